Context: an optimization exercise on an open-source flow, tuned for small area. The choices shown serve that exercise and are no tape-out recipe.
Only simulation tests tie the RTL to the original design; equivalence was not proved.
The runs stand in the order in which they began. Some may have run side by side, so a run need not build on the results above it, and the first need not be the original design.
Some runs may be left out. An edit can pass the tests and still lose a function that they never use.
No activity file was given, so power comes from the tool's default toggle rates.

===== flow/run.sh =====
#!/bin/bash
# synth_recipe.tcl (not shown) runs the flow's synth.tcl, then flattens the netlist and writes it again
# the make line also repeats each setting of config.mk as NAME=value (left out here)
make -C /OpenROAD-flow-scripts/flow DESIGN_CONFIG=/design/flow/config.mk WORK_HOME=/design/flow/orfs CLKGATE_MAP_FILE= SYNTH_SCRIPT=/design/flow/synth_recipe.tcl finish

===== flow/config.mk =====
export PLATFORM = sky130hd
export DESIGN_NAME = mem_wb_stage
export DESIGN_NICKNAME = mem_wb_stage
export VERILOG_FILES = /design/flow/design.v
export SDC_FILE = /design/flow/constraint.sdc
export NUM_CORES = 4
export LEC_CHECK = 0
export CAP_MARGIN = 20
export CORE_MARGIN = 2
export CORE_UTILIZATION = 25
export SLEW_MARGIN = 20

===== flow/constraint.sdc =====
create_clock -name core_clock -period 10.0 [get_ports {clk}]
set_input_delay 2.0000 -clock core_clock [delete_from_list [all_inputs] [get_ports {clk}]]
set_output_delay 2.0000 -clock core_clock [all_outputs]
set_load 0.01 [all_outputs]

===== flow/design.v =====
`default_nettype none
module mem_wb_stage (
    input  wire logic          clk,
    input  wire logic          reset,    
    input  wire logic [7:0]    ans_ex,
    input  wire logic [7:0]    B_Bypass,
    input  wire logic          mem_en_ex,
    input  wire logic          mem_rw_ex,
    input  wire logic          mem_mux_sel_ex,
    input  wire logic [4:0]    RW_ex,
    input  wire logic [7:0]    dbg_addr,
    output logic      [7:0]    wb_data,
    output logic      [4:0]    RW_wb,
    output logic               ld_hit,
    output logic      [7:0]    dbg_data
);
    localparam int c_DEPTH = 256;
    logic [7:0] r_mem [c_DEPTH];
    logic [7:0] r_wb_data;
    logic [4:0] r_rw_wb;
    logic       r_ld_hit;
    logic       w_load;
    logic       w_store;
    logic [7:0] w_wb_next;
    logic [4:0] w_rw_next;
    assign w_load  = mem_en_ex & ~mem_rw_ex;
    assign w_store = mem_en_ex &  mem_rw_ex;
    always_comb begin
        w_wb_next = ans_ex;
        w_rw_next = RW_ex;
        if (mem_mux_sel_ex) begin
            if (w_load) begin
                w_wb_next = r_mem[ans_ex];
            end else begin
                w_wb_next = 8'h00;
                w_rw_next = {1'b0, RW_ex[3:0]};
            end
        end
    end
    always_ff @(posedge clk) begin
        if (reset && w_store) begin
            r_mem[ans_ex] <= B_Bypass;
        end
    end
    always_ff @(posedge clk or negedge reset) begin
        if (!reset) begin
            r_wb_data <= 8'h00;
            r_rw_wb   <= 5'h00;
            r_ld_hit  <= 1'b0;
        end else begin
            r_wb_data <= w_wb_next;
            r_rw_wb   <= w_rw_next;
            r_ld_hit  <= w_load;
        end
    end
    assign wb_data  = r_wb_data;
    assign RW_wb    = r_rw_wb;
    assign ld_hit   = r_ld_hit;
    assign dbg_data = r_mem[dbg_addr];
endmodule
`default_nettype wire

==> results.yml, run 1 <==
run_status:
  outcome: "timing/DRC/antenna clean"
sta:
  rsz0062_at_grt: "false"
  max_slew_margin_pct: 16.8
  tightest_slew_ns: 1.24
  fmax_mhz: 120
  worst_slack_ns: 1.67
  hold-worst-slack_ns: 1.02
  skew_ns: 0.125
  hold_viol: 0
  finalCriticalPeriod_ns: 8.33
  min_period_over_period_pct: 83.3
  finalSetupTns_ns: 0
  setup_viol_count_final: 0
  drv_slew: 0
global_routing:
  antenna_found_initial: 26
  first_global_vias: 55200
  grt_use_total_pct: 17.2
  grt_pass1_wl_um: 468000
  grt_overflow: 0
  grt_max_degree: 127
critical_path:
  endpoint: "dbg_data[2]"
  startpoint: "dbg_addr[0]"
  r2r_setup_slack_ns: 6.23
  reg2reg_depth: 6
  worstReg2RegStart: "r_mem[166][7]"
  end_kind: "output pin"
  critPathKind: "in2out"
  critPathArrivalTime_ns: 6.33
  worstSetupStartpointType: "primary input"
  r2r_end: "r_wb_data[7]"
  cp_max_fo: 73
  required_ns: 8.00
synthesis:
  synth_largest_area_cell: "edfxtp_1"
  avgSynthCellArea_um2: 20.2
  ys_async_sr_fraction_pct: 0.679
  syn-cell-area_um2: 96000
  syn-num-nets: 4800
  synth-seq-area-share_pct: 64.4
  ys.flop_type: "edfxtp_1"
  synthTopCellsByArea: "edfxtp_1, mux4_2, mux2i_1, nor2_1, buf_2"
  synth_cell_type_count: 66
  yosys_warnings: 1
  ys_ff_latch: 2062
  synth_cells: 4766
  synth_edf_count: 2048
  synth.top_cell.area_share_pct: 64.0
clock_network:
  clk_path_buf_depth: 4
  h-tree-depth: 4
  clock_latency_ns: 0.95
  cts_buffers: 214
  postCtsSetupRepairBufs: 0
  cts_root_buf: "clkbuf_16"
  clk_pin_slew_worst_paths_ns: 0.06
  clock-sinks: 2062
  cts_tree: "done"
  cts-hold-fix-buffers: 0
  cts_resized: 0
drt:
  dr.pass1.iters: 12
  vias: 56400
  drt_iter0_markers: 10100
  wire_per_inst_um: 34.2
  ant_nets: 0
  via_per_inst: 5.61
  routed_wirelength_um: 345000
  drc_errors: 0
floorplanning:
  coreArea_um2: 382000
  die_w_um: 624
  pin_count: 56
  initial_core_util_pct: 25.1
  die_height_um: 624
  die_area_um2: 389000
  num_rows: 227
cells_and_area:
  syn_to_final_growth_pct: 14.4
  utilization_pct: 28.7
  finalNonFillerCells: 10100
  final_area_um2: 110000
  nNetsFinal: 4881
  drive_above_1_share_pct: 34.3
pwr:
  power_mw: 19.1
  p_per_area_nw_per_um2: 174
  p_leak_nw: 32.8
  ir_drop_v: 0.000153
hold_path:
  min-delay-start: "r_mem[122][0]"
  hold_class: "reg2reg"
place:
  pre_cts_slack_ns: 1.92
  place_hpwl_um: 226000
  placed_area_um2: 103000
  placedCellCount: 9667
  gp_congestion: 0.986
  port_buffers: 55
run:
  drv_cap: 0
placed cells by master, fill, tap and decap left out, types with 57 or more instances in the layout:
| cell type | Yosys | layout |
|---|---|---|
| a22oi_1 | 73 | 73 |
| o22ai_1 | 76 | 76 |
| mux2i_1 | 155 | 155 |
| nor2_1 | 314 | 270 |
| mux4_2 | 1109 | 1109 |
| edfxtp_1 | 2048 | 2048 |
| a21oi_1 | 57 | 57 |
| nand2_1 | 144 | 142 |
| buf_4 | 41 | 163 |
| clkbuf_16 | 0 | 216 |
kinds of logic after synthesis:
group           after synthesis  share of synthesized area [%]
mux                        1298                           28.0
flops                      2062                           64.4
compound gates              369                           2.62
simple gates                650                           3.01
buf+inv                     387                           1.95
final cells by class:
cell class	count	area [um2]
well taps	5038	6300
clock buffers	256	5590
clock inverters	121	1200
inverters	7	31.3
multi-input cells	2317	32500
repair buffers	245	2380
flip-flops and latches	2062	61800
diodes	17	42.5
fillers	37300	272000
per-layer routing:
metal	GRT usage [%]	up-vias	share of wire (%)
li1	-	20900	-
met2	25.8	4128	44
met4	8.40	14	5.9
met1	22.2	30600	37
met5	0	-	0.029
met3	5.72	794	13
power by group:
| part | switching, mW | internal, mW | leakage [nW] |
|---|---|---|---|
| sequential | 0.00544 | 9.51 | 18.6 |
| clock | 3.47 | 4.51 | 3.33 |
| combinational | 1.05 | 0.594 | 10.9 |
worst max-delay path, stage by stage:
cell	delay, ns
buf_8	0.58
buf_12	0.61
mux4_2	0.63
mux4_2	0.59
o22ai_1	0.65
nor4_1	0.27
and3_1	0.34
clkdlybuf4s50_1	0.54
worst min-delay path by stage:
stage | endpoint | slack, ns | depth (start not counted)
after detailed placement | r_wb_data[0] | 1.04 | 4
after CTS | r_wb_data[0] | 1.00 | 4
after global routing | r_wb_data[0] | 1.07 | 4
after floorplan | r_wb_data[0] | 0.83 | 4
after global placement | r_wb_data[0] | 1.02 | 4
final | r_wb_data[0] | 1.02 | 4
cell usage after synthesis, drive strengths merged (4+ instances only):
cell	n
o22ai	76
clkbuf	154
a311oi	4
o2111ai	6
buf	226
nor2	314
o21ai	45
nand3	50
a41oi	4
a21oi	57
a32oi	6
o211ai	12
and3	17
o221ai	6
nor3b	4
a31oi	9
clkinv	4
nand2	144
nor3	26
a22oi	73
and2	11
nand4b	4
a2111oi	6
a221oi	13
a22o	4
o32ai	9
mux4	1109
edfxtp	2048
mux2	34
nand2b	6
nor4	23
nand4	14
o21a	4
o22a	7
a211oi	11
dfrtp	14
mux2i	155
nor2b	20
state kept, by name (all words and copies together), names as in the netlist:
register and cells:
r_mem 2048, r_ld_hit 1, r_rw_wb 5, r_wb_data 8
==> run 2, diff against run 1 <==
--- a/flow/design.v
+++ b/flow/design.v
@@ -1,4 +1,22 @@
 `default_nettype none
+module mem_wb_wsel (
+    input  wire logic i_new,
+    input  wire logic i_old,
+    input  wire logic i_we,
+    input  wire logic i_we_n,
+    output logic      o_d
+);
+    assign o_d = (i_new & i_we) | (i_old & i_we_n);
+endmodule
+module mem_wb_rsel (
+    input  wire logic i_d0,
+    input  wire logic i_d1,
+    input  wire logic i_sel0_n,
+    input  wire logic i_sel1_n,
+    output logic      o_y
+);
+    assign o_y = ~((i_d0 | i_sel0_n) & (i_d1 | i_sel1_n));
+endmodule
 module mem_wb_stage (
     input  wire logic          clk,
     input  wire logic          reset,    
@@ -15,31 +33,71 @@
     output logic      [7:0]    dbg_data
 );
     localparam int c_DEPTH = 256;
-    logic [7:0] r_mem [c_DEPTH];
+    logic [c_DEPTH-1:0][7:0] r_mem;
+    logic [c_DEPTH-1:0][7:0] w_mem_d;
     logic [7:0] r_wb_data;
     logic [4:0] r_rw_wb;
     logic       r_ld_hit;
     logic       w_load;
     logic       w_store;
+    logic [7:0] w_ld_data;
     logic [7:0] w_wb_next;
     logic [4:0] w_rw_next;
+    logic [c_DEPTH-1:0]         w_we;
+    logic [c_DEPTH-1:0]         w_ld_sel_n;
+    logic [c_DEPTH-1:0]         w_dbg_sel_n;
+    logic [c_DEPTH/2-1:0][7:0]  w_ld_y;
+    logic [c_DEPTH/2-1:0][7:0]  w_dbg_y;
     assign w_load  = mem_en_ex & ~mem_rw_ex;
-    assign w_store = mem_en_ex &  mem_rw_ex;
+    assign w_store = mem_en_ex &  mem_rw_ex & reset;
+    for (genvar k = 0; k < c_DEPTH; k++) begin : g_word
+        assign w_we[k]        = w_store & (ans_ex == k[7:0]);
+        assign w_ld_sel_n[k]  = ~(ans_ex == k[7:0]);
+        assign w_dbg_sel_n[k] = ~(dbg_addr == k[7:0]);
+        for (genvar b = 0; b < 8; b++) begin : g_bit
+            mem_wb_wsel u_wsel (
+                .i_new(B_Bypass[b]), .i_old(r_mem[k][b]), .i_we(w_we[k]), .i_we_n(~w_we[k]),
+                .o_d(w_mem_d[k][b])
+            );
+        end
+        always_ff @(posedge clk) begin
+            r_mem[k] <= w_mem_d[k];
+        end
+    end
+    for (genvar p = 0; p < c_DEPTH / 2; p++) begin : g_pair
+        for (genvar b = 0; b < 8; b++) begin : g_bit
+            mem_wb_rsel u_ld (
+                .i_d0(r_mem[2*p][b]), .i_d1(r_mem[2*p+1][b]),
+                .i_sel0_n(w_ld_sel_n[2*p]), .i_sel1_n(w_ld_sel_n[2*p+1]),
+                .o_y(w_ld_y[p][b])
+            );
+            mem_wb_rsel u_dbg (
+                .i_d0(r_mem[2*p][b]), .i_d1(r_mem[2*p+1][b]),
+                .i_sel0_n(w_dbg_sel_n[2*p]), .i_sel1_n(w_dbg_sel_n[2*p+1]),
+                .o_y(w_dbg_y[p][b])
+            );
+        end
+    end
+    always_comb begin
+        w_ld_data = 8'h00;
+        dbg_data  = 8'h00;
+        for (int p = 0; p < c_DEPTH / 2; p++) begin
+            w_ld_data = w_ld_data | w_ld_y[p];
+            dbg_data  = dbg_data  | w_dbg_y[p];
+        end
+        w_ld_data = ~w_ld_data;
+        dbg_data  = ~dbg_data;
+    end
     always_comb begin
         w_wb_next = ans_ex;
         w_rw_next = RW_ex;
         if (mem_mux_sel_ex) begin
             if (w_load) begin
-                w_wb_next = r_mem[ans_ex];
+                w_wb_next = w_ld_data;
             end else begin
                 w_wb_next = 8'h00;
                 w_rw_next = {1'b0, RW_ex[3:0]};
             end
-        end
-    end
-    always_ff @(posedge clk) begin
-        if (reset && w_store) begin
-            r_mem[ans_ex] <= B_Bypass;
         end
     end
     always_ff @(posedge clk or negedge reset) begin
@@ -56,6 +114,5 @@
     assign wb_data  = r_wb_data;
     assign RW_wb    = r_rw_wb;
     assign ld_hit   = r_ld_hit;
-    assign dbg_data = r_mem[dbg_addr];
 endmodule
 `default_nettype wire
--- a/flow/config.mk
+++ b/flow/config.mk
@@ -7,5 +7,7 @@
 export LEC_CHECK = 0
 export CAP_MARGIN = 20
 export CORE_MARGIN = 2
-export CORE_UTILIZATION = 25
+export CORE_UTILIZATION = 50
 export SLEW_MARGIN = 20
+export SYNTH_HIERARCHICAL = 1
+export SYNTH_MINIMUM_KEEP_SIZE = 0
==> results.yml, run 2 <==
clock_network:
  clk_path_buf_depth: 3
  h-tree-depth: 4
  postCtsSetupRepairBufs: 0
  cts-hold-fix-buffers: 0
  clock-sinks: 2062
  clk_pin_slew_worst_paths_ns: 0.06
  clock_latency_ns: 0.91
  cts_resized: 0
  cts_root_buf: "clkbuf_16"
  cts_tree: "done"
  cts_buffers: 206
floorplanning:
  die_w_um: 409
  num_rows: 148
  initial_core_util_pct: 50.4
  pin_count: 56
  die_height_um: 409
  coreArea_um2: 163000
  die_area_um2: 167000
cells_and_area:
  finalNonFillerCells: 10900
  nNetsFinal: 8520
  final_cell_mix: "a22o_1, dfxtp_1, o22ai_1, nand2_1, nor4_1"
  fillCellCount: 14000
  top_register: "r_mem"
  multi_input_area_um2: 40300
  drive_above_1_share_pct: 7.69
  syn_to_final_growth_pct: 14.4
  top_regs: "r_mem (2048), r_wb_data (8), r_rw_wb (5)"
  seqCellArea_um2: 41300
  largest_reg_flops: 2048
global_routing:
  grt_overflow: 0
  grt_use_total_pct: 55.6
  grt_max_degree: 118
  first_global_vias: 79500
  antenna_found_initial: 77
  grt_pass1_wl_um: 657000
sta:
  rsz0062_at_grt: "false"
  max_slew_margin_pct: -1.30
  min_period_over_period_pct: 102
  hold-worst-slack_ns: 0.506
  finalSetupTns_ns: -0.251
  fmax_mhz: 97.7
  hold_viol: 0
  skew_ns: 0.0295
  setup_viol_count_final: 2
  finalCriticalPeriod_ns: 10.24
  drv_slew: 2
  worst_slack_ns: -0.238
  tightest_slew_ns: 1.51
synthesis:
  synth_cells: 8205
  syn-cell-area_um2: 82000
  yosys_warnings: 7
  synth_largest_area_cell: "dfxtp_1"
  synth.top_cell.area_share_pct: 50.0
  ys.flop_type: "dfxtp_1"
  ys_ff_latch: 2062
  synth_common_cells: "a22o_1, dfxtp_1, o22ai_1"
  synth-seq-area-share_pct: 50.4
  synth_cell_type_count: 34
  syn-num-nets: 8239
  synthTopCellsByArea: "dfxtp_1, a22o_1, o22ai_1, nor4_1, nand2_1"
  avgSynthCellArea_um2: 10.0
  synth_edf_count: 0
  ys_async_sr_fraction_pct: 0.679
run_status:
  so_faults: "capacitance limit, setup timing"
  outcome: "failed layout checks"
critical_path:
  required_ns: 8.00
  startpoint: "dbg_addr[2]"
  cp_max_fo: 11
  worstSetupStartpointType: "primary input"
  critPathArrivalTime_ns: 8.24
  end_kind: "output pin"
  critPathKind: "in2out"
  worstReg2RegStart: "r_mem[272]"
place:
  gp_congestion: 1.17
  placedCellCount: 10500
  place_hpwl_um: 337000
  port_buffers: 55
  pre_cts_slack_ns: 0.472
drt:
  ant_nets: 0
  via_per_inst: 8.40
  routed_wirelength_um: 490000
  drc_errors: 0
  drt_iter0_markers: 19900
  dr.pass1.iters: 15
  wire_per_inst_um: 44.8
  vias: 91800
hold_path:
  min-delay-start: "r_mem[764]"
  hold_class: "reg2reg"
pwr:
  p_leak_nw: 36.9
  ir_drop_v: 0.000211
  p_per_area_nw_per_um2: 189
  power_mw: 17.8
run:
  drv_cap: 2
-- run 2: cell types whose count changed after synthesis, moves of 155 or more --
cell / before / now
mux2i_1: 155 / 0
edfxtp_1: 2048 / 0
a22o_1: 4 / 2048
nand2_1: 144 / 808
o22ai_1: 76 / 2048
nor4_1: 22 / 521
dfxtp_1: 0 / 2048
mux4_2: 1109 / 0
-- run 2: layer usage --
layer  share of wire, %  vias to the layer above  wire [um]  global-route usage (%)
met1                 33                    43400     164000                    65.3
li1                   -                    35400          -                       -
met5               0.13                        -        636                    2.24
met4                 11                       60      54700                    47.9
met3                 18                     2910      87200                    30.2
met2                 38                    10100     184000                    72.3
-- run 2: power by group --
group | total [mW] | internal [mW] | switching [mW]
Sequential | 8.49 | 8.35 | 0.145
Clock | 8.27 | 4.75 | 3.52
Combinational | 1.03 | 0.244 | 0.787
-- run 2: critical path: stages --
cell,delay (ns)
clkdlybuf4s50_1,0.90
nand2b_1,0.46
nor3_4,0.20
buf_4,0.36
nand2_1,0.31
o22ai_1,0.13
nor4_1,1.08
nand4_1,0.69
or4_1,0.95
nor2_1,0.44
clkdlybuf4s50_1,0.63
-- run 2: final timing paths --
kind	slack [ns]	to	cells after the start
setup / recovery	-0.24	dbg_data[1]	11
setup reg to reg	5.84	r_wb_data[0]	5
hold reg to reg	0.51	r_mem[764]	1
hold / removal	0.51	r_mem[764]	1
max in group asynchronous	7.66	r_wb_data[6]	1
min in group asynchronous	1.68	r_wb_data[0]	1
-- run 2: modules after synthesis, one instance, submodules excluded --
| module | area, um2 | copies in the design | cells | flip-flops and latches |
|---|---|---|---|---|
| mem_wb_wsel | 8.76 | 2048 | 1 | 0 |
| mem_wb_rsel | 6.26 | 2048 | 1 | 0 |
| mem_wb_stage | 51300 | 1 | 4109 | 2062 |
-- run 2: per-stage QoR --
| stage | instance area [um2] | utilization, % |
|---|---|---|
| 6_report | 93900 | 57.7 |
| 5_1_grt | 93700 | 57.6 |
| 4_1_cts | 93500 | 57.5 |
| 3_5_place_dp | 86400 | 53.1 |
| 3_3_place_gp | 86400 | 53.1 |
| 2_1_floorplan | 82000 | - |
-- run 2: layout make-up --
| type | instances | share of cell area (%) |
|---|---|---|
| sequential | 2062 | 44.0 |
| clock inverter | 94 | 1.19 |
| tap | 2175 | 2.90 |
| clock buffer | 286 | 6.38 |
| timing repair buffer | 249 | 2.27 |
| inverter | 9 | 0.0360 |
| antenna | 94 | 0.251 |
| multi-input combinational | 5958 | 42.9 |
-- run 2: cell families (layout without fill, tap and decap cells) --
family,count (synthesis),count (layout),synth area share (%)
other cells,0,94,0
flops,2062,2062,50.4
compound gates,4105,4105,37.6
buf+inv,185,638,1.03
simple gates,1853,1853,11.0
==> run 3, diff against run 2 <==
--- a/flow/config.mk
+++ b/flow/config.mk
@@ -5,9 +5,13 @@
 export SDC_FILE = /design/flow/constraint.sdc
 export NUM_CORES = 4
 export LEC_CHECK = 0
-export CAP_MARGIN = 20
+export CAP_MARGIN = 40
 export CORE_MARGIN = 2
-export CORE_UTILIZATION = 50
+export CORE_UTILIZATION = 35
+export CTS_BUF_LIST = sky130_fd_sc_hd__clkbuf_16
+export CTS_CLUSTER_DIAMETER = 100
+export CTS_CLUSTER_SIZE = 20
+export SETUP_SLACK_MARGIN = 0.3
 export SLEW_MARGIN = 20
 export SYNTH_HIERARCHICAL = 1
 export SYNTH_MINIMUM_KEEP_SIZE = 0
==> results.yml, run 3 <==
run_status:
  outcome: "timing/DRC/antenna clean"
cells_and_area:
  final_cell_mix: "o22ai_1, a22o_1, dfxtp_1, nand2_1, nor4_1"
  finalNonFillerCells: 11700
  top_regs: "r_mem (2048), r_wb_data (8), r_rw_wb (5)"
  fillCellCount: 22800
  drive_above_1_share_pct: 6.57
  largest_reg_flops: 2048
  syn_to_final_growth_pct: 12.6
  top_register: "r_mem"
  nNetsFinal: 8547
global_routing:
  grt_pass1_wl_um: 660000
  antenna_found_initial: 51
  first_global_vias: 78500
  grt_overflow: 0
  grt_max_degree: 110
  grt_use_total_pct: 39.2
drt:
  dr.pass1.iters: 14
  drt_iter0_markers: 18000
  ant_nets: 0
  drc_errors: 0
  routed_wirelength_um: 492000
  via_per_inst: 7.63
  vias: 89600
  wire_per_inst_um: 41.9
pwr:
  p_leak_nw: 35.6
  ir_drop_v: 0.000140
  p_per_area_nw_per_um2: 159
hold_path:
  min-delay-start: "r_mem[1998]"
  whs_path_depth: 1
  hold_class: "reg2reg"
  min_to: "r_mem[1998]"
synthesis:
  synthTopCellsByArea: "dfxtp_1, a22o_1, o22ai_1, nor4_1, nand2_1"
  yosys_warnings: 7
  synth_cells: 8205
  ys_ff_latch: 2062
  synth_common_cells: "a22o_1, dfxtp_1, o22ai_1"
  avgSynthCellArea_um2: 10.0
  synth_edf_count: 0
  synth_cell_type_count: 34
  ys.flop_type: "dfxtp_1"
  syn-num-nets: 8239
  synth.top_cell.area_share_pct: 50.0
  synth_largest_area_cell: "dfxtp_1"
  ys_async_sr_fraction_pct: 0.679
  syn-cell-area_um2: 82000
  synth-seq-area-share_pct: 50.4
clock_network:
  h-tree-depth: 3
  cts_tree: "done"
  cts_buffers: 116
  clk_pin_slew_worst_paths_ns: 0.10
  cts_root_buf: "clkbuf_16"
  clock_latency_ns: 0.87
  postCtsSetupRepairBufs: 0
  cts_resized: 0
  cts-hold-fix-buffers: 0
  clock-sinks: 2062
  clk_path_buf_depth: 3
run:
  drv_cap: 0
sta:
  tightest_slew_ns: 1.14
  finalCriticalPeriod_ns: 9.51
  max_slew_margin_pct: 23.8
  rsz0062_at_grt: "false"
  fmax_mhz: 105
  setup_viol_count_final: 0
  hold-worst-slack_ns: 0.507
  skew_ns: 0.0455
  drv_slew: 0
  finalSetupTns_ns: 0
  min_period_over_period_pct: 95.1
  hold_viol: 0
critical_path:
  startpoint: "dbg_addr[2]"
  end_kind: "output pin"
  worstSetupStartpointType: "primary input"
  critical_path_buf_inv_count: 3
  crit_top_cell: "clkdlybuf4s50_1"
  required_ns: 8.00
  r2r_setup_slack_ns: 6.30
  cp_max_fo: 11
  worstPathCellList: "clkdlybuf4s50_1 -> nand2b_1 -> nor2_4 -> buf_4 -> nand2_1 -> o22ai_1 -> nor4_1 -> nand4_1 -> or4_1 -> nor2_1 -> clkdlybuf4s50_1"
  reg2reg_depth: 6
  critPathArrivalTime_ns: 7.51
  crit_family: "simple AND/OR/NAND/NOR gates"
  critPathKind: "in2out"
  cp_slowest_cell: "clkdlybuf4s50_1"
  max_stage_delay_ns: 0.91
  r2r_end: "r_wb_data[6]"
  worstReg2RegStart: "r_mem[1878]"
floorplanning:
  die_w_um: 488
  num_rows: 177
  die_area_um2: 238000
  pin_count: 56
  coreArea_um2: 233000
  initial_core_util_pct: 35.2
  die_height_um: 488
place:
  gp_congestion: 1.15
  placedCellCount: 11500
  place_hpwl_um: 344000
  port_buffers: 55
==> run 3: cell count changes in the layout (fill, tap and decap cells not counted), sizes merged <==
| cell | delta |
|---|---|
| clkinv | -40 |
| buf | +92 |
| clkdlybuf4s15 | +16 |
| diode | -16 |
| clkinvlp | -14 |
| inv | +1 |
| clkbuf | -163 |
| clkdlybuf4s18 | +5 |
| bufinv | -19 |
==> run 3: how the worst max path moves through the flow <==
stage / end / cells after the start
floorplan: dbg_data[0] / 9
global placement: dbg_data[1] / 12
detailed placement: dbg_data[6] / 11
CTS: dbg_data[6] / 11
global route: dbg_data[6] / 11
finish: dbg_data[6] / 11
==> run 3: layout make-up <==
class	count	area, um2	area share, %
flip-flops and latches	2062	41300	44.8
clock buffers	119	2980	3.22
repair buffers	366	3400	3.68
diodes	78	195	0.211
inverters	9	33.8	0.0366
well taps	3132	3920	4.24
clock inverters	22	239	0.259
multi-input cells	5958	40300	43.6
==> run 3: layer usage <==
| metal | vias to the layer above | track usage (%) | share of wire [%] |
|---|---|---|---|
| met3 | 2233 | 15.6 | 15 |
| met4 | 36 | 30.3 | 9.5 |
| met2 | 8851 | 53.9 | 39 |
| li1 | 35300 | - | - |
| met1 | 43200 | 48.4 | 36 |
| met5 | - | 0.122 | 0.059 |
==> run 3: power by group <==
part           switching [mW]  internal [mW]
clock network            2.97           2.21
registers               0.145           8.34
logic                   0.793          0.270
==> run 3: worst register-to-register path: cells and delay by family, from the launching register on <==
kind	cells	cell delay, ns
buf+inv	1	0.29
flops	1	0.67
simple gates	3	1.86
compound gates	2	0.80
==> run 3: kinds of logic after synthesis <==
group	count (synthesis)	share of synthesized area, %
AOI/OAI and AO/OA	4105	37.6
buffers and inverters	185	1.03
DFF	2062	50.4
and+or+nand+nor	1853	11.0
==> run 3: per-stage QoR <==
step / setup WS [ns] / instance area (um2) / total power [mW] / utilization, %
finish: 0.495 / 92400 / 14.7 / 39.7
CTS: 0.832 / 92000 / 14.6 / 39.5
global placement: 0.608 / 87800 / 9.61 / 37.7
detailed placement: 0.832 / 88800 / 9.64 / 38.2
global route: 0.677 / 92200 / 14.9 / 39.6
floorplan: 4.17 / 82000 / 8.91 / -
==> run 3: Yosys stat by module (local to each module, per instance) <==
| module | flops+latches | times used | cell area (um2) | cells |
|---|---|---|---|---|
| mem_wb_stage | 2062 | 1 | 51300 | 4109 |
| mem_wb_rsel | 0 | 2048 | 6.26 | 1 |
| mem_wb_wsel | 0 | 2048 | 8.76 | 1 |
==> run 4, diff against run 3 <==
--- a/flow/design.v
+++ b/flow/design.v
@@ -17,6 +17,42 @@
 );
     assign o_y = ~((i_d0 | i_sel0_n) & (i_d1 | i_sel1_n));
 endmodule
+module mem_wb_nand2 (
+    input  wire logic i_a,
+    input  wire logic i_b,
+    output logic      o_y
+);
+    assign o_y = ~(i_a & i_b);
+endmodule
+module mem_wb_nor2 (
+    input  wire logic i_a,
+    input  wire logic i_b,
+    output logic      o_y
+);
+    assign o_y = ~(i_a | i_b);
+endmodule
+module mem_wb_or16 (
+    input  wire logic [15:0] i_a,
+    output logic             o_y
+);
+    assign o_y = |i_a;
+endmodule
+module mem_wb_or8 (
+    input  wire logic [7:0] i_a,
+    output logic            o_y
+);
+    assign o_y = |i_a;
+endmodule
+module mem_wb_or128 (
+    input  wire logic [127:0] i_a,
+    output logic              o_y
+);
+    logic [7:0] w_l2;
+    for (genvar i = 0; i < 8; i++) begin : g_l2
+        mem_wb_or16 u_g (.i_a(i_a[16*i +: 16]), .o_y(w_l2[i]));
+    end
+    mem_wb_or8 u_l3 (.i_a(w_l2), .o_y(o_y));
+endmodule
 module mem_wb_stage (
     input  wire logic          clk,
     input  wire logic          reset,    
@@ -33,60 +69,68 @@
     output logic      [7:0]    dbg_data
 );
     localparam int c_DEPTH = 256;
-    logic [c_DEPTH-1:0][7:0] r_mem;
+    logic [c_DEPTH-1:0][7:0] r_mem_n;
     logic [c_DEPTH-1:0][7:0] w_mem_d;
     logic [7:0] r_wb_data;
     logic [4:0] r_rw_wb;
     logic       r_ld_hit;
     logic       w_load;
     logic       w_store;
+    logic [7:0] w_new_n;
     logic [7:0] w_ld_data;
     logic [7:0] w_wb_next;
     logic [4:0] w_rw_next;
-    logic [c_DEPTH-1:0]         w_we;
+    logic [15:0] w_a_hi, w_a_lo, w_a_hi_n, w_st_lo, w_st_lo_n;
+    logic [15:0] w_d_hi, w_d_lo;
+    logic [c_DEPTH-1:0]         w_we, w_we_n;
     logic [c_DEPTH-1:0]         w_ld_sel_n;
     logic [c_DEPTH-1:0]         w_dbg_sel_n;
-    logic [c_DEPTH/2-1:0][7:0]  w_ld_y;
-    logic [c_DEPTH/2-1:0][7:0]  w_dbg_y;
+    logic [7:0][c_DEPTH/2-1:0]  w_ld_y;
+    logic [7:0][c_DEPTH/2-1:0]  w_dbg_y;
     assign w_load  = mem_en_ex & ~mem_rw_ex;
     assign w_store = mem_en_ex &  mem_rw_ex & reset;
+    assign w_new_n = ~B_Bypass;
+    for (genvar i = 0; i < 16; i++) begin : g_pre
+        assign w_a_hi[i]    = (ans_ex[7:4] == i[3:0]);
+        assign w_a_lo[i]    = (ans_ex[3:0] == i[3:0]);
+        assign w_a_hi_n[i]  = ~w_a_hi[i];
+        assign w_st_lo[i]   = w_a_lo[i] & w_store;
+        assign w_st_lo_n[i] = ~w_st_lo[i];
+        assign w_d_hi[i]    = (dbg_addr[7:4] == i[3:0]);
+        assign w_d_lo[i]    = (dbg_addr[3:0] == i[3:0]);
+    end
     for (genvar k = 0; k < c_DEPTH; k++) begin : g_word
-        assign w_we[k]        = w_store & (ans_ex == k[7:0]);
-        assign w_ld_sel_n[k]  = ~(ans_ex == k[7:0]);
-        assign w_dbg_sel_n[k] = ~(dbg_addr == k[7:0]);
+        mem_wb_nor2  u_we   (.i_a(w_a_hi_n[k/16]), .i_b(w_st_lo_n[k%16]), .o_y(w_we[k]));
+        mem_wb_nand2 u_we_n (.i_a(w_a_hi[k/16]),   .i_b(w_st_lo[k%16]),   .o_y(w_we_n[k]));
+        mem_wb_nand2 u_ld   (.i_a(w_a_hi[k/16]),   .i_b(w_a_lo[k%16]),    .o_y(w_ld_sel_n[k]));
+        mem_wb_nand2 u_dbg  (.i_a(w_d_hi[k/16]),   .i_b(w_d_lo[k%16]),    .o_y(w_dbg_sel_n[k]));
         for (genvar b = 0; b < 8; b++) begin : g_bit
             mem_wb_wsel u_wsel (
-                .i_new(B_Bypass[b]), .i_old(r_mem[k][b]), .i_we(w_we[k]), .i_we_n(~w_we[k]),
+                .i_new(w_new_n[b]), .i_old(r_mem_n[k][b]), .i_we(w_we[k]), .i_we_n(w_we_n[k]),
                 .o_d(w_mem_d[k][b])
             );
         end
         always_ff @(posedge clk) begin
-            r_mem[k] <= w_mem_d[k];
+            r_mem_n[k] <= w_mem_d[k];
         end
     end
     for (genvar p = 0; p < c_DEPTH / 2; p++) begin : g_pair
         for (genvar b = 0; b < 8; b++) begin : g_bit
             mem_wb_rsel u_ld (
-                .i_d0(r_mem[2*p][b]), .i_d1(r_mem[2*p+1][b]),
+                .i_d0(r_mem_n[2*p][b]), .i_d1(r_mem_n[2*p+1][b]),
                 .i_sel0_n(w_ld_sel_n[2*p]), .i_sel1_n(w_ld_sel_n[2*p+1]),
-                .o_y(w_ld_y[p][b])
+                .o_y(w_ld_y[b][p])
             );
             mem_wb_rsel u_dbg (
-                .i_d0(r_mem[2*p][b]), .i_d1(r_mem[2*p+1][b]),
+                .i_d0(r_mem_n[2*p][b]), .i_d1(r_mem_n[2*p+1][b]),
                 .i_sel0_n(w_dbg_sel_n[2*p]), .i_sel1_n(w_dbg_sel_n[2*p+1]),
-                .o_y(w_dbg_y[p][b])
+                .o_y(w_dbg_y[b][p])
             );
         end
     end
-    always_comb begin
-        w_ld_data = 8'h00;
-        dbg_data  = 8'h00;
-        for (int p = 0; p < c_DEPTH / 2; p++) begin
-            w_ld_data = w_ld_data | w_ld_y[p];
-            dbg_data  = dbg_data  | w_dbg_y[p];
-        end
-        w_ld_data = ~w_ld_data;
-        dbg_data  = ~dbg_data;
+    for (genvar b = 0; b < 8; b++) begin : g_tree
+        mem_wb_or128 u_ld  (.i_a(w_ld_y[b]),  .o_y(w_ld_data[b]));
+        mem_wb_or128 u_dbg (.i_a(w_dbg_y[b]), .o_y(dbg_data[b]));
     end
     always_comb begin
         w_wb_next = ans_ex;
==> results.yml, run 4 <==
drt:
  ant_nets: 0
  wire_per_inst_um: 37.3
  drt_iter0_markers: 14400
  drc_errors: 0
  routed_wirelength_um: 429000
  dr.pass1.iters: 11
  via_per_inst: 7.38
  vias: 85000
synthesis:
  synth_largest_area_cell: "dfxtp_1"
  synth.top_cell.area_share_pct: 50.5
  ys.flop_type: "dfxtp_1"
  synth_edf_count: 0
  synth_most_common_cell: "o22ai_1"
  avgSynthCellArea_um2: 10.1
  synthTopCellsByArea: "dfxtp_1, a22o_1, o22ai_1, nor4_1, nand2_1"
  ys_async_sr_fraction_pct: 0.679
  syn-cell-area_um2: 81200
  synth-seq-area-share_pct: 50.9
  synth_cell_type_count: 25
  yosys_warnings: 7
  syn-num-nets: 8098
  synth_cells: 8064
  synth_common_cells: "o22ai_1, a22o_1, dfxtp_1"
  ys_ff_latch: 2062
clock_network:
  clock-sinks: 2062
  clk_path_buf_depth: 3
  cts_root_buf: "clkbuf_16"
  clk_pin_slew_worst_paths_ns: 0.09
  cts_resized: 0
  clock_latency_ns: 0.84
  cts_buffers: 117
  h-tree-depth: 3
  cts_tree: "done"
  postCtsSetupRepairBufs: 0
  cts-hold-fix-buffers: 0
sta:
  worst_slack_ns: 0.810
  drv_slew: 0
  hold_viol: 0
  tightest_slew_ns: 1.11
  min_period_over_period_pct: 91.9
  setup_viol_count_final: 0
  max_slew_margin_pct: 25.5
  skew_ns: 0.0274
  finalSetupTns_ns: 0
  fmax_mhz: 109
  finalCriticalPeriod_ns: 9.19
  rsz0062_at_grt: "false"
critical_path:
  cp_max_fo: 8
  r2r_end: "r_wb_data[7]"
  critPathArrivalTime_ns: 7.19
  critPathKind: "in2out"
  worstReg2RegStart: "r_mem_n[1815]"
  worstSetupStartpointType: "primary input"
  r2r_setup_slack_ns: 6.14
  reg2reg_depth: 7
  end_kind: "output pin"
  required_ns: 8.00
pwr:
  p_seq_share_pct: 58.1
  p_leak_nw: 35.1
  switching_power_mw: 3.81
  ir_drop_v: 0.000144
  p_per_area_nw_per_um2: 160
  internal-power_mw: 10.8
  swShare_pct: 26.2
  pwr-share-comb_pct: 7.1
  clockPowerShare_pct: 34.7
place:
  port_buffers: 55
  gp_congestion: 1.05
  place_hpwl_um: 293000
  pre_cts_slack_ns: 1.21
  placedCellCount: 11300
floorplanning:
  coreArea_um2: 230000
  initial_core_util_pct: 35.3
  die_area_um2: 236000
  die_height_um: 486
  pin_count: 56
  num_rows: 176
  die_w_um: 486
global_routing:
  first_global_vias: 76300
  grt_use_total_pct: 34.4
  grt_max_degree: 118
  grt_overflow: 0
  antenna_found_initial: 33
  grt_pass1_wl_um: 592000
cells_and_area:
  fillCellCount: 22500
  seqCellArea_um2: 41300
  syn_to_final_growth_pct: 12.2
  top_register: "r_mem_n"
  drive_above_1_share_pct: 5.24
  largest_reg_flops: 2048
  finalNonFillerCells: 11500
  multi_input_area_um2: 40200
  nNetsFinal: 8464
  top_regs: "r_mem_n (2048), r_wb_data (8), r_rw_wb (5)"
  final_cell_mix: "o22ai_1, a22o_1, dfxtp_1, nand2_1, nor4_1"
  layout_commonest_cell: "o22ai_1"
run_status:
  outcome: "timing/DRC/antenna clean"
hold_path:
  min-delay-start: "r_mem_n[1914]"
  whs_path_depth: 1
  min_to: "r_mem_n[1914]"
  hold_class: "reg2reg"
run:
  drv_cap: 0
## run 4: worst max path at each step
stage | from | to | depth (start not counted)
after floorplan | B_Bypass[0] | r_mem_n[0] | 2
after global placement | dbg_addr[2] | dbg_data[4] | 12
after detailed placement | dbg_addr[3] | dbg_data[5] | 12
after CTS | dbg_addr[3] | dbg_data[5] | 12
after global routing | dbg_addr[0] | dbg_data[3] | 11
final | dbg_addr[0] | dbg_data[5] | 11
## run 4: worst max-delay path: stages
cell and delay [ns]:
clkdlybuf4s50_1 0.76, nand2b_1 0.41, nor2_4 0.21, nand2_1 0.53
o22ai_1 0.21, nor4_1 0.73, nand4_1 0.51, nor4_1 0.76
buf_4 0.31, nand2_1 0.18, clkdlybuf4s50_1 0.53
## run 4: layer usage
layer / vias to the layer above / share of wire [%] / global-route usage [%]
li1: 35100 / - / -
met1: 41500 / 39 / 45.9
met2: 6904 / 40 / 48.7
met3: 1466 / 12 / 9.21
met4: 26 / 7.7 / 21.9
met5: - / 0.047 / 0
## run 4: per-stage QoR
stage | utilization, % | area (um2) | hold slack [ns] | total power, mW
floorplan | - | 81200 | 0.466 | 8.99
global placement | 37.8 | 87100 | 0.481 | 9.61
detailed placement | 38.1 | 87800 | 0.483 | 9.63
CTS | 39.5 | 91000 | 0.507 | 14.5
global route | 39.5 | 91100 | 0.522 | 14.9
finish | 39.6 | 91100 | 0.510 | 14.6
## run 4: area by class of cell
cell class,instances,area share [%]
diodes,28,0.0769
inverters,19,0.144
flip-flops and latches,2062,45.4
repair buffers,263,2.68
clock buffers,120,3.30
multi-input cells,5967,44.1
clock inverters,22,0.207
well taps,3026,4.15
## run 4: kinds of logic (layout without fill, tap and decap cells)
kind of cell / Yosys count / count (layout) / synth area share, %
compound gates: 4105 / 4105 / 37.9
buf+inv: 35 / 424 / 0.169
flops: 2062 / 2062 / 50.9
other cells: 0 / 28 / 0
simple gates: 1862 / 1862 / 11.0
## run 4: power groups by stage
stage / Clock (mW) / Sequential (mW) / Combinational, mW
CTS: 5.09 / 8.46 / 0.979
floorplan: 0 / 8.61 / 0.383
global route: 5.36 / 8.49 / 1.02
finish: 5.06 / 8.47 / 1.04
global placement: 0 / 8.66 / 0.950
detailed placement: 0 / 8.66 / 0.978
## run 4: Yosys stat by module (local to each module, per instance), a selection
module	flip-flops and latches	times used
mem_wb_or8	0	16
mem_wb_nor2	0	256
mem_wb_rsel	0	2048
mem_wb_stage	2062	1
mem_wb_or16	0	128
mem_wb_nand2	0	768
mem_wb_wsel	0	2048
==> run 5, diff against run 4 <==
--- a/flow/design.v
+++ b/flow/design.v
@@ -1,12 +1,12 @@
 `default_nettype none
 module mem_wb_wsel (
-    input  wire logic i_new,
+    input  wire logic i_new_n,
     input  wire logic i_old,
     input  wire logic i_we,
     input  wire logic i_we_n,
     output logic      o_d
 );
-    assign o_d = (i_new & i_we) | (i_old & i_we_n);
+    assign o_d = ~((i_old | i_we) & (i_new_n | i_we_n));
 endmodule
 module mem_wb_rsel (
     input  wire logic i_d0,
@@ -69,7 +69,8 @@
     output logic      [7:0]    dbg_data
 );
     localparam int c_DEPTH = 256;
-    logic [c_DEPTH-1:0][7:0] r_mem_n;
+    logic [c_DEPTH-1:0][7:0] r_mem_p;
+    logic                    r_phase;
     logic [c_DEPTH-1:0][7:0] w_mem_d;
     logic [7:0] r_wb_data;
     logic [4:0] r_rw_wb;
@@ -77,6 +78,8 @@
     logic       w_load;
     logic       w_store;
     logic [7:0] w_new_n;
+    logic [7:0] w_ld_tree;
+    logic [7:0] w_dbg_tree;
     logic [7:0] w_ld_data;
     logic [7:0] w_wb_next;
     logic [4:0] w_rw_next;
@@ -89,7 +92,10 @@
     logic [7:0][c_DEPTH/2-1:0]  w_dbg_y;
     assign w_load  = mem_en_ex & ~mem_rw_ex;
     assign w_store = mem_en_ex &  mem_rw_ex & reset;
-    assign w_new_n = ~B_Bypass;
+    assign w_new_n = B_Bypass ^ {8{r_phase}};
+    always_ff @(posedge clk) begin
+        r_phase <= ~r_phase;
+    end
     for (genvar i = 0; i < 16; i++) begin : g_pre
         assign w_a_hi[i]    = (ans_ex[7:4] == i[3:0]);
         assign w_a_lo[i]    = (ans_ex[3:0] == i[3:0]);
@@ -106,32 +112,34 @@
         mem_wb_nand2 u_dbg  (.i_a(w_d_hi[k/16]),   .i_b(w_d_lo[k%16]),    .o_y(w_dbg_sel_n[k]));
         for (genvar b = 0; b < 8; b++) begin : g_bit
             mem_wb_wsel u_wsel (
-                .i_new(w_new_n[b]), .i_old(r_mem_n[k][b]), .i_we(w_we[k]), .i_we_n(w_we_n[k]),
+                .i_new_n(w_new_n[b]), .i_old(r_mem_p[k][b]), .i_we(w_we[k]), .i_we_n(w_we_n[k]),
                 .o_d(w_mem_d[k][b])
             );
         end
         always_ff @(posedge clk) begin
-            r_mem_n[k] <= w_mem_d[k];
+            r_mem_p[k] <= w_mem_d[k];
         end
     end
     for (genvar p = 0; p < c_DEPTH / 2; p++) begin : g_pair
         for (genvar b = 0; b < 8; b++) begin : g_bit
             mem_wb_rsel u_ld (
-                .i_d0(r_mem_n[2*p][b]), .i_d1(r_mem_n[2*p+1][b]),
+                .i_d0(r_mem_p[2*p][b]), .i_d1(r_mem_p[2*p+1][b]),
                 .i_sel0_n(w_ld_sel_n[2*p]), .i_sel1_n(w_ld_sel_n[2*p+1]),
                 .o_y(w_ld_y[b][p])
             );
             mem_wb_rsel u_dbg (
-                .i_d0(r_mem_n[2*p][b]), .i_d1(r_mem_n[2*p+1][b]),
+                .i_d0(r_mem_p[2*p][b]), .i_d1(r_mem_p[2*p+1][b]),
                 .i_sel0_n(w_dbg_sel_n[2*p]), .i_sel1_n(w_dbg_sel_n[2*p+1]),
                 .o_y(w_dbg_y[b][p])
             );
         end
     end
     for (genvar b = 0; b < 8; b++) begin : g_tree
-        mem_wb_or128 u_ld  (.i_a(w_ld_y[b]),  .o_y(w_ld_data[b]));
-        mem_wb_or128 u_dbg (.i_a(w_dbg_y[b]), .o_y(dbg_data[b]));
+        mem_wb_or128 u_ld  (.i_a(w_ld_y[b]),  .o_y(w_ld_tree[b]));
+        mem_wb_or128 u_dbg (.i_a(w_dbg_y[b]), .o_y(w_dbg_tree[b]));
     end
+    assign w_ld_data = ~(w_ld_tree ^ {8{r_phase}});
+    assign dbg_data  = ~(w_dbg_tree ^ {8{r_phase}});
     always_comb begin
         w_wb_next = ans_ex;
         w_rw_next = RW_ex;
==> results.yml, run 5 <==
cells_and_area:
  seqCellArea_um2: 41400
  top_register: "r_mem_p"
  final_cell_mix: "o22ai_1, dfxtp_1, nand2_1, nor4_1, nor2_1"
  fillCellCount: 21500
  layout_commonest_cell: "o22ai_1"
  syn_to_final_growth_pct: 13.0
  top_regs: "r_mem_p (2048), r_wb_data (8), r_rw_wb (5)"
  largest_reg_flops: 2048
  nNetsFinal: 8471
  multi_input_area_um2: 35400
  drive_above_1_share_pct: 5.21
global_routing:
  grt_util_met1_pct: 44.8
  grt-busiest-layer: "met2"
  grt.met3_usage_pct: 9.51
  grt_max_degree: 138
  grt_pass1_wl_um: 569000
  use_met2_pct: 50.1
  grt_overflow: 0
  antenna_found_initial: 30
  first_global_vias: 77100
  grt_use_total_pct: 35.0
pwr:
  swShare_pct: 25.9
  clockPowerShare_pct: 34.1
  p_seq_share_pct: 58.4
  p_leak_nw: 31.6
  switching_power_mw: 3.81
  ir_drop_v: 0.000159
  pwr-share-comb_pct: 7.5
  power_mw: 14.7
  internal-power_mw: 10.9
  p_per_area_nw_per_um2: 170
sta:
  drv_slew: 0
  finalCriticalPeriod_ns: 9.99
  min_period_over_period_pct: 99.9
  hold_viol: 0
  max_slew_margin_pct: 13.0
  skew_ns: 0.0639
  rsz0062_at_grt: "false"
  hold-worst-slack_ns: 0.474
  setup_viol_count_final: 0
  fmax_mhz: 100
  tightest_slew_ns: 1.30
  finalSetupTns_ns: 0
synthesis:
  synth_cells: 8075
  avgSynthCellArea_um2: 9.44
  synth_cell_type_count: 26
  ys_async_sr_fraction_pct: 0.679
  synthTopCellsByArea: "dfxtp_1, o22ai_1, nor4_1, nand2_1, nor2_1"
  synth_edf_count: 0
  ys.flop_type: "dfxtp_1"
  synth_common_cells: "o22ai_1, dfxtp_1, nand2_1"
  synth_most_common_cell: "o22ai_1"
  synth-seq-area-share_pct: 54.3
  synth_largest_area_cell: "dfxtp_1"
  syn-num-nets: 8109
  syn-cell-area_um2: 76200
  ys_ff_latch: 2063
  yosys_warnings: 7
  synth.top_cell.area_share_pct: 53.8
critical_path:
  cp.depth: 11
  end_kind: "output pin"
  critPathArrivalTime_ns: 7.99
  critPathKind: "in2out"
  r2r_setup_slack_ns: 6.22
  crit_family: "simple AND/OR/NAND/NOR gates"
  endpoint: "dbg_data[4]"
  max_stage_delay_ns: 0.96
  cp_slowest_cell: "nor4_1"
  worstReg2RegStart: "r_mem_p[1459]"
  cp_max_fo: 9
  critical_path_buf_inv_count: 2
  worstSetupStartpointType: "primary input"
  r2r_end: "r_wb_data[3]"
  worstPathCellList: "clkdlybuf4s50_1 -> nand2b_1 -> nor2_4 -> nand2_1 -> o22ai_1 -> nor4_1 -> nand4_1 -> nor4_1 -> nand2_1 -> xnor2_1 -> clkdlybuf4s50_1"
  startpoint: "dbg_addr[0]"
  required_ns: 8.00
  reg2reg_depth: 7
hold_path:
  hold_class: "reg2reg"
run_status:
  outcome: "timing/DRC/antenna clean"
floorplanning:
  coreArea_um2: 217000
  die_height_um: 471
  die_w_um: 471
  initial_core_util_pct: 35.2
  die_area_um2: 222000
  pin_count: 56
  num_rows: 171
clock_network:
  clock-sinks: 2063
  cts_tree: "done"
  clk_pin_slew_worst_paths_ns: 0.08
  cts_buffers: 115
  clk_path_buf_depth: 3
  cts_root_buf: "clkbuf_16"
  cts-hold-fix-buffers: 0
  clock_latency_ns: 0.84
  cts_resized: 0
  postCtsSetupRepairBufs: 0
  h-tree-depth: 3
drt:
  drt_iter0_markers: 14000
  dr.pass1.iters: 10
  wire_per_inst_um: 36.2
  routed_wirelength_um: 409000
  ant_nets: 0
  vias: 84200
  via_per_inst: 7.44
  drc_errors: 0
place:
  place_hpwl_um: 278000
  gp_congestion: 1.08
  port_buffers: 55
run:
  drv_cap: 0
==> run 5: cell types whose count changed in the layout (fill, tap and decap cells not counted), moves of 9 or more <==
| cell | previous run | this run |
|---|---|---|
| inv_8 | 11 | 1 |
| buf_12 | 9 | 21 |
| nor2_4 | 13 | 22 |
| diode_2 | 28 | 14 |
| a22o_1 | 2048 | 0 |
| o22ai_1 | 2056 | 4098 |
| buf_4 | 149 | 139 |
| or3_2 | 3 | 12 |
==> run 5: worst min-delay path by stage <==
| stage | start | to | slack [ns] | cells past startpoint |
|---|---|---|---|---|
| floorplan | r_mem_p[1000] | r_mem_p[1000] | 0.45 | 1 |
| global placement | r_mem_p[329] | r_mem_p[329] | 0.45 | 1 |
| detailed placement | r_mem_p[86] | r_mem_p[86] | 0.46 | 1 |
| CTS | r_mem_p[1966] | r_mem_p[1966] | 0.47 | 1 |
| global route | r_mem_p[313] | r_mem_p[313] | 0.49 | 1 |
| finish | r_mem_p[1414] | r_mem_p[1414] | 0.47 | 1 |
==> run 5: stage by stage <==
step	worst slack, ns	cell area, um2	cells	utilization, %
after detailed placement	0.479	82800	11200	38.2
after floorplan	2.48	76300	8075	-
after global placement	0.318	82200	11100	37.9
final	0.0112	86200	11300	39.8
after global routing	0.338	86200	11300	39.8
after CTS	0.470	86000	11300	39.7
==> run 5: area by class of cell <==
type,instances,share of cell area [%]
Sequential cell,2063,48.0
Multi-Input combinational cell,5988,41.1
Tap cell,2854,4.14
Clock buffer,118,3.43
Timing Repair Buffer,263,3.04
Clock inverter,20,0.238
Antenna cell,14,0.0406
Inverter,6,0.0261
==> run 5: layer usage <==
layer  vias up  part of all wire (%)
met5         -                 0.020
met4        12                   9.0
met3      1579                    13
met2      6661                    40
met1     40700                    38
li1      35200                     -
==> run 5: logic make-up (layout without fill, tap and decap cells) <==
family,Yosys count,after routing,share of synthesized area (%)
flip-flops,2063,2063,54.3
XOR/XNOR,24,24,0.276
AND/OR/NAND/NOR,1859,1859,11.6
other,0,14,0
AO/OA/AOI/OAI,4105,4105,33.7
buffers and inverters,24,407,0.161
==> run 5: Yosys stat by module, one instance, submodules excluded, excerpt <==
module        cells inside  copies in the design  flops+latches
mem_wb_wsel              1                  2048              0
mem_wb_or8               3                    16              0
mem_wb_nor2              1                   256              0
mem_wb_stage          2267                     1           2063
mem_wb_rsel              1                  2048              0
mem_wb_nand2             1                   768              0
mem_wb_or16              5                   128              0
==> run 5: worst register-to-register path: cells and delay by family, from the launching register on <==
kind / cells / cell delay [ns]
compound gates: 2 / 0.24
xor+xnor: 1 / 0.37
flops: 1 / 0.40
simple gates: 4 / 2.64
==> run 5: power groups by stage <==
stage          combinational [mW]  sequential, mW  clock, mW
6_report                     1.10            8.57       5.01
5_1_grt                      1.08            8.59       5.32
4_1_cts                      1.02            8.56       5.03
3_5_place_dp                 1.02            8.75          0
3_3_place_gp                0.998            8.75          0
2_1_floorplan               0.451            8.70          0
==> run 6, diff against run 5 <==
--- a/flow/config.mk
+++ b/flow/config.mk
@@ -7,7 +7,7 @@
 export LEC_CHECK = 0
 export CAP_MARGIN = 40
 export CORE_MARGIN = 2
-export CORE_UTILIZATION = 35
+export CORE_UTILIZATION = 42
 export CTS_BUF_LIST = sky130_fd_sc_hd__clkbuf_16
 export CTS_CLUSTER_DIAMETER = 100
 export CTS_CLUSTER_SIZE = 20
==> results.yml, run 6 <==
clock_network:
  clock_latency_ns: 0.83
  cts_root_buf: "clkbuf_16"
  cts-hold-fix-buffers: 0
  h-tree-depth: 3
  cts_tree: "done"
  clk_pin_slew_worst_paths_ns: 0.09
  clock-sinks: 2063
  postCtsSetupRepairBufs: 0
  cts_buffers: 113
  clk_path_buf_depth: 3
  cts_resized: 0
critical_path:
  end_kind: "output pin"
  required_ns: 8.00
  max_stage_delay_ns: 0.80
  r2r_end: "r_wb_data[5]"
  reg2reg_depth: 8
  cp_slowest_cell: "nor4_1"
  r2r_setup_slack_ns: 6.57
  cp_max_fo: 10
  critical_path_buf_inv_count: 4
  worstSetupStartpointType: "primary input"
  critPathKind: "in2out"
  crit_family: "simple AND/OR/NAND/NOR gates"
  worstReg2RegStart: "r_mem_p[1805]"
  critPathArrivalTime_ns: 7.86
  worstPathCellList: "clkdlybuf4s50_1 -> nand2b_1 -> nor2_4 -> buf_4 -> nand2_1 -> o22ai_1 -> nor4_1 -> nand4_1 -> nor4_1 -> buf_4 -> nand2_1 -> xnor2_1 -> clkdlybuf4s50_1"
pwr:
  ir_drop_v: 0.000150
  p_per_area_nw_per_um2: 170
  p_leak_nw: 31.8
  power_mw: 14.6
floorplanning:
  die_height_um: 430
  pin_count: 56
  num_rows: 156
  initial_core_util_pct: 42.2
  die_w_um: 430
  coreArea_um2: 181000
  die_area_um2: 185000
sta:
  finalCriticalPeriod_ns: 9.86
  tightest_slew_ns: 1.20
  rsz0062_at_grt: "false"
  min_period_over_period_pct: 98.6
  hold-worst-slack_ns: 0.474
  setup_viol_count_final: 0
  drv_slew: 0
  skew_ns: 0.0354
  max_slew_margin_pct: 20.1
  hold_viol: 0
  fmax_mhz: 101
synthesis:
  synth-seq-area-share_pct: 54.3
  synth_largest_area_cell: "dfxtp_1"
  synth_cells: 8075
  syn-cell-area_um2: 76200
  synth_cell_type_count: 26
  synthTopCellsByArea: "dfxtp_1, o22ai_1, nor4_1, nand2_1, nor2_1"
  syn-num-nets: 8109
  synth.top_cell.area_share_pct: 53.8
  ys.flop_type: "dfxtp_1"
  synth_most_common_cell: "o22ai_1"
  ys_async_sr_fraction_pct: 0.679
  ys_ff_latch: 2063
  avgSynthCellArea_um2: 9.44
  synth_edf_count: 0
  yosys_warnings: 7
  synth_common_cells: "o22ai_1, dfxtp_1, nand2_1"
drt:
  via_per_inst: 7.63
  ant_nets: 0
  wire_per_inst_um: 38.2
  drc_errors: 0
  drt_iter0_markers: 12500
  dr.pass1.iters: 8
  routed_wirelength_um: 415000
  vias: 83000
run:
  drv_cap: 0
global_routing:
  grt_use_total_pct: 42.8
  first_global_vias: 75500
  grt_max_degree: 133
  grt_overflow: 0
  antenna_found_initial: 30
  grt_pass1_wl_um: 574000
hold_path:
  whs_path_depth: 1
  min_to: "r_mem_p[576]"
  hold_class: "reg2reg"
  min-delay-start: "r_mem_p[576]"
place:
  place_hpwl_um: 290000
  gp_congestion: 1.04
  port_buffers: 55
  placedCellCount: 10700
cells_and_area:
  largest_reg_flops: 2048
  syn_to_final_growth_pct: 12.5
  drive_above_1_share_pct: 5.48
  layout_commonest_cell: "o22ai_1"
  final_cell_mix: "o22ai_1, dfxtp_1, nand2_1, nor4_1, nor2_1"
  nNetsFinal: 8509
  top_regs: "r_mem_p (2048), r_wb_data (8), r_rw_wb (5)"
  finalNonFillerCells: 10900
  top_register: "r_mem_p"
run_status:
  outcome: "timing/DRC/antenna clean"
-- run 6: cell types whose count changed in the layout (fill, tap and decap cells not counted), sizes merged, moves of 3 or more --
cell and change:
buf +32, clkbuf +5, clkinv -3, diode +3
-- run 6: per-stage QoR --
stage          worst slack (ns)  area [um2]  utilization, %  setup TNS (ns)
2_1_floorplan              2.48       76300               -               0
3_3_place_gp            -0.0520       81700            45.2         -0.0520
3_5_place_dp              0.443       82500            45.7               0
4_1_cts                   0.431       85500            47.4               0
5_1_grt                   0.357       85700            47.5               0
6_report                  0.141       85700            47.5               0
-- run 6: worst max path at each step --
stage,startpoint,to,depth (start not counted)
final,dbg_addr[0],dbg_data[6],13
after CTS,dbg_addr[0],dbg_data[6],13
after global placement,dbg_addr[3],dbg_data[6],13
after detailed placement,dbg_addr[0],dbg_data[6],13
after floorplan,B_Bypass[0],r_mem_p[0],2
after global routing,dbg_addr[0],dbg_data[7],13
-- run 6: where the power goes --
group | switching, mW | internal [mW]
combinational | 0.789 | 0.326
sequential | 0.178 | 8.40
clock | 2.80 | 2.08
-- run 6: Yosys stat by module (local to each module, per instance), a selection --
module        times used  cells inside
mem_wb_nand2         768             1
mem_wb_stage           1          2267
mem_wb_rsel         2048             1
mem_wb_wsel         2048             1
mem_wb_nor2          256             1
mem_wb_or16          128             5
mem_wb_or8            16             3
-- run 6: kinds of logic (layout without fill, tap and decap cells) --
kind of cell / Yosys count / after routing / synth area share (%)
AND/OR/NAND/NOR: 1859 / 1859 / 11.6
AO/OA/AOI/OAI: 4105 / 4105 / 33.7
other: 0 / 17 / 0
buffers and inverters: 24 / 439 / 0.161
flip-flops: 2063 / 2063 / 54.3
XOR/XNOR: 24 / 24 / 0.276
-- run 6: per-layer routing --
| metal | track usage [%] | share of wire [%] |
|---|---|---|
| met1 | 55.2 | 39 |
| met2 | 61.5 | 41 |
| met3 | 10.6 | 11 |
| met4 | 31.9 | 8.9 |
| met5 | 0.546 | 0.037 |
-- run 6: layout make-up --
class                      count  area, um2
clock inverter                13       70.1
inverter                       6       22.5
antenna                       17       42.5
timing repair buffer         303       3010
sequential                  2063      41400
clock buffer                 117       2930
multi-input combinational   5988      35300
tap                         2370       2970
fill                       17300      94800
==> run 7, diff against run 6 <==
==> flow/flow/run.sh (new file) <==
#!/bin/bash
# Standard layout flow with two changes: plain buffers on the ports instead
# of delay cells, and a clock tree of clkbuf_8 cells without dummy loads.
# The full output of the standard flow goes to standard.log here.
export BUFFER_PORTS_ARGS="-buffer_cell sky130_fd_sc_hd__buf_2"
export CTS_ARGS="-sink_clustering_enable -repair_clock_nets -dont_use_dummy_load -buf_list sky130_fd_sc_hd__clkbuf_8 -sink_clustering_size 15 -sink_clustering_max_diameter 60"
export RECOVER_POWER=100
bash standard.sh > standard.log 2>&1
==> flow/standard.sh (new file) <==
#!/bin/bash
# synth_recipe.tcl (not shown) runs the flow's synth.tcl, then flattens the netlist and writes it again
# the make line also repeats each setting of config.mk as NAME=value (left out here)
make -C /OpenROAD-flow-scripts/flow DESIGN_CONFIG=/design/flow/config.mk WORK_HOME=/design/flow/orfs CLKGATE_MAP_FILE= SYNTH_SCRIPT=/design/flow/synth_recipe.tcl "${@:-finish}"
--- a/flow/config.mk
+++ b/flow/config.mk
@@ -7,7 +7,7 @@
 export LEC_CHECK = 0
 export CAP_MARGIN = 40
 export CORE_MARGIN = 2
-export CORE_UTILIZATION = 42
+export CORE_UTILIZATION = 35
 export CTS_BUF_LIST = sky130_fd_sc_hd__clkbuf_16
 export CTS_CLUSTER_DIAMETER = 100
 export CTS_CLUSTER_SIZE = 20
removed: flow/run.sh
==> results.yml, run 7 <==
sta:
  max_slew_margin_pct: -143
  finalSetupTns_ns: 0
  tightest_slew_ns: 3.64
  min_period_over_period_pct: 96.1
  fmax_mhz: 104
  skew_ns: 0.0895
  drv_slew: 237
  finalCriticalPeriod_ns: 9.61
  rsz0062_at_grt: "false"
  setup_viol_count_final: 0
  hold_viol: 0
clock_network:
  postCtsSetupRepairBufs: 0
  cts_root_buf: "clkbuf_8"
  clk_path_buf_depth: 3
  h-tree-depth: 4
  clk_pin_slew_worst_paths_ns: 0.05
  cts_buffers: 184
  clock-sinks: 2063
  cts_tree: "done"
  clock_latency_ns: 1.01
  cts_resized: 0
  cts-hold-fix-buffers: 0
cells_and_area:
  top_register: "r_mem_p"
  seqCellArea_um2: 41400
  drive_above_1_share_pct: 5.81
  top_regs: "r_mem_p (2048), r_wb_data (8), r_rw_wb (5)"
  final_area_um2: 85100
  multi_input_area_um2: 35400
  nNetsFinal: 8538
  fillCellCount: 21700
  final_cell_mix: "o22ai_1, dfxtp_1, nand2_1, nor4_1, nor2_1"
  utilization_pct: 39.3
  layout_commonest_cell: "o22ai_1"
  largest_reg_flops: 2048
  syn_to_final_growth_pct: 11.7
critical_path:
  worstPathCellList: "buf_2 -> nand2b_1 -> nor2_4 -> clkbuf_1 -> nand2_1 -> o22ai_1 -> nor4_1 -> nand4_1 -> nor4_1 -> nand2_1 -> xnor2_1 -> clkbuf_1"
  critPathArrivalTime_ns: 7.61
  cp_max_fo: 10
  worstSetupStartpointType: "primary input"
  max_stage_delay_ns: 1.02
  cp.depth: 12
  reg2reg_depth: 6
  cp_slowest_cell: "nor4_1"
  crit_family: "simple AND/OR/NAND/NOR gates"
  worstReg2RegStart: "r_phase"
  critical_path_buf_inv_count: 3
  r2r_end: "r_mem_p[774]"
  endpoint: "dbg_data[1]"
  critPathKind: "in2out"
  r2r_setup_slack_ns: 5.84
  startpoint: "dbg_addr[0]"
  required_ns: 8.00
  end_kind: "output pin"
pwr:
  p_per_area_nw_per_um2: 166
  swShare_pct: 26.9
  switching_power_mw: 3.79
  p_leak_nw: 31.3
  power_mw: 14.1
  p_seq_share_pct: 60.8
  clockPowerShare_pct: 31.6
  pwr-share-comb_pct: 7.6
  internal-power_mw: 10.3
  ir_drop_v: 0.000149
synthesis:
  synth-seq-area-share_pct: 54.3
  ys.flop_type: "dfxtp_1"
  synth_largest_area_cell: "dfxtp_1"
  synth.top_cell.area_share_pct: 53.8
  syn-num-nets: 8109
  synth_cells: 8075
  ys_ff_latch: 2063
  synth_most_common_cell: "o22ai_1"
  synth_cell_type_count: 26
  synth_common_cells: "o22ai_1, dfxtp_1, nand2_1"
  ys_async_sr_fraction_pct: 0.679
  avgSynthCellArea_um2: 9.44
  syn-cell-area_um2: 76200
  synthTopCellsByArea: "dfxtp_1, o22ai_1, nor4_1, nand2_1, nor2_1"
  yosys_warnings: 7
  synth_edf_count: 0
floorplanning:
  die_height_um: 471
  pin_count: 56
  die_area_um2: 222000
  coreArea_um2: 217000
  num_rows: 171
  initial_core_util_pct: 35.2
  die_w_um: 471
drt:
  routed_wirelength_um: 425000
  dr.pass1.iters: 12
  ant_nets: 0
  via_per_inst: 7.38
  drc_errors: 0
  drt_iter0_markers: 12400
  vias: 84000
  wire_per_inst_um: 37.3
run_status:
  so_faults: "capacitance limit, slew limit"
  outcome: "failed layout checks"
global_routing:
  grt_overflow: 0
  grt_use_total_pct: 36.4
  antenna_found_initial: 38
  grt_max_degree: 132
  grt_pass1_wl_um: 586000
  first_global_vias: 76600
place:
  port_buffers: 55
  gp_congestion: 1.07
  placed_area_um2: 82600
  place_hpwl_um: 293000
run:
  drv_cap: 19
hold_path:
  hold_class: "reg2reg"
## run 7: routing by layer
layer	GRT usage (%)	vias up	wire [um]	share of wire (%)
li1	-	35300	-	-
met1	47.0	40900	165000	39
met2	53.4	6331	179000	42
met3	9.54	1435	48500	11
met4	23.7	29	32000	7.5
met5	0	-	236	0.056
## run 7: logic make-up after synthesis
group                  Yosys count  synth area share (%)
AO/OA/AOI/OAI                 4105                  33.7
XOR/XNOR                        24                 0.276
AND/OR/NAND/NOR               1859                  11.6
buffers and inverters           24                 0.161
flip-flops                    2063                  54.3
## run 7: cell type report
class,instances,area share (%)
flip-flops and latches,2063,48.6
multi-input cells,5988,41.5
well taps,2854,4.20
clock buffers,184,2.98
repair buffers,261,2.57
diodes,32,0.0941
inverters,6,0.0265
## run 7: worst min path at each step
stage	from	endpoint	slack, ns	cells past startpoint
global route	r_mem_p[214]	r_mem_p[214]	0.48	1
detailed placement	r_mem_p[190]	r_mem_p[190]	0.46	1
global placement	r_mem_p[1254]	r_mem_p[1254]	0.45	1
finish	r_mem_p[1058]	r_mem_p[1058]	0.47	1
floorplan	r_mem_p[1000]	r_mem_p[1000]	0.45	1
CTS	r_mem_p[1058]	r_mem_p[1058]	0.47	1
## run 7: power by group through the flow
stage,logic (mW),clock network [mW],registers (mW)
CTS,1.02,4.49,8.56
detailed placement,1.02,0,8.75
finish,1.08,4.46,8.57
floorplan,0.451,0,8.70
global placement,0.986,0,8.75
global route,1.06,4.79,8.59
## run 7: per-stage QoR
stage	hold WS (ns)	setup slack, ns	instances
6_report	0.471	0.394	11400
5_1_grt	0.484	0.759	11400
4_1_cts	0.470	1.53	11300
3_5_place_dp	0.461	1.54	11200
3_3_place_gp	0.453	1.19	11100
2_1_floorplan	0.445	2.48	8075
## run 7: worst register-to-register path: cells and delay by family (launching register included)
kind / cells / cell delay, ns
DFF: 1 / 1.17
xor gates and xnor gates: 1 / 0.30
AOI/OAI and AO/OA: 1 / 0.15
buffers and inverters: 4 / 2.34
## run 7: per-module statistics from Yosys, one instance, submodules excluded, a selection
module	flops+latches	copies in the design	cells inside
mem_wb_nand2	0	768	1
mem_wb_wsel	0	2048	1
mem_wb_rsel	0	2048	1
mem_wb_or8	0	16	3
mem_wb_nor2	0	256	1
mem_wb_stage	2063	1	2267
mem_wb_or16	0	128	5
==> run 8, diff against run 7 <==
--- a/flow/flow/run.sh
+++ b/flow/flow/run.sh
@@ -4,5 +4,4 @@
 # The full output of the standard flow goes to standard.log here.
 export BUFFER_PORTS_ARGS="-buffer_cell sky130_fd_sc_hd__buf_2"
 export CTS_ARGS="-sink_clustering_enable -repair_clock_nets -dont_use_dummy_load -buf_list sky130_fd_sc_hd__clkbuf_8 -sink_clustering_size 15 -sink_clustering_max_diameter 60"
-export RECOVER_POWER=100
 bash standard.sh > standard.log 2>&1
==> results.yml, run 8 <==
pwr:
  p_per_area_nw_per_um2: 166
  p_leak_nw: 31.4
  ir_drop_v: 0.000149
  power_mw: 14.1
sta:
  fmax_mhz: 114
  hold-worst-slack_ns: 0.472
  tightest_slew_ns: 1.21
  finalSetupTns_ns: 0
  max_slew_margin_pct: 19.6
  min_period_over_period_pct: 87.4
  setup_viol_count_final: 0
  hold_viol: 0
  rsz0062_at_grt: "false"
  drv_slew: 0
  skew_ns: 0.0841
  finalCriticalPeriod_ns: 8.74
cells_and_area:
  final_area_um2: 85300
  top_register: "r_mem_p"
  drive_above_1_share_pct: 6.48
  syn_to_final_growth_pct: 11.8
  nNetsFinal: 8538
  final_cell_mix: "o22ai_1, dfxtp_1, nand2_1, nor4_1, nor2_1"
  layout_commonest_cell: "o22ai_1"
  utilization_pct: 39.3
  largest_reg_flops: 2048
  top_regs: "r_mem_p (2048), r_wb_data (8), r_rw_wb (5)"
global_routing:
  grt-busiest-layer: "met2"
  grt_use_total_pct: 36.4
  grt_overflow: 0
  grt_pass1_wl_um: 586000
  grt_util_met1_pct: 47.0
  grt_max_degree: 132
  grt.met3_usage_pct: 9.54
  antenna_found_initial: 38
  use_met2_pct: 53.4
  first_global_vias: 76600
run_status:
  outcome: "timing/DRC/antenna clean"
clock_network:
  h-tree-depth: 4
  cts_buffers: 184
  cts_resized: 0
  cts_root_buf: "clkbuf_8"
  postCtsSetupRepairBufs: 0
  clk_pin_slew_worst_paths_ns: 0.07
  clock_latency_ns: 1.01
  cts_tree: "done"
  cts-hold-fix-buffers: 0
  clk_path_buf_depth: 3
  clock-sinks: 2063
drt:
  wire_per_inst_um: 37.3
  via_per_inst: 7.36
  dr.pass1.iters: 7
  drt_iter0_markers: 13000
  ant_nets: 0
  drc_errors: 0
  vias: 83700
  routed_wirelength_um: 425000
critical_path:
  critPathKind: "in2out"
  cp_slowest_cell: "nor4_1"
  critical_path_buf_inv_count: 4
  end_kind: "output pin"
  critPathArrivalTime_ns: 6.74
  cp_max_fo: 10
  crit_family: "simple AND/OR/NAND/NOR gates"
  max_stage_delay_ns: 0.83
  worstPathCellList: "buf_2 -> nand2b_1 -> nor2_4 -> buf_4 -> nand2_1 -> o22ai_1 -> nor4_1 -> nand4_1 -> nor4_1 -> clkdlybuf4s15_2 -> nand2_1 -> xnor2_1 -> buf_2"
  required_ns: 8.00
  worstSetupStartpointType: "primary input"
synthesis:
  syn-cell-area_um2: 76200
  synthTopCellsByArea: "dfxtp_1, o22ai_1, nor4_1, nand2_1, nor2_1"
  synth.top_cell.area_share_pct: 53.8
  synth_cells: 8075
  synth_most_common_cell: "o22ai_1"
  ys.flop_type: "dfxtp_1"
  avgSynthCellArea_um2: 9.44
  ys_async_sr_fraction_pct: 0.679
  yosys_warnings: 7
  synth_largest_area_cell: "dfxtp_1"
  synth_edf_count: 0
  synth-seq-area-share_pct: 54.3
  synth_cell_type_count: 26
  ys_ff_latch: 2063
  synth_common_cells: "o22ai_1, dfxtp_1, nand2_1"
  syn-num-nets: 8109
floorplanning:
  num_rows: 171
  die_area_um2: 222000
  initial_core_util_pct: 35.2
  pin_count: 56
  die_w_um: 471
  coreArea_um2: 217000
  die_height_um: 471
place:
  placed_area_um2: 82600
  place_hpwl_um: 293000
  gp_congestion: 1.07
  port_buffers: 55
run:
  drv_cap: 0
hold_path:
  hold_class: "reg2reg"
## run 8: changes by cell type in the layout (fill, tap and decap cells not counted), moves of 5 or more
cell / change
or3_2: +5
nor4_1: -5
or3_1: -5
clkbuf_1: -42
buf_2: +20
buf_4: +22
diode_2: -11
nor4_2: +5
## run 8: logic make-up (layout without fill, tap and decap cells)
| kind of cell | after synthesis | after routing | synth area share (%) |
|---|---|---|---|
| and+or+nand+nor | 1859 | 1859 | 11.6 |
| other | 0 | 21 | 0 |
| DFF | 2063 | 2063 | 54.3 |
| xor gates and xnor gates | 24 | 24 | 0.276 |
| AOI/OAI and AO/OA | 4105 | 4105 | 33.7 |
| buffers and inverters | 24 | 451 | 0.161 |
## run 8: routing by layer
layer | up-vias | share of wire, %
li1 | 35300 | -
met1 | 40800 | 39
met2 | 6128 | 42
met3 | 1442 | 11
met4 | 28 | 7.6
met5 | - | 0.053
## run 8: final timing paths
path                              start           end  slack, ns  cells past startpoint
max in group asynchronous         reset  r_wb_data[6]       8.85                      1
min reg2reg                r_mem_p[485]  r_mem_p[485]       0.47                      1
max                         dbg_addr[0]   dbg_data[0]       1.26                     13
max reg2reg                     r_phase  r_mem_p[862]       6.32                      6
min in group asynchronous         reset    r_rw_wb[2]       0.88                      1
min                        r_mem_p[485]  r_mem_p[485]       0.47                      1
## run 8: report_power, final
group          leakage [nW]  switching (mW)  internal, mW
combinational          11.2           0.797         0.290
clock                  1.32            2.83          1.63
sequential             18.9           0.174          8.40
total                  31.4            3.80          10.3
## run 8: per-stage QoR
| step | setup slack, ns | std cells |
|---|---|---|
| 2_1_floorplan | 2.48 | 8075 |
| 3_3_place_gp | 1.19 | 11100 |
| 3_5_place_dp | 1.54 | 11200 |
| 4_1_cts | 1.53 | 11300 |
| 5_1_grt | 1.48 | 11400 |
| 6_report | 1.26 | 11400 |
## run 8: layout make-up
class | count | area (um2)
Clock buffer | 184 | 2530
Timing Repair Buffer | 261 | 2290
Fill cell | 21600 | 131000
Sequential cell | 2063 | 41400
Inverter | 6 | 22.5
Multi-Input combinational cell | 5988 | 35400
Tap cell | 2854 | 3570
Antenna cell | 21 | 52.6
## run 8: worst reg2reg max path: stages, from the launching register on
cell and delay, ns:
dfxtp_2 0.78, buf_4 0.56, xor2_4 0.30, buf_12 0.48
buf_4 0.95, buf_12 0.30, o22ai_1 0.14
## run 8: per-module statistics from Yosys, one instance, submodules excluded, excerpt
module / flip-flops and latches / cell area [um2] / times used / cells
mem_wb_wsel: 0 / 6.26 / 2048 / 1
mem_wb_rsel: 0 / 6.26 / 2048 / 1
mem_wb_stage: 2063 / 42500 / 1 / 2267
mem_wb_nor2: 0 / 3.75 / 256 / 1
mem_wb_or16: 0 / 31.3 / 128 / 5
mem_wb_nand2: 0 / 3.75 / 768 / 1
mem_wb_or8: 0 / 16.3 / 16 / 3
==> run 9, diff against run 8 <==
--- a/flow/config.mk
+++ b/flow/config.mk
@@ -5,13 +5,13 @@
 export SDC_FILE = /design/flow/constraint.sdc
 export NUM_CORES = 4
 export LEC_CHECK = 0
-export CAP_MARGIN = 40
+export CAP_MARGIN = 20
 export CORE_MARGIN = 2
 export CORE_UTILIZATION = 35
 export CTS_BUF_LIST = sky130_fd_sc_hd__clkbuf_16
 export CTS_CLUSTER_DIAMETER = 100
 export CTS_CLUSTER_SIZE = 20
-export SETUP_SLACK_MARGIN = 0.3
+export SETUP_SLACK_MARGIN = 0.1
 export SLEW_MARGIN = 20
 export SYNTH_HIERARCHICAL = 1
 export SYNTH_MINIMUM_KEEP_SIZE = 0
==> results.yml, run 9 <==
drt:
  dr_wl_met2_um: 176000
  vias: 83300
  ant_nets: 0
  dr.pass1.iters: 7
  wire_per_inst_um: 37.3
  routed_wirelength_um: 423000
  drt_iter0_markers: 12500
  met3WireLength_um: 48100
  drt-met1-wl_um: 164000
  drc_errors: 0
  via_per_inst: 7.36
  top_layer: "met5"
run:
  drv_cap: 0
floorplanning:
  die_w_um: 471
  pin_count: 56
  initial_core_util_pct: 35.2
  die_area_um2: 222000
  num_rows: 171
  coreArea_um2: 217000
  die_height_um: 471
synthesis:
  ys.flop_type: "dfxtp_1"
  ys_async_sr_fraction_pct: 0.679
  synth.top_cell.area_share_pct: 53.8
  synthTopCellsByArea: "dfxtp_1, o22ai_1, nor4_1, nand2_1, nor2_1"
  yosys_warnings: 7
  syn-cell-area_um2: 76200
  synth_cells: 8075
  synth-seq-area-share_pct: 54.3
  synth_edf_count: 0
  synth_cell_type_count: 26
  avgSynthCellArea_um2: 9.44
  synth_common_cells: "o22ai_1, dfxtp_1, nand2_1"
  ys_ff_latch: 2063
  synth_largest_area_cell: "dfxtp_1"
  synth_most_common_cell: "o22ai_1"
  syn-num-nets: 8109
clock_network:
  clock-sinks: 2063
  cts_tree: "done"
  cts_root_buf: "clkbuf_8"
  cts_buffers: 182
  clk_path_buf_depth: 3
  clk_pin_slew_worst_paths_ns: 0.07
  postCtsSetupRepairBufs: 0
  cts-hold-fix-buffers: 0
  clock_latency_ns: 1.05
  h-tree-depth: 4
  cts_resized: 0
critical_path:
  max_stage_delay_ns: 1.17
  worstReg2RegStart: "r_mem_p[1477]"
  critPathArrivalTime_ns: 7.16
  critical_path_buf_inv_count: 3
  cp_slowest_cell: "nor4_1"
  end_kind: "output pin"
  r2r_setup_slack_ns: 6.11
  r2r_end: "r_wb_data[5]"
  worstSetupStartpointType: "primary input"
  cp.depth: 12
  endpoint: "dbg_data[0]"
  critPathKind: "in2out"
  startpoint: "dbg_addr[0]"
  crit_family: "simple AND/OR/NAND/NOR gates"
  required_ns: 8.00
  cp_max_fo: 10
  worstPathCellList: "buf_2 -> nand2b_1 -> nor2_4 -> buf_4 -> nand2_1 -> o22ai_1 -> nor4_1 -> nand4_1 -> nor4_1 -> nand2_1 -> xnor2_1 -> buf_2"
  reg2reg_depth: 7
place:
  placedCellCount: 11100
  pre_cts_slack_ns: 1.22
  port_buffers: 55
  place_hpwl_um: 289000
  placed_area_um2: 82000
  gp_congestion: 1.07
global_routing:
  first_global_vias: 76700
  grt_pass1_wl_um: 583000
  grt_use_total_pct: 36.2
  grt_overflow: 0
  antenna_found_initial: 38
  grt_max_degree: 132
sta:
  drv_slew: 0
  tightest_slew_ns: 1.37
  rsz0062_at_grt: "false"
  fmax_mhz: 109
  finalCriticalPeriod_ns: 9.16
  min_period_over_period_pct: 91.6
  setup_viol_count_final: 0
  worst_slack_ns: 0.836
  finalSetupTns_ns: 0
  hold_viol: 0
  skew_ns: 0.0843
  max_slew_margin_pct: 8.64
cells_and_area:
  nNetsFinal: 8486
  fillCellCount: 21700
  syn_to_final_growth_pct: 11.0
  largest_reg_flops: 2048
  drive_above_1_share_pct: 5.91
  finalNonFillerCells: 11300
  top_regs: "r_mem_p (2048), r_wb_data (8), r_rw_wb (5)"
  final_area_um2: 84600
  layout_commonest_cell: "o22ai_1"
  utilization_pct: 39.0
  final_cell_mix: "o22ai_1, dfxtp_1, nand2_1, nor4_1, nor2_1"
  top_register: "r_mem_p"
pwr:
  p_per_area_nw_per_um2: 166
  ir_drop_v: 0.000150
  p_leak_nw: 31.1
run_status:
  outcome: "timing/DRC/antenna clean"
hold_path:
  hold_class: "reg2reg"
[run 9: worst min path at each step]
stage             startpoint            end  slack [ns]  cells after the start
2_1_floorplan  r_mem_p[1000]  r_mem_p[1000]        0.45                      1
3_3_place_gp   r_mem_p[1254]  r_mem_p[1254]        0.45                      1
3_5_place_dp    r_mem_p[461]   r_mem_p[461]        0.46                      1
4_1_cts         r_mem_p[461]   r_mem_p[461]        0.47                      1
5_1_grt        r_mem_p[1419]  r_mem_p[1419]        0.49                      1
6_report       r_mem_p[1240]  r_mem_p[1240]        0.47                      1
[run 9: cell type report]
cell class | count | area, um2 | area share, %
inverter | 6 | 22.5 | 0.0266
timing repair buffer | 211 | 1640 | 1.93
tap | 2854 | 3570 | 4.22
multi-input combinational | 5988 | 35400 | 41.9
antenna | 20 | 50.0 | 0.0592
clock buffer | 182 | 2500 | 2.96
sequential | 2063 | 41400 | 48.9
[run 9: worst reg2reg max path, stage by stage (launching register included)]
cell	delay, ns
dfxtp_1	0.42
o22ai_1	0.11
nor4_1	0.66
nand4_1	0.68
nor4_2	1.08
nand2_1	0.38
xor2_1	0.25
o2bb2ai_1	0.17
[run 9: Yosys stat by module (local to each module, per instance), a selection]
module,copies in the design,cells,area [um2]
mem_wb_stage,1,2267,42500
mem_wb_or16,128,5,31.3
mem_wb_or8,16,3,16.3
mem_wb_rsel,2048,1,6.26
mem_wb_wsel,2048,1,6.26
mem_wb_nand2,768,1,3.75
mem_wb_nor2,256,1,3.75
[run 9: stage by stage]
step / hold slack [ns] / power (mW)
2_1_floorplan: 0.445 / 9.15
3_3_place_gp: 0.453 / 9.74
3_5_place_dp: 0.461 / 9.75
4_1_cts: 0.470 / 14.0
5_1_grt: 0.488 / 14.4
6_report: 0.472 / 14.1
[run 9: power by group]
group	internal, mW	leakage, nW	switching, mW
Combinational	0.270	10.9	0.794
Clock	1.62	1.31	2.81
Sequential	8.40	18.9	0.174
Total	10.3	31.1	3.77
[run 9: routing by layer]
metal	GRT usage, %	up-vias
met5	0	-
met3	9.60	1442
met2	52.9	6021
met4	24.5	24
li1	-	35100
met1	46.6	40700
[run 9: cell families after synthesis]
group / synth area share (%)
xor gates and xnor gates: 0.276
and+or+nand+nor: 11.6
AOI/OAI and AO/OA: 33.7
DFF: 54.3
buffers and inverters: 0.161
==> run 10, diff against run 9 <==
--- a/flow/design.v
+++ b/flow/design.v
@@ -83,7 +83,7 @@
     logic [7:0] w_ld_data;
     logic [7:0] w_wb_next;
     logic [4:0] w_rw_next;
-    logic [15:0] w_a_hi, w_a_lo, w_a_hi_n, w_st_lo, w_st_lo_n;
+    logic [15:0] w_a_hi, w_a_lo, w_a_lo_n, w_st_hi, w_st_hi_n;
     logic [15:0] w_d_hi, w_d_lo;
     logic [c_DEPTH-1:0]         w_we, w_we_n;
     logic [c_DEPTH-1:0]         w_ld_sel_n;
@@ -99,15 +99,15 @@
     for (genvar i = 0; i < 16; i++) begin : g_pre
         assign w_a_hi[i]    = (ans_ex[7:4] == i[3:0]);
         assign w_a_lo[i]    = (ans_ex[3:0] == i[3:0]);
-        assign w_a_hi_n[i]  = ~w_a_hi[i];
-        assign w_st_lo[i]   = w_a_lo[i] & w_store;
-        assign w_st_lo_n[i] = ~w_st_lo[i];
+        assign w_a_lo_n[i]  = ~w_a_lo[i];
+        assign w_st_hi[i]   = w_a_hi[i] & w_store;
+        assign w_st_hi_n[i] = ~w_st_hi[i];
         assign w_d_hi[i]    = (dbg_addr[7:4] == i[3:0]);
         assign w_d_lo[i]    = (dbg_addr[3:0] == i[3:0]);
     end
     for (genvar k = 0; k < c_DEPTH; k++) begin : g_word
-        mem_wb_nor2  u_we   (.i_a(w_a_hi_n[k/16]), .i_b(w_st_lo_n[k%16]), .o_y(w_we[k]));
-        mem_wb_nand2 u_we_n (.i_a(w_a_hi[k/16]),   .i_b(w_st_lo[k%16]),   .o_y(w_we_n[k]));
+        mem_wb_nor2  u_we   (.i_a(w_st_hi_n[k/16]), .i_b(w_a_lo_n[k%16]), .o_y(w_we[k]));
+        mem_wb_nand2 u_we_n (.i_a(w_st_hi[k/16]),   .i_b(w_a_lo[k%16]),   .o_y(w_we_n[k]));
         mem_wb_nand2 u_ld   (.i_a(w_a_hi[k/16]),   .i_b(w_a_lo[k%16]),    .o_y(w_ld_sel_n[k]));
         mem_wb_nand2 u_dbg  (.i_a(w_d_hi[k/16]),   .i_b(w_d_lo[k%16]),    .o_y(w_dbg_sel_n[k]));
         for (genvar b = 0; b < 8; b++) begin : g_bit
==> results.yml, run 10 <==
run_status:
  outcome: "timing/DRC/antenna clean"
pwr:
  p_leak_nw: 31.1
  p_per_area_nw_per_um2: 165
  ir_drop_v: 0.000154
cells_and_area:
  drive_above_1_share_pct: 5.57
  top_register: "r_mem_p"
  utilization_pct: 39.0
  final_cell_mix: "o22ai_1, dfxtp_1, nand2_1, nor4_1, nor2_1"
  largest_reg_flops: 2048
  finalNonFillerCells: 11300
  nNetsFinal: 8477
  layout_commonest_cell: "o22ai_1"
  top_regs: "r_mem_p (2048), r_wb_data (8), r_rw_wb (5)"
  syn_to_final_growth_pct: 10.9
place:
  port_buffers: 55
  placedCellCount: 11100
  gp_congestion: 1.05
  place_hpwl_um: 267000
synthesis:
  ys.flop_type: "dfxtp_1"
  ys_async_sr_fraction_pct: 0.679
  yosys_warnings: 7
  synth_cells: 8075
  synthSimpleGateAreaFrac_pct: 11.6
  muxShareOfSynthArea_pct: 0
  synthAdderAreaFrac_pct: 0
  syn-cell-area_um2: 76200
  synth_comb_area_leader: "compound AO/OA/AOI/OAI gates"
  avgSynthCellArea_um2: 9.44
  synth.top_cell.area_share_pct: 53.8
  synth-seq-area-share_pct: 54.3
  synthXorXnorAreaFrac_pct: 0.276
  synth-compound-area-share_pct: 33.7
  synth_largest_area_cell: "dfxtp_1"
  synth_most_common_cell: "o22ai_1"
  synth_cell_type_count: 25
  syn-num-nets: 8109
  synth_edf_count: 0
  synthTopCellsByArea: "dfxtp_1, o22ai_1, nor4_1, nand2_1, nor2_1"
  ys_ff_latch: 2063
  synth_common_cells: "o22ai_1, dfxtp_1, nand2_1"
floorplanning:
  die_w_um: 471
  num_rows: 171
  coreArea_um2: 217000
  die_height_um: 471
  pin_count: 56
  die_area_um2: 222000
  initial_core_util_pct: 35.2
run:
  drv_cap: 0
sta:
  max_slew_margin_pct: 17.4
  skew_ns: 0.0980
  hold_viol: 0
  finalSetupTns_ns: 0
  drv_slew: 0
  finalCriticalPeriod_ns: 8.75
  hold-worst-slack_ns: 0.474
  min_period_over_period_pct: 87.5
  setup_viol_count_final: 0
  tightest_slew_ns: 1.24
  rsz0062_at_grt: "false"
  fmax_mhz: 114
clock_network:
  cts-hold-fix-buffers: 0
  cts_tree: "done"
  clk_path_buf_depth: 3
  cts_resized: 0
  postCtsSetupRepairBufs: 0
  clock_latency_ns: 1.04
  cts_root_buf: "clkbuf_8"
  h-tree-depth: 4
  clock-sinks: 2063
  cts_buffers: 174
  clk_pin_slew_worst_paths_ns: 0.08
global_routing:
  grt_max_degree: 135
  grt_pass1_wl_um: 554000
  grt_overflow: 0
  grt_use_total_pct: 33.8
  antenna_found_initial: 40
  first_global_vias: 77100
drt:
  drt_iter0_markers: 13100
  wire_per_inst_um: 34.9
  drc_errors: 0
  ant_nets: 0
  routed_wirelength_um: 395000
  vias: 83500
  via_per_inst: 7.37
  dr.pass1.iters: 7
critical_path:
  worstSetupStartpointType: "primary input"
  critPathKind: "in2out"
  critPathArrivalTime_ns: 6.75
  cp_max_fo: 16
  required_ns: 8.00
  end_kind: "output pin"
hold_path:
  hold_class: "reg2reg"
==> run 10: final timing paths <==
kind                               from  cells after the start            end  slack, ns
setup / recovery            dbg_addr[0]                     13    dbg_data[7]       1.25
hold / removal             r_mem_p[360]                      1   r_mem_p[360]       0.47
setup reg to reg                r_phase                      5  r_mem_p[1950]       5.96
hold reg to reg            r_mem_p[360]                      1   r_mem_p[360]       0.47
max in group asynchronous         reset                      2   r_wb_data[7]       8.57
min in group asynchronous         reset                      2   r_wb_data[6]       1.12
==> run 10: worst max-delay path: stages <==
cell and delay [ns]:
buf_2 0.22, nand2b_1 0.38, nor2_4 0.07, buf_4 0.41, nand2_1 0.39, o22ai_1 0.15
nor4_1 0.94, nand4_1 0.47, nor4_2 0.89, buf_4 0.23, nand2_1 0.13, xnor2_1 0.26
buf_2 0.19
==> run 10: per-stage QoR <==
| stage | instance area, um2 | setup WS (ns) | total power [mW] |
|---|---|---|---|
| 2_1_floorplan | 76300 | 2.48 | 9.15 |
| 3_3_place_gp | 81900 | 0.997 | 9.75 |
| 3_5_place_dp | 82000 | 1.56 | 9.77 |
| 4_1_cts | 84400 | 1.55 | 13.9 |
| 5_1_grt | 84500 | 1.48 | 14.3 |
| 6_report | 84500 | 1.25 | 13.9 |
==> run 10: metal layers <==
layer	vias to the layer above	global-route usage [%]	share of wire, %
met1	40200	43.5	39
met2	6488	48.3	41
li1	35200	-	-
met5	-	0	0.041
met4	22	23.0	7.9
met3	1566	10.1	13
==> run 10: cells by family after synthesis <==
| kind of cell | after synthesis |
|---|---|
| AO/OA/AOI/OAI | 4105 |
| flip-flops | 2063 |
| AND/OR/NAND/NOR | 1859 |
| XOR/XNOR | 24 |
| buffers and inverters | 24 |
==> run 10: power breakdown <==
group	leakage (nW)	switching, mW	total [mW]	internal, mW
clock network	1.25	2.73	4.27	1.55
logic	10.9	0.793	1.07	0.280
registers	18.9	0.177	8.57	8.40
total	31.1	3.70	13.9	10.2
==> run 10: area by class of cell <==
cell class	count	area, um2
clock buffer	174	2390
inverter	6	22.5
fill	21500	132000
timing repair buffer	210	1700
tap	2854	3570
sequential	2063	41400
multi-input combinational	5988	35400
antenna	29	72.6
==> run 10: per-module statistics from Yosys (local to each module, per instance), a selection <==
module        copies in the design  flops+latches  cells inside
mem_wb_stage                     1           2063          2267
mem_wb_or16                    128              0             5
mem_wb_or8                      16              0             3
mem_wb_rsel                   2048              0             1
mem_wb_nor2                    256              0             1
mem_wb_nand2                   768              0             1
mem_wb_wsel                   2048              0             1
==> run 11, diff against run 10 <==
--- a/flow/design.v
+++ b/flow/design.v
@@ -83,16 +83,16 @@
     logic [7:0] w_ld_data;
     logic [7:0] w_wb_next;
     logic [4:0] w_rw_next;
-    logic [15:0] w_a_hi, w_a_lo, w_a_lo_n, w_st_hi, w_st_hi_n;
+    logic [15:0] w_a_hi, w_a_lo, w_a_lo_n, w_st_hi_n;
     logic [15:0] w_d_hi, w_d_lo;
-    logic [c_DEPTH-1:0]         w_we, w_we_n;
+    logic [c_DEPTH-1:0]         w_we;
     logic [c_DEPTH-1:0]         w_ld_sel_n;
     logic [c_DEPTH-1:0]         w_dbg_sel_n;
     logic [7:0][c_DEPTH/2-1:0]  w_ld_y;
     logic [7:0][c_DEPTH/2-1:0]  w_dbg_y;
     assign w_load  = mem_en_ex & ~mem_rw_ex;
     assign w_store = mem_en_ex &  mem_rw_ex & reset;
-    assign w_new_n = B_Bypass ^ {8{r_phase}};
+    assign w_new_n = (B_Bypass ^ {8{r_phase}}) | {8{~w_store}};
     always_ff @(posedge clk) begin
         r_phase <= ~r_phase;
     end
@@ -100,19 +100,17 @@
         assign w_a_hi[i]    = (ans_ex[7:4] == i[3:0]);
         assign w_a_lo[i]    = (ans_ex[3:0] == i[3:0]);
         assign w_a_lo_n[i]  = ~w_a_lo[i];
-        assign w_st_hi[i]   = w_a_hi[i] & w_store;
-        assign w_st_hi_n[i] = ~w_st_hi[i];
+        assign w_st_hi_n[i] = ~(w_a_hi[i] & w_store);
         assign w_d_hi[i]    = (dbg_addr[7:4] == i[3:0]);
         assign w_d_lo[i]    = (dbg_addr[3:0] == i[3:0]);
     end
     for (genvar k = 0; k < c_DEPTH; k++) begin : g_word
         mem_wb_nor2  u_we   (.i_a(w_st_hi_n[k/16]), .i_b(w_a_lo_n[k%16]), .o_y(w_we[k]));
-        mem_wb_nand2 u_we_n (.i_a(w_st_hi[k/16]),   .i_b(w_a_lo[k%16]),   .o_y(w_we_n[k]));
         mem_wb_nand2 u_ld   (.i_a(w_a_hi[k/16]),   .i_b(w_a_lo[k%16]),    .o_y(w_ld_sel_n[k]));
         mem_wb_nand2 u_dbg  (.i_a(w_d_hi[k/16]),   .i_b(w_d_lo[k%16]),    .o_y(w_dbg_sel_n[k]));
         for (genvar b = 0; b < 8; b++) begin : g_bit
             mem_wb_wsel u_wsel (
-                .i_new_n(w_new_n[b]), .i_old(r_mem_p[k][b]), .i_we(w_we[k]), .i_we_n(w_we_n[k]),
+                .i_new_n(w_new_n[b]), .i_old(r_mem_p[k][b]), .i_we(w_we[k]), .i_we_n(w_ld_sel_n[k]),
                 .o_d(w_mem_d[k][b])
             );
         end
==> results.yml, run 11 <==
drt:
  dr.pass1.iters: 9
  drt_iter0_markers: 13100
  drc_errors: 0
  via_per_inst: 7.27
  ant_nets: 0
  routed_wirelength_um: 370000
  wire_per_inst_um: 33.7
  vias: 80000
cells_and_area:
  finalNonFillerCells: 11000
  final_area_um2: 82900
  top_regs: "r_mem_p (2048), r_wb_data (8), r_rw_wb (5)"
  largest_reg_flops: 2048
  syn_to_final_growth_pct: 10.2
  utilization_pct: 38.7
  fillCellCount: 21300
  final_cell_mix: "o22ai_1, dfxtp_1, nor4_1, nand2_1, nor2_1"
  drive_above_1_share_pct: 5.36
  top_register: "r_mem_p"
  layout_commonest_cell: "o22ai_1"
  nNetsFinal: 8184
synthesis:
  ys_async_sr_fraction_pct: 0.679
  synth-seq-area-share_pct: 55.0
  synth_largest_area_cell: "dfxtp_1"
  avgSynthCellArea_um2: 9.64
  yosys_warnings: 7
  syn-num-nets: 7841
  synth_cell_type_count: 26
  syn-cell-area_um2: 75200
  synth_most_common_cell: "o22ai_1"
  ys_ff_latch: 2063
  synthTopCellsByArea: "dfxtp_1, o22ai_1, nor4_1, nand2_1, nor2_1"
  synth_cells: 7807
  ys.flop_type: "dfxtp_1"
  synth_common_cells: "o22ai_1, dfxtp_1, nand2_1"
  synth.top_cell.area_share_pct: 54.5
  synth_edf_count: 0
sta:
  skew_ns: 0.0899
  tightest_slew_ns: 1.34
  drv_slew: 0
  min_period_over_period_pct: 92.1
  setup_viol_count_final: 0
  finalSetupTns_ns: 0
  worst_slack_ns: 0.788
  max_slew_margin_pct: 10.1
  fmax_mhz: 109
  hold_viol: 0
  finalCriticalPeriod_ns: 9.21
  rsz0062_at_grt: "false"
  hold-worst-slack_ns: 0.474
pwr:
  pwr-share-comb_pct: 6.4
  p_per_area_nw_per_um2: 166
  internal-power_mw: 10.2
  switching_power_mw: 3.54
  clockPowerShare_pct: 31.2
  swShare_pct: 25.8
  p_leak_nw: 30.8
  ir_drop_v: 0.000130
  power_mw: 13.7
  p_seq_share_pct: 62.3
place:
  placedCellCount: 10800
  place_hpwl_um: 248000
  port_buffers: 55
  pre_cts_slack_ns: 1.14
  gp_congestion: 1.06
  placed_area_um2: 80500
clock_network:
  cts_buffers: 173
  cts-hold-fix-buffers: 0
  clock_latency_ns: 1.02
  cts_resized: 0
  clk_path_buf_depth: 3
  postCtsSetupRepairBufs: 0
  h-tree-depth: 4
  clk_pin_slew_worst_paths_ns: 0.06
  cts_tree: "done"
  cts_root_buf: "clkbuf_8"
  clock-sinks: 2063
critical_path:
  end_kind: "output pin"
  worstPathCellList: "buf_2 -> nand2b_1 -> nor2_4 -> buf_4 -> nand2_1 -> o22ai_1 -> nor4_1 -> nand4_1 -> nor4_1 -> buf_4 -> nand2_1 -> xnor2_1 -> buf_2"
  cp_slowest_cell: "nor4_1"
  critPathArrivalTime_ns: 7.21
  cp_max_fo: 13
  worstSetupStartpointType: "primary input"
  critPathKind: "in2out"
  required_ns: 8.00
  max_stage_delay_ns: 1.05
floorplanning:
  die_height_um: 468
  coreArea_um2: 214000
  die_w_um: 468
  num_rows: 170
  die_area_um2: 219000
  pin_count: 56
  initial_core_util_pct: 35.1
global_routing:
  grt_pass1_wl_um: 522000
  grt_use_total_pct: 32.1
  grt_overflow: 0
  first_global_vias: 72400
  antenna_found_initial: 26
  grt_max_degree: 156
run_status:
  outcome: "timing/DRC/antenna clean"
hold_path:
  hold_class: "reg2reg"
run:
  drv_cap: 0
run 11: cell count changes after synthesis, moves of 7 or more:
cell | before | now
nand2_1 | 800 | 550
xnor2_1 | 8 | 16
xor2_1 | 16 | 8
nor3_1 | 34 | 24
or3_1 | 12 | 5
nand3_1 | 7 | 16
run 11: kinds of logic (layout without fill, tap and decap cells):
family,Yosys count,after routing,share of synthesized area (%)
simple gates,1598,1598,10.4
buf+inv,17,358,0.151
other cells,0,13,0
xor+xnor,24,24,0.279
flops,2063,2063,55.0
compound gates,4105,4105,34.2
run 11: path summary, 6_finish.rpt:
check	slack, ns	cells after the start	endpoint	from
min reg2reg	0.47	1	r_mem_p[713]	r_mem_p[713]
max in group asynchronous	8.52	1	r_wb_data[2]	reset
min	0.47	1	r_mem_p[713]	r_mem_p[713]
min in group asynchronous	0.98	1	r_rw_wb[3]	reset
max reg2reg	5.91	7	r_wb_data[5]	r_mem_p[1053]
max	0.79	13	dbg_data[7]	dbg_addr[1]
run 11: final cells by class:
type | instances | area, um2 | share of cell area, %
Multi-Input combinational cell | 5727 | 34200 | 41.3
Timing Repair Buffer | 181 | 1280 | 1.54
Inverter | 4 | 15.0 | 0.0181
Clock buffer | 173 | 2380 | 2.87
Tap cell | 2838 | 3550 | 4.28
Antenna cell | 13 | 32.5 | 0.0393
Sequential cell | 2063 | 41400 | 49.9
run 11: modules after synthesis, one instance, submodules excluded, excerpt:
module / cell area (um2) / cells / times used
mem_wb_nor2: 3.75 / 1 / 256
mem_wb_nand2: 3.75 / 1 / 512
mem_wb_stage: 42500 / 2255 / 1
mem_wb_or8: 16.3 / 3 / 16
mem_wb_or16: 31.3 / 5 / 128
mem_wb_wsel: 6.26 / 1 / 2048
mem_wb_rsel: 6.26 / 1 / 2048
run 11: critical path: cells and delay by family:
family,cells,cell delay [ns]
and+or+nand+nor,7,3.43
buffers and inverters,4,1.08
xor gates and xnor gates,1,0.50
AOI/OAI and AO/OA,1,0.16
run 11: routing by layer:
layer	wire length (um)	part of all wire, %	GRT usage [%]
met1	145000	39	42.0
met2	154000	42	47.1
met3	43200	12	8.30
met4	27500	7.4	20.0
met5	201	0.054	0.220
run 11: power groups by stage:
stage / Combinational, mW / Sequential [mW] / Clock (mW)
global route: 0.877 / 8.58 / 4.62
detailed placement: 0.838 / 8.74 / 0
finish: 0.885 / 8.56 / 4.29
CTS: 0.837 / 8.55 / 4.33
global placement: 0.823 / 8.74 / 0
floorplan: 0.380 / 8.70 / 0
==> run 12, diff against run 11 <==
--- a/flow/config.mk
+++ b/flow/config.mk
@@ -11,6 +11,7 @@
 export CTS_BUF_LIST = sky130_fd_sc_hd__clkbuf_16
 export CTS_CLUSTER_DIAMETER = 100
 export CTS_CLUSTER_SIZE = 20
+export PLACE_DENSITY = 0.45
 export SETUP_SLACK_MARGIN = 0.1
 export SLEW_MARGIN = 20
 export SYNTH_HIERARCHICAL = 1
==> results.yml, run 12 <==
run_status:
  outcome: "timing/DRC/antenna clean"
place:
  placed_area_um2: 80600
  port_buffers: 55
  placedCellCount: 10800
  gp_congestion: 0.989
  place_hpwl_um: 265000
hold_path:
  whs_path_depth: 1
  hold_class: "reg2reg"
clock_network:
  h-tree-depth: 4
  cts_root_buf: "clkbuf_8"
  cts_resized: 0
  cts-hold-fix-buffers: 0
  postCtsSetupRepairBufs: 0
  cts_tree: "done"
  clock_latency_ns: 1.00
  clk_path_buf_depth: 3
  clock-sinks: 2063
  cts_buffers: 181
  clk_pin_slew_worst_paths_ns: 0.06
synthesis:
  syn-num-nets: 7841
  ys.flop_type: "dfxtp_1"
  synth_most_common_cell: "o22ai_1"
  synth_largest_area_cell: "dfxtp_1"
  synth-seq-area-share_pct: 55.0
  synth_edf_count: 0
  synthTopCellsByArea: "dfxtp_1, o22ai_1, nor4_1, nand2_1, nor2_1"
  avgSynthCellArea_um2: 9.64
  synth_cell_type_count: 26
  yosys_warnings: 7
  syn-cell-area_um2: 75200
  ys_ff_latch: 2063
  ys_async_sr_fraction_pct: 0.679
  synth_common_cells: "o22ai_1, dfxtp_1, nand2_1"
  synth_cells: 7807
  synth.top_cell.area_share_pct: 54.5
floorplanning:
  initial_core_util_pct: 35.1
  num_rows: 170
  coreArea_um2: 214000
  die_height_um: 468
  die_area_um2: 219000
  die_w_um: 468
  pin_count: 56
pwr:
  ir_drop_v: 0.000160
  p_per_area_nw_per_um2: 167
  p_leak_nw: 30.9
sta:
  hold_viol: 0
  skew_ns: 0.0754
  max_slew_margin_pct: 16.4
  finalCriticalPeriod_ns: 8.96
  min_period_over_period_pct: 89.6
  setup_viol_count_final: 0
  tightest_slew_ns: 1.24
  finalSetupTns_ns: 0
  drv_slew: 0
  rsz0062_at_grt: "false"
  fmax_mhz: 112
cells_and_area:
  final_area_um2: 83200
  final_cell_mix: "o22ai_1, dfxtp_1, nand2_1, nor4_1, nor2_1"
  utilization_pct: 38.9
  top_register: "r_mem_p"
  largest_reg_flops: 2048
  layout_commonest_cell: "o22ai_1"
  syn_to_final_growth_pct: 10.6
  nNetsFinal: 8200
  drive_above_1_share_pct: 5.62
  top_regs: "r_mem_p (2048), r_wb_data (8), r_rw_wb (5)"
  finalNonFillerCells: 11000
drt:
  drc_errors: 0
  top_layer: "met5"
  via_per_inst: 7.17
  routed_wirelength_um: 397000
  drt_iter0_markers: 10200
  dr.pass1.iters: 6
  drt-met1-wl_um: 162000
  wire_per_inst_um: 36.0
  ant_nets: 0
  vias: 79100
  met3WireLength_um: 35000
  dr_wl_met2_um: 172000
global_routing:
  grt_use_total_pct: 34.7
  grt_max_degree: 136
  first_global_vias: 72600
  antenna_found_initial: 33
  grt_pass1_wl_um: 551000
  grt_overflow: 0
critical_path:
  required_ns: 8.00
  reg2reg_depth: 7
  critPathArrivalTime_ns: 6.96
  worstSetupStartpointType: "primary input"
  end_kind: "output pin"
  critPathKind: "in2out"
  cp_max_fo: 16
run:
  drv_cap: 0
run 12: cell count changes in the layout (fill, tap and decap cells not counted), sizes merged:
cell,previous run,this run
clkbuf,173,181
inv,3,2
buf,181,189
clkinv,1,2
diode,13,30
run 12: kinds of logic (layout without fill, tap and decap cells):
| logic type | after synthesis | in the layout | share of synthesized area, % |
|---|---|---|---|
| buffers and inverters | 17 | 374 | 0.151 |
| flip-flops | 2063 | 2063 | 55.0 |
| AND/OR/NAND/NOR | 1598 | 1598 | 10.4 |
| XOR/XNOR | 24 | 24 | 0.279 |
| AO/OA/AOI/OAI | 4105 | 4105 | 34.2 |
| other | 0 | 30 | 0 |
run 12: path summary, 6_finish.rpt:
kind,from,to,slack (ns)
max in group asynchronous,reset,r_wb_data[2],8.59
hold reg to reg,r_mem_p[1885],r_mem_p[1885],0.47
setup / recovery,dbg_addr[2],dbg_data[0],1.04
setup reg to reg,r_mem_p[590],r_wb_data[6],6.01
hold / removal,r_mem_p[1885],r_mem_p[1885],0.47
min in group asynchronous,reset,r_rw_wb[0],0.96
run 12: metrics by stage:
step / setup WS, ns / power (mW) / hold slack, ns
finish: 1.04 / 13.9 / 0.472
global route: 1.21 / 14.3 / 0.484
CTS: 1.31 / 14.0 / 0.470
detailed placement: 1.33 / 9.61 / 0.461
global placement: 0.975 / 9.60 / 0.453
floorplan: 3.11 / 9.08 / 0.445
run 12: cell type report:
type,count,area [um2]
inverters,4,16.3
multi-input cells,5727,34300
clock buffers,181,2490
repair buffers,189,1460
fillers,21500,131000
flip-flops and latches,2063,41400
diodes,30,75.1
well taps,2838,3550
run 12: layer usage:
| layer | global-route usage (%) | vias to the layer above |
|---|---|---|
| met4 | 21.5 | 8 |
| met2 | 52.3 | 4563 |
| met1 | 45.3 | 39200 |
| met5 | 0 | - |
| met3 | 7.10 | 1071 |
| li1 | - | 34300 |
run 12: where the power goes:
group	total [mW]	leakage (nW)	internal [mW]	switching, mW
combinational	0.894	10.7	0.238	0.656
sequential	8.56	18.9	8.40	0.161
clock	4.45	1.30	1.61	2.84
run 12: worst max-delay path, stage by stage:
cell and delay (ns):
buf_2 0.20, nand2b_1 0.36, nor2_4 0.04, buf_4 0.37
nand2_1 0.41, o22ai_1 0.15, nor4_1 0.78, nand4_1 0.59
nor4_1 1.11, nand2_1 0.47, xnor2_1 0.27, buf_2 0.16
run 12: per-module statistics from Yosys (local to each module, per instance), a selection:
module	area, um2	flip-flops and latches	cells	copies in the design
mem_wb_nand2	3.75	0	1	512
mem_wb_nor2	3.75	0	1	256
mem_wb_or16	31.3	0	5	128
mem_wb_or8	16.3	0	3	16
mem_wb_rsel	6.26	0	1	2048
mem_wb_stage	42500	2063	2255	1
mem_wb_wsel	6.26	0	1	2048
==> run 13, diff against run 12 <==
==> flow/flow/run.sh (replaced) <==
#!/bin/bash
# Standard layout flow with two changes: plain buffers on the ports instead
# of delay cells, and a clock tree of clkbuf_8 cells without dummy loads.
# The full output of the standard flow goes to standard.log here.
export BUFFER_PORTS_ARGS="-buffer_cell sky130_fd_sc_hd__buf_1"
export CTS_ARGS="-sink_clustering_enable -repair_clock_nets -dont_use_dummy_load -buf_list sky130_fd_sc_hd__clkbuf_8 -sink_clustering_size 15 -sink_clustering_max_diameter 60"
bash standard.sh > standard.log 2>&1
==> flow/config.mk (replaced) <==
export PLATFORM = sky130hd
export DESIGN_NAME = mem_wb_stage
export DESIGN_NICKNAME = mem_wb_stage
export VERILOG_FILES = /design/flow/design.v
export SDC_FILE = /design/flow/constraint.sdc
export NUM_CORES = 4
export LEC_CHECK = 0
export CAP_MARGIN = 10
export CORE_MARGIN = 2
export CORE_UTILIZATION = 35
export CTS_BUF_LIST = sky130_fd_sc_hd__clkbuf_16
export CTS_CLUSTER_DIAMETER = 100
export CTS_CLUSTER_SIZE = 20
export SETUP_SLACK_MARGIN = 0.1
export SLEW_MARGIN = 10
export SYNTH_HIERARCHICAL = 1
export SYNTH_MINIMUM_KEEP_SIZE = 0
==> results.yml, run 13 <==
synthesis:
  synth_most_common_cell: "o22ai_1"
  synthTopCellsByArea: "dfxtp_1, o22ai_1, nor4_1, nand2_1, nor2_1"
  synth.top_cell.area_share_pct: 54.5
  synth_largest_area_cell: "dfxtp_1"
  synth_cell_type_count: 26
  syn-num-nets: 7841
  ys_async_sr_fraction_pct: 0.679
  synth_cells: 7807
  avgSynthCellArea_um2: 9.64
  synth_edf_count: 0
  ys_ff_latch: 2063
  synth-seq-area-share_pct: 55.0
  syn-cell-area_um2: 75200
  ys.flop_type: "dfxtp_1"
  synth_common_cells: "o22ai_1, dfxtp_1, nand2_1"
  yosys_warnings: 7
drt:
  dr.pass1.iters: 9
  ant_nets: 0
  vias: 81000
  drt_iter0_markers: 12700
  drc_errors: 0
  routed_wirelength_um: 373000
  wire_per_inst_um: 33.8
  via_per_inst: 7.35
floorplanning:
  die_area_um2: 219000
  die_height_um: 468
  initial_core_util_pct: 35.1
  die_w_um: 468
  num_rows: 170
  pin_count: 56
  coreArea_um2: 214000
global_routing:
  grt_pass1_wl_um: 521000
  grt_util_met1_pct: 42.0
  grt_overflow: 0
  antenna_found_initial: 22
  grt-busiest-layer: "met2"
  use_met2_pct: 47.1
  grt_max_degree: 136
  first_global_vias: 72100
  grt.met3_usage_pct: 9.24
  grt_use_total_pct: 32.3
sta:
  skew_ns: 0.108
  rsz0062_at_grt: "false"
  hold_viol: 0
  drv_slew: 0
  fmax_mhz: 107
  finalCriticalPeriod_ns: 9.34
  setup_viol_count_final: 0
  worst_slack_ns: 0.663
  hold-worst-slack_ns: 0.388
  min_period_over_period_pct: 93.4
  max_slew_margin_pct: 6.64
  tightest_slew_ns: 1.40
  finalSetupTns_ns: 0
cells_and_area:
  drive_above_1_share_pct: 4.85
  syn_to_final_growth_pct: 10.3
  top_regs: "r_mem_p (2048), r_wb_data (8), r_rw_wb (5)"
  top_register: "r_mem_p"
  final_cell_mix: "o22ai_1, dfxtp_1, nand2_1, nor4_1, nor2_1"
  largest_reg_flops: 2048
  layout_commonest_cell: "o22ai_1"
  fillCellCount: 21200
  utilization_pct: 38.7
  nNetsFinal: 8195
place:
  gp_congestion: 1.04
  port_buffers: 55
  pre_cts_slack_ns: 0.915
  place_hpwl_um: 250000
clock_network:
  clk_pin_slew_worst_paths_ns: 0.10
  cts-hold-fix-buffers: 0
  clock-sinks: 2063
  cts_tree: "done"
  cts_resized: 0
  cts_buffers: 172
  clock_latency_ns: 1.04
  clk_path_buf_depth: 3
  cts_root_buf: "clkbuf_8"
  postCtsSetupRepairBufs: 0
  h-tree-depth: 4
critical_path:
  critPathKind: "in2out"
  end_kind: "output pin"
  r2r_setup_slack_ns: 5.53
  worstSetupStartpointType: "primary input"
  reg2reg_depth: 7
  required_ns: 8.00
  r2r_end: "r_wb_data[5]"
  cp_max_fo: 16
  worstReg2RegStart: "r_mem_p[501]"
  critPathArrivalTime_ns: 7.34
pwr:
  p_per_area_nw_per_um2: 166
  switching_power_mw: 3.58
  p_seq_share_pct: 62.2
  ir_drop_v: 0.000156
  internal-power_mw: 10.2
  pwr-share-comb_pct: 6.5
  clockPowerShare_pct: 31.3
  p_leak_nw: 30.7
  swShare_pct: 26.0
hold_path:
  min-delay-start: "r_phase"
  whs_path_depth: 1
  min_to: "r_phase"
  hold_class: "reg2reg"
run_status:
  outcome: "timing/DRC/antenna clean"
run:
  drv_cap: 0
[run 13: cell counts after synthesis]
Identical to the previous run, type by type.
[run 13: worst max path at each step]
stage	start	to	slack (ns)	cells past startpoint
floorplan	reset	r_mem_p[0]	3.11	5
global placement	dbg_addr[2]	dbg_data[3]	0.26	12
detailed placement	dbg_addr[7]	dbg_data[7]	0.92	13
CTS	dbg_addr[7]	dbg_data[7]	0.90	13
global route	dbg_addr[7]	dbg_data[7]	0.91	13
finish	dbg_addr[2]	dbg_data[6]	0.66	13
[run 13: kinds of logic after synthesis]
| logic type | after synthesis | share of synthesized area (%) |
|---|---|---|
| xor+xnor | 24 | 0.279 |
| compound gates | 4105 | 34.2 |
| flops | 2063 | 55.0 |
| simple gates | 1598 | 10.4 |
| buf+inv | 17 | 0.151 |
[run 13: critical path, stage by stage]
cell and delay [ns]:
buf_1 0.37, nand2b_1 0.40, nor3_2 0.06, buf_4 0.35
nand2_1 0.40, o22ai_1 0.14, nor4_1 0.84, nand4_1 0.55
nor4_1 1.23, buf_4 0.32, nand2_1 0.19, xnor2_1 0.19
buf_1 0.18
[run 13: final cells by class]
cell class	instances	area [um2]	area share (%)
inverter	4	15.0	0.0181
antenna	27	67.6	0.0814
timing repair buffer	193	1320	1.59
clock buffer	172	2370	2.85
multi-input combinational	5727	34300	41.3
tap	2838	3550	4.28
sequential	2063	41400	49.9
[run 13: power by group through the flow]
stage / sequential, mW / combinational (mW) / clock [mW]
3_5_place_dp: 8.74 / 0.835 / 0
3_3_place_gp: 8.74 / 0.821 / 0
2_1_floorplan: 8.70 / 0.380 / 0
4_1_cts: 8.55 / 0.834 / 4.35
6_report: 8.56 / 0.894 / 4.31
5_1_grt: 8.58 / 0.882 / 4.64
[run 13: per-module statistics from Yosys (local to each module, per instance), a selection]
| module | cell area [um2] | flip-flops and latches | copies in the design | cells |
|---|---|---|---|---|
| mem_wb_nand2 | 3.75 | 0 | 512 | 1 |
| mem_wb_nor2 | 3.75 | 0 | 256 | 1 |
| mem_wb_or16 | 31.3 | 0 | 128 | 5 |
| mem_wb_or8 | 16.3 | 0 | 16 | 3 |
| mem_wb_rsel | 6.26 | 0 | 2048 | 1 |
| mem_wb_stage | 42500 | 2063 | 1 | 2255 |
| mem_wb_wsel | 6.26 | 0 | 2048 | 1 |
[run 13: through the flow]
| stage | cells | cell area (um2) | power (mW) |
|---|---|---|---|
| CTS | 11000 | 82900 | 13.7 |
| global route | 11000 | 82900 | 14.1 |
| detailed placement | 10800 | 80500 | 9.57 |
| finish | 11000 | 83000 | 13.8 |
| global placement | 10800 | 80400 | 9.56 |
| floorplan | 7807 | 75200 | 9.08 |
[run 13: metal layers]
layer | routed length [um] | up-vias
met5 | 162 | -
met4 | 26300 | 14
met3 | 46000 | 1356
met2 | 156000 | 5923
met1 | 144000 | 39400
li1 | - | 34300
==> run 14, diff against run 13 <==
==> flow/flow/run.sh (replaced) <==
#!/bin/bash
# Standard layout flow with two changes: plain buffers on the ports instead
# of delay cells, and a clock tree of clkbuf_8 cells without dummy loads.
# The full output of the standard flow goes to standard.log here.
export BUFFER_PORTS_ARGS="-buffer_cell sky130_fd_sc_hd__buf_2"
export CTS_ARGS="-sink_clustering_enable -repair_clock_nets -dont_use_dummy_load -buf_list sky130_fd_sc_hd__clkbuf_8 -sink_clustering_size 15 -sink_clustering_max_diameter 60"
bash standard.sh > standard.log 2>&1
--- a/flow/config.mk
+++ b/flow/config.mk
@@ -5,13 +5,14 @@
 export SDC_FILE = /design/flow/constraint.sdc
 export NUM_CORES = 4
 export LEC_CHECK = 0
-export CAP_MARGIN = 10
+export CAP_MARGIN = 30
 export CORE_MARGIN = 2
 export CORE_UTILIZATION = 35
 export CTS_BUF_LIST = sky130_fd_sc_hd__clkbuf_16
 export CTS_CLUSTER_DIAMETER = 100
 export CTS_CLUSTER_SIZE = 20
+export PLACE_DENSITY = 0.7
 export SETUP_SLACK_MARGIN = 0.1
-export SLEW_MARGIN = 10
+export SLEW_MARGIN = 20
 export SYNTH_HIERARCHICAL = 1
 export SYNTH_MINIMUM_KEEP_SIZE = 0
==> results.yml, run 14 <==
cells_and_area:
  nNetsFinal: 8185
  finalNonFillerCells: 11000
  layout_commonest_cell: "o22ai_1"
  final_cell_mix: "o22ai_1, dfxtp_1, nand2_1, nor4_1, nor2_1"
  syn_to_final_growth_pct: 10.4
  top_register: "r_mem_p"
  largest_reg_flops: 2048
  utilization_pct: 38.8
  top_regs: "r_mem_p (2048), r_wb_data (8), r_rw_wb (5)"
  drive_above_1_share_pct: 5.34
pwr:
  p_leak_nw: 30.8
  ir_drop_v: 0.000135
  p_per_area_nw_per_um2: 165
sta:
  fmax_mhz: 110
  hold_viol: 0
  finalSetupTns_ns: 0
  skew_ns: 0.0728
  max_slew_margin_pct: 17.8
  worst_slack_ns: 0.908
  finalCriticalPeriod_ns: 9.09
  min_period_over_period_pct: 90.9
  drv_slew: 0
  setup_viol_count_final: 0
  tightest_slew_ns: 1.23
  rsz0062_at_grt: "false"
synthesis:
  synth_cell_type_count: 26
  synth-seq-area-share_pct: 55.0
  synthTopCellsByArea: "dfxtp_1, o22ai_1, nor4_1, nand2_1, nor2_1"
  synth.top_cell.area_share_pct: 54.5
  syn-num-nets: 7841
  ys_async_sr_fraction_pct: 0.679
  ys.flop_type: "dfxtp_1"
  synth_most_common_cell: "o22ai_1"
  avgSynthCellArea_um2: 9.64
  yosys_warnings: 7
  syn-cell-area_um2: 75200
  synth_cells: 7807
  synth_largest_area_cell: "dfxtp_1"
  ys_ff_latch: 2063
  synth_edf_count: 0
  synth_common_cells: "o22ai_1, dfxtp_1, nand2_1"
global_routing:
  grt_pass1_wl_um: 505000
  grt_overflow: 0
  first_global_vias: 72800
  grt_max_degree: 153
  grt_use_total_pct: 30.9
  antenna_found_initial: 30
floorplanning:
  die_area_um2: 219000
  die_height_um: 468
  initial_core_util_pct: 35.1
  coreArea_um2: 214000
  num_rows: 170
  die_w_um: 468
  pin_count: 56
drt:
  wire_per_inst_um: 32.6
  vias: 80600
  dr.pass1.iters: 7
  via_per_inst: 7.32
  drt_iter0_markers: 12800
  routed_wirelength_um: 359000
  drc_errors: 0
  ant_nets: 0
hold_path:
  hold_class: "reg2reg"
critical_path:
  r2r_setup_slack_ns: 6.19
  required_ns: 8.00
  startpoint: "dbg_addr[3]"
  r2r_end: "r_wb_data[0]"
  worstSetupStartpointType: "primary input"
  critPathKind: "in2out"
  cp_max_fo: 11
  endpoint: "dbg_data[7]"
  critPathArrivalTime_ns: 7.09
  reg2reg_depth: 7
  end_kind: "output pin"
  worstReg2RegStart: "r_mem_p[184]"
clock_network:
  clock_latency_ns: 0.94
  h-tree-depth: 4
  clk_pin_slew_worst_paths_ns: 0.07
  cts_tree: "done"
  cts_buffers: 171
  clock-sinks: 2063
  cts_resized: 0
  clk_path_buf_depth: 3
  cts-hold-fix-buffers: 0
  cts_root_buf: "clkbuf_8"
  postCtsSetupRepairBufs: 0
place:
  port_buffers: 55
  gp_congestion: 1.05
  placedCellCount: 10800
  place_hpwl_um: 243000
  pre_cts_slack_ns: 1.49
run_status:
  outcome: "timing/DRC/antenna clean"
run:
  drv_cap: 0
## run 14: how the worst min path moves through the flow
stage,start,to,cells past startpoint
final,r_mem_p[54],r_mem_p[54],1
after CTS,r_mem_p[54],r_mem_p[54],1
after detailed placement,r_mem_p[1169],r_mem_p[1169],1
after global routing,r_mem_p[38],r_mem_p[38],1
after global placement,r_mem_p[114],r_mem_p[114],1
after floorplan,r_mem_p[1000],r_mem_p[1000],1
## run 14: cells by family after synthesis
family | count (synthesis) | share of synthesized area, %
AO/OA/AOI/OAI | 4105 | 34.2
buffers and inverters | 17 | 0.151
XOR/XNOR | 24 | 0.279
AND/OR/NAND/NOR | 1598 | 10.4
flip-flops | 2063 | 55.0
## run 14: where the power goes
group,switching [mW],leakage (nW),internal [mW]
sequential,0.161,18.9,8.40
combinational,0.660,10.7,0.249
clock,2.73,1.23,1.52
## run 14: metrics by stage
step	hold WS, ns	total power, mW	instance area, um2
6_report	0.471	13.7	83100
5_1_grt	0.486	14.0	83000
3_3_place_gp	0.453	9.56	80300
3_5_place_dp	0.461	9.59	80500
2_1_floorplan	0.445	9.08	75200
4_1_cts	0.471	13.7	82900
## run 14: routing by layer
metal / global-route usage, % / part of all wire, %
met5: 0 / 0.059
met4: 21.7 / 8.3
met3: 9.97 / 13
met2: 44.7 / 41
met1: 38.7 / 37
## run 14: critical path, cell delays in order
cell      delay, ns
buf_2          0.22
nand2b_1       0.42
nor2_4         0.24
buf_4          0.36
nand2_1        0.28
o22ai_1        0.15
nor4_1         0.69
nand4_1        0.66
nor4_1         1.14
nand2_1        0.48
xnor2_1        0.26
buf_2          0.16
## run 14: area by class of cell
cell class | instances | area (um2)
diodes | 24 | 60.1
clock buffers | 171 | 2350
fillers | 21100 | 131000
inverters | 4 | 15.0
multi-input cells | 5727 | 34200
flip-flops and latches | 2063 | 41400
well taps | 2838 | 3550
repair buffers | 184 | 1490
## run 14: Yosys stat by module (local to each module, per instance), a selection
module | flip-flops and latches | cell area [um2]
mem_wb_stage | 2063 | 42500
mem_wb_nor2 | 0 | 3.75
mem_wb_nand2 | 0 | 3.75
mem_wb_or8 | 0 | 16.3
mem_wb_rsel | 0 | 6.26
mem_wb_or16 | 0 | 31.3
mem_wb_wsel | 0 | 6.26

## port drivers added, routing unchanged
The flow's constraints put no driver on any port. The routed layouts listed below were extracted and timed again, unchanged, in two steps.
Step 1 (the two cells are an assumption about what drives the block):
set clk [get_ports {clk}]
set_driving_cell -lib_cell sky130_fd_sc_hd__clkbuf_16 $clk
set_driving_cell -lib_cell sky130_fd_sc_hd__buf_2 [delete_from_list [all_inputs] $clk]
Step 2 moves the port delays by t, midway between the first and last clock arrival at a register: inputs arrive t later, outputs are due t later. That takes back most of the time a late clock gives input paths.
Slacks: ideal / step 1 / step 2; pairs: ideal / step 1.
run | shift t [ns] | setup WS [ns] | worst hold slack (ns)
run 1 | 0.997 | 1.669 / 1.623 / 1.623 | 1.023 / 1.023 / 1.023
run 2 | 0.989 | -0.238 / -0.266 / -0.266 | 0.506 / 0.506 / 0.506
run 3 | 0.952 | 0.495 / 0.448 / 0.448 | 0.507 / 0.507 / 0.507
run 4 | 0.920 | 0.810 / 0.778 / 0.778 | 0.510 / 0.510 / 0.510
run 5 | 0.906 | 0.011 / -0.015 / -0.015 | 0.474 / 0.474 / 0.474
run 6 | 0.905 | 0.141 / 0.109 / 0.109 | 0.474 / 0.474 / 0.474
run 7 | 1.087 | 0.394 / 0.356 / 0.356 | 0.471 / 0.471 / 0.471
run 8 | 1.090 | 1.256 / 1.232 / 1.232 | 0.472 / 0.472 / 0.472
run 9 | 1.084 | 0.836 / 0.807 / 0.807 | 0.472 / 0.472 / 0.472
run 10 | 1.063 | 1.247 / 1.214 / 1.214 | 0.474 / 0.474 / 0.474
run 11 | 1.053 | 0.788 / 0.767 / 0.767 | 0.474 / 0.474 / 0.474
run 12 | 1.064 | 1.039 / 1.003 / 1.003 | 0.472 / 0.472 / 0.472
run 13 | 1.073 | 0.663 / 0.640 / 0.640 | 0.388 / 0.388 / 0.388
run 14 | 1.018 | 0.908 / 0.882 / 0.882 | 0.471 / 0.471 / 0.471
With both steps, setup timing fails in run 5, where it was met with ideal ports. For run 3, which loses most, drivers alone change the setup slack by -0.047 ns; drivers and shift together by -0.047 ns.
